Context: an optimization exercise on an open-source flow, tuned for small area, a short achievable clock period and few clock cycles. The choices shown serve that exercise and are no tape-out recipe. Where RTL was checked, it was by simulation tests only, not by an equivalence proof against the original. Runs are listed by start time; runs that overlapped did not see each other's results, and the first one shown may already differ from the original design. Not every run is shown, and edits may drop behaviour that the tests do not exercise. For runs 2 to 4, only the layout was checked, not whether the RTL still works.

[design/flow/run.sh]
#!/bin/bash
# synth_recipe.tcl (not shown) runs the flow's synth.tcl, then flattens the netlist and writes it again
# the make line also repeats each setting of config.mk as NAME=value (left out here)
make -C /OpenROAD-flow-scripts/flow DESIGN_CONFIG=/design/flow/config.mk WORK_HOME=/design/flow/orfs CLKGATE_MAP_FILE= SYNTH_SCRIPT=/design/flow/synth_recipe.tcl finish
[design/flow/config.mk]
export PLATFORM = sky130hd
export DESIGN_NAME = software_timer_table_top
export DESIGN_NICKNAME = software_timer_table_top
export VERILOG_FILES = /design/flow/design.v
export SDC_FILE = /design/flow/constraint.sdc
export NUM_CORES = 4
export LEC_CHECK = 0
export CAP_MARGIN = 20
export CORE_MARGIN = 2
export CORE_UTILIZATION = 40
export SLEW_MARGIN = 20
[design/flow/constraint.sdc]
create_clock -name core_clock -period 7.0 [get_ports {clk}]
set_input_delay 1.4000 -clock core_clock [delete_from_list [all_inputs] [get_ports {clk}]]
set_output_delay 1.4000 -clock core_clock [all_outputs]
set_load 0.01 [all_outputs]
[design/flow/design.v]
package stt_pkg;
  localparam int SLOTS = 16;
  localparam int QD    = 3;    
  localparam logic [1:0] OP_ADD    = 2'd0;
  localparam logic [1:0] OP_CANCEL = 2'd1;
  localparam logic [1:0] OP_TICK   = 2'd2;
  localparam logic [1:0] OP_NONE   = 2'd3;
endpackage
module stt_cell (
  input  logic        clk,
  input  logic        rst_n,
  input  logic        add_sel,     
  input  logic        tick,        
  input  logic        cancel,      
  input  logic [15:0] cancel_id,
  input  logic [23:0] ivl_in,
  input  logic        per_in,
  input  logic        rn_in,
  input  logic [15:0] new_id,
  output logic        valid,
  output logic        exp,         
  output logic [15:0] id
);
  logic [23:0] rem_r, ivl_r;
  logic        per_r;
  logic        zero;
  assign zero = (rem_r == 24'd0);
  assign exp  = valid && zero;
  always_ff @(posedge clk) begin
    if (!rst_n)                          valid <= 1'b0;
    else if (add_sel)                    valid <= 1'b1;
    else if (tick && exp && !per_r)      valid <= 1'b0;
    else if (cancel && id == cancel_id)  valid <= 1'b0;
    if (add_sel) begin
      id    <= new_id;
      ivl_r <= ivl_in;
      per_r <= per_in;
    end
    if (add_sel)   rem_r <= rn_in ? 24'd0 : ivl_in;
    else if (tick) rem_r <= zero ? ivl_r : rem_r - 24'd1;
  end
endmodule
module software_timer_table_top (
  input  logic          clk,
  input  logic          rst_n,
  input  logic          in_valid,
  output logic          in_ready,
  input  logic [43:0]   in_data,
  output logic          out_valid,
  input  logic          out_ready,
  output logic [18:0]   out_data
);
  localparam int SLOTS = stt_pkg::SLOTS;
  localparam int QD    = stt_pkg::QD;
  localparam int CW    = $clog2(QD + 1);
  logic [1:0]  op;
  logic [23:0] ivl_in;
  logic        per_in, rn_in;
  logic [15:0] cid_in;
  assign op     = in_data[43:42];
  assign ivl_in = in_data[41:18];
  assign per_in = in_data[17];
  assign rn_in  = in_data[16];
  assign cid_in = in_data[15:0];
  logic [15:0]      next_id_r;
  logic             out_valid_r;
  logic [18:0]      out_data_r;
  logic [CW-1:0]    qcnt_r;
  logic [QD-1:0]    qtick_r;            
  logic [16:0]      qpay_r [QD];        
  logic [SLOTS-1:0] valid_vec, exp_vec, first_free, add_sel, pend;
  logic [15:0]      ids [SLOTS];
  logic             acc, is_add, is_tick, is_cancel, lock, any_free;
  always_comb begin
    first_free = '0;
    for (int i = SLOTS - 1; i >= 0; i--)
      if (!valid_vec[i]) first_free = SLOTS'(1) << i;
  end
  assign any_free = !(&valid_vec);
  always_comb begin
    pend = '0;
    for (int k = 0; k < QD; k++)
      if (CW'(k) < qcnt_r && qtick_r[k]) pend = pend | qpay_r[k][SLOTS-1:0];
  end
  assign lock = |(first_free & pend);
  assign in_ready  = (qcnt_r < CW'(QD)) && !lock;
  assign acc       = in_valid && in_ready;
  assign is_add    = acc && (op == stt_pkg::OP_ADD);
  assign is_tick   = acc && (op == stt_pkg::OP_TICK);
  assign is_cancel = acc && (op == stt_pkg::OP_CANCEL);
  assign add_sel   = is_add ? first_free : '0;
  for (genvar g = 0; g < SLOTS; g++) begin : g_slot
    stt_cell u_slot (
      .clk      (clk),
      .rst_n    (rst_n),
      .add_sel  (add_sel[g]),
      .tick     (is_tick),
      .cancel   (is_cancel),
      .cancel_id(cid_in),
      .ivl_in   (ivl_in),
      .per_in   (per_in),
      .rn_in    (rn_in),
      .new_id   (next_id_r),
      .valid    (valid_vec[g]),
      .exp      (exp_vec[g]),
      .id       (ids[g])
    );
  end
  logic             head_tick, head_from_q;
  logic [SLOTS-1:0] smask, slow;
  logic [15:0]      sid;
  logic             slast;
  assign head_from_q = (qcnt_r != '0);
  assign smask = head_from_q ? qpay_r[0][SLOTS-1:0] : exp_vec;
  assign slow  = smask & (~smask + SLOTS'(1));
  assign slast = (smask == slow);
  always_comb begin
    sid = '0;
    for (int i = 0; i < SLOTS; i++) if (slow[i]) sid = sid | ids[i];
  end
  logic        in_has;
  logic        in_tick;
  logic [16:0] in_pay;
  assign in_has  = is_add || (is_tick && |exp_vec);
  assign in_tick = !is_add;
  assign in_pay  = is_add ? {any_free ? next_id_r : 16'd0, !any_free} : {1'b0, exp_vec};
  logic             out_free;
  logic             out_valid_nxt;
  logic [18:0]      out_data_nxt;
  logic [CW-1:0]    qcnt_nxt;
  logic [QD-1:0]    qtick_nxt;
  logic [16:0]      qpay_nxt [QD];
  logic             pop, push;
  logic             push_tick;
  logic [16:0]      push_pay;
  logic [CW-1:0]    wpos;
  assign out_free = !out_valid_r || out_ready;
  always_comb begin
    out_valid_nxt = out_valid_r && !out_ready;
    out_data_nxt  = out_data_r;
    pop       = 1'b0;
    push      = in_has;
    push_tick = in_tick;
    push_pay  = in_pay;
    qtick_nxt = qtick_r;
    for (int k = 0; k < QD; k++) qpay_nxt[k] = qpay_r[k];
    if (out_free) begin
      if (head_from_q) begin
        out_valid_nxt = 1'b1;
        if (qtick_r[0]) begin
          out_data_nxt = {1'b1, sid, 1'b0, slast};
          pop          = slast;
          qpay_nxt[0]  = qpay_r[0] & ~{1'b0, slow};
        end else begin
          out_data_nxt = {1'b0, qpay_r[0][16:1], qpay_r[0][0], 1'b1};
          pop          = 1'b1;
        end
      end else if (in_has) begin
        out_valid_nxt = 1'b1;
        if (is_add) begin
          out_data_nxt = {1'b0, in_pay[16:1], in_pay[0], 1'b1};
          push         = 1'b0;
        end else begin
          out_data_nxt = {1'b1, sid, 1'b0, slast};
          push         = !slast;
          push_pay     = {1'b0, exp_vec & ~slow};
        end
      end
    end
    if (pop) begin
      for (int k = 0; k < QD - 1; k++) begin
        qtick_nxt[k] = qtick_r[k+1];
        qpay_nxt[k]  = qpay_r[k+1];
      end
    end
    wpos = qcnt_r - CW'(pop);
    if (push) begin
      for (int k = 0; k < QD; k++) begin
        if (wpos == CW'(k)) begin
          qtick_nxt[k] = push_tick;
          qpay_nxt[k]  = push_pay;
        end
      end
    end
    qcnt_nxt = wpos + CW'(push);
  end
  always_ff @(posedge clk) begin
    if (!rst_n) begin
      next_id_r   <= '0;
      out_valid_r <= 1'b0;
      qcnt_r      <= '0;
    end else begin
      if (is_add && any_free) next_id_r <= next_id_r + 16'd1;
      out_valid_r <= out_valid_nxt;
      qcnt_r      <= qcnt_nxt;
    end
    out_data_r <= out_data_nxt;
    qtick_r    <= qtick_nxt;
    for (int k = 0; k < QD; k++) qpay_r[k] <= qpay_nxt[k];
  end
  assign out_valid = out_valid_r;
  assign out_data  = out_data_r;
endmodule
==> results of run 1 <==
layer usage:
metal	track usage	vias to the layer above	wire [µm]
li1	-	18480	-
met1	0.3801	20756	79490
met2	0.4020	2367	85310
met3	0.04138	363	20090
met4	0.09381	4	7113
met5	0	-	33
final timing paths:
kind	from	to	slack, ns
max	g_slot[0].u_slot.rem_r[16]$_DFFE_PP_	qpay_r[1][10]$_DFF_P_	0.73
min	g_slot[3].u_slot.ivl_r[21]$_DFFE_PP_	g_slot[3].u_slot.rem_r[21]$_DFFE_PP_	0.56
max reg2reg	g_slot[0].u_slot.rem_r[16]$_DFFE_PP_	qpay_r[1][10]$_DFF_P_	0.73
min reg2reg	g_slot[3].u_slot.ivl_r[21]$_DFFE_PP_	g_slot[3].u_slot.rem_r[21]$_DFFE_PP_	0.56
final cells by class:
cell class / instances / area share
Sequential cell: 1148 / 0.5342
Multi-Input combinational cell: 3254 / 0.3321
Clock buffer: 153 / 0.05087
Tap cell: 1876 / 0.03714
Timing Repair Buffer: 235 / 0.02957
Clock inverter: 69 / 0.01081
Inverter: 85 / 0.005068
Antenna cell: 6 / 0.0002375
flip-flops by register name, indices dropped and copies added (netlist names):
signal	count
out_data_r	19
qpay_r	51
g_slot.u_slot.ivl_r	384
g_slot.u_slot.id	256
g_slot.u_slot.rem_r	384
g_slot.u_slot.valid	16
qtick_r	3
next_id_r	16
qcnt_r	2
g_slot.u_slot.per_r	16
out_valid_r	1
synthesized netlist by cell type, drive strengths merged, types with 10 or more instances:
cell and n:
and3 32, nor4b 15, a211oi 12, mux2 25, a21o 10, clkbuf 246, nor2b 26, a32o 21
buf 47, o211ai 302, a222oi 24, and2 38, xor2 365, or2 32, nor3b 15, nand4 44
nor2 245, or3 113, edfxtp 1077, a21oi 125, and4 11, xnor2 138, nand2b 55, ha 22
dfxtp 71, or3b 10, a22oi 55, inv 83, nor3 161, nand2 351, or4 56, a32oi 18
nand3 106, o31ai 26, o21ai 444, mux2i 55, a31oi 20, a2111oi 13, nor4 172
layout by cell type, fill, tap and decap left out, types with 71 or more instances in the layout:
cell / netlist / final
edfxtp_1: 1077 / 1077
o21ai_0: 443 / 443
xor2_1: 365 / 365
nand2_1: 351 / 337
o211ai_1: 302 / 302
nor2_1: 245 / 241
buf_4: 4 / 165
nor4_1: 168 / 161
nor3_1: 161 / 157
xnor2_1: 138 / 138
a21oi_1: 125 / 124
clkbuf_16: 0 / 121
or3_1: 113 / 113
nand3_1: 106 / 103
inv_1: 83 / 75
dfxtp_1: 71 / 71
worst register-to-register path: cells and delay by family (launching register included):
| kind | cells | cell delay [ns] |
|---|---|---|
| adder cells (fa/ha/maj) | 1 | 0.22 |
| XOR/XNOR | 1 | 0.37 |
| AO/OA/AOI/OAI | 4 | 1.49 |
| multiplexers | 1 | 0.42 |
| flip-flops | 1 | 0.41 |
| AND/OR/NAND/NOR | 5 | 3.22 |
per-stage QoR:
| stage | hold WS [ns] | util | setup WS, ns | area [µm²] | cells |
|---|---|---|---|---|---|
| 3_5_place_dp | 0.5512 | 0.4255 | 0.8922 | 59220 | 6596 |
| 4_1_cts | 0.5676 | 0.4535 | 0.8540 | 63120 | 6818 |
| 2_1_floorplan | 0.4941 | - | 0.5056 | 56010 | 4780 |
| 6_report | 0.5641 | 0.4541 | 0.7321 | 63210 | 6826 |
| 3_3_place_gp | 0.5302 | 0.4255 | 1.005 | 59220 | 6596 |
| 5_1_grt | 0.5883 | 0.4540 | 0.4225 | 63190 | 6820 |
cell families (layout without fill, tap and decap cells):
group | Yosys count | count (layout) | synth area share
multiplexers | 80 | 80 | 0.01486
AND/OR/NAND/NOR | 1505 | 1505 | 0.1404
buffers and inverters | 378 | 542 | 0.02601
XOR/XNOR | 503 | 503 | 0.07868
other | 0 | 6 | 0
adder cells (fa/ha/maj) | 22 | 22 | 0.004916
AO/OA/AOI/OAI | 1144 | 1144 | 0.1321
flip-flops | 1148 | 1148 | 0.6030
==> reports/qor.txt, run 1 <==
status: complete, no violations
Clk Latency, worst-skew pair: 0.73 ns
setup_tns: 0 ns
die span in x: 378.2 µm
Max-Cap Viols: 0
syn nets: 4850
post-DR wirelength/cell: 28.13 µm
Area Growth Syn to Fin: 12.88%
Crit Path Category: reg -> reg
first-pass GRT wire length: 275000 µm
cell family with the largest share of critical-path delay: simple AND/OR/NAND/NOR gates
Worst EP required: 7.60 ns
Final Max Tran Viols: 0
WP buf/inv: 0
Avg Inst Size Synth: 11.71 µm²
area of the multi-input gates: 20990 µm²
cell depth of the worst flop-to-flop path: 12
crit path time final: 6.268 ns
Synth cell types: 78
Crit path depth: 12
final worst-path cycle share: 0.8954
Critical Path AT: 6.87 ns
clock sinks: 1148
Detailed Routing Iterations Pass 1: 6
NumNets Final: 4914
largest net degree at the start of global routing: 52
Yosys top cell area share: 0.5776
CP Max Fanout: 18
top cells by area, synth: edfxtp_1 58%, xor2_1 5.7%, o211ai_1 4.0%
Final setup viols: 0
vias in the first global route: 38.68k
ys async rst share: 0
post-cts hold buffer count: 0
Mapped Cells: 4780
row cnt: 137
DRT iter0 DRCs: 6275
synthesized area: 55990 µm²
leading area contributor after synthesis: edfxtp_1
final hold viol count: 0
DRT antenna net count: 0
crit path capture type: flip-flop
Worst Skew: 0.03257 ns
PostCTS Resize Cnt: 0
layout cell share with drive strength beyond 1: 0.09911
slew margin rel.: 0.1754
RSZ-0062 raised after global routing: false
die area: 143000 µm²
setup bufs post-CTS: 0
grt ovf: 0
Initial Util: 0.4023
CTS H-tree lvls: 3
CTS tree: built
FF/Latch Area: 33760 µm²
fillcell total: 12.74k
Vias: 41.97k
register area share after synthesis: 0.6030
Hold Path Class: reg -> reg
clock-pin slew on the worst setup and hold paths: 0.06 ns
Min-Delay Path Depth: 2
Least-Margin Pin Slew: 1.227 ns
Critical-path top delay cell: a2111o_1
Post-DP HPWL: 122600 µm
input/output buffers: 68
ys flop type: edfxtp_1
Seq cells post-synth: 1148
number of antenna violations at the first check in global routing: 23
fmax: 0.1595 GHz
DRC violations left: 0
Top Ports: 69
Synth warnings: 7
total CTS buffers: 120
routed vias/inst: 6.149
clk root buf: clkbuf_16
WL final: 192000 µm
Die Ht: 378.2 µm
worst stage delay on the critical path: 0.86 ns
core area: 139200 µm²
maximum clock path buffer count: 3
critical path, cell by cell: or4_1 -> nor3b_1 -> nand4_1 -> nand3_1 -> or3_1 -> a21oi_1 -> o221ai_1 -> o31ai_4 -> ha_1 -> xor2_1 -> a2111o_1 -> mux2_2
gpl congestion: 0.9416
crit path launch type: flip-flop
overall routing resource usage: 0.2636
Post-synth EDFFs: 1077
Testbench counts, summed over its fixed seeds: cycles 15,999.
Power of run 1 is not shown: the default activity estimate is doubtful for this run.
==> run 2, diff against run 1 <==
==> design/flow/design.v (replaced) <==
package stt_pkg;
  localparam int SLOTS = 16;
  localparam int QD    = 3;    
  localparam logic [1:0] OP_ADD    = 2'd0;
  localparam logic [1:0] OP_CANCEL = 2'd1;
  localparam logic [1:0] OP_TICK   = 2'd2;
  localparam logic [1:0] OP_NONE   = 2'd3;
endpackage
module stt_cell (
  input  logic        clk,
  input  logic        rst_n,
  input  logic        add_sel,     
  input  logic        tick,        
  input  logic        cancel,      
  input  logic [15:0] cancel_id,
  input  logic [23:0] ivl_in,
  input  logic        ivz_in,      
  input  logic        per_in,
  input  logic        rn_in,
  input  logic [15:0] new_id,
  output logic        valid,
  output logic        exp,         
  output logic [15:0] id
);
  logic [23:0] rem_r, ivl_r;
  logic        per_r, zero_r, ivz_r;
  assign exp = valid && zero_r;
  always_ff @(posedge clk) begin
    if (!rst_n)                          valid <= 1'b0;
    else if (add_sel)                    valid <= 1'b1;
    else if (tick && exp && !per_r)      valid <= 1'b0;
    else if (cancel && id == cancel_id)  valid <= 1'b0;
    if (add_sel) begin
      id    <= new_id;
      ivl_r <= ivl_in;
      ivz_r <= ivz_in;
      per_r <= per_in;
    end
    if (add_sel) begin
      rem_r  <= rn_in ? 24'd0 : ivl_in;
      zero_r <= rn_in || ivz_in;
    end else if (tick) begin
      rem_r  <= zero_r ? ivl_r : rem_r - 24'd1;
      zero_r <= zero_r ? ivz_r : (rem_r == 24'd1);
    end
  end
endmodule
module software_timer_table_top (
  input  logic          clk,
  input  logic          rst_n,
  input  logic          in_valid,
  output logic          in_ready,
  input  logic [43:0]   in_data,
  output logic          out_valid,
  input  logic          out_ready,
  output logic [18:0]   out_data
);
  localparam int SLOTS = stt_pkg::SLOTS;
  localparam int QD    = stt_pkg::QD;
  localparam int PW    = (QD > 1) ? $clog2(QD) : 1;
  logic [1:0]  op;
  logic [23:0] ivl_in;
  logic        per_in, rn_in, ivz_in;
  logic [15:0] cid_in;
  assign op     = in_data[43:42];
  assign ivl_in = in_data[41:18];
  assign per_in = in_data[17];
  assign rn_in  = in_data[16];
  assign cid_in = in_data[15:0];
  assign ivz_in = (ivl_in == 24'd0);
  logic [15:0]      next_id_r;
  logic             out_valid_r;
  logic [18:0]      out_data_r;
  logic [QD-1:0]    qv_r;               
  logic [QD-1:0]    qt_r;               
  logic [16:0]      qp_r [QD];          
  logic [PW-1:0]    head_r, tail_r;
  logic [SLOTS-1:0] valid_vec, exp_vec, first_free, add_sel, pend;
  logic [15:0]      ids [SLOTS];
  logic             acc, is_add, is_tick, is_cancel, lock, any_free, qfull;
  always_comb begin
    first_free = '0;
    for (int i = SLOTS - 1; i >= 0; i--)
      if (!valid_vec[i]) first_free = SLOTS'(1) << i;
  end
  assign any_free = !(&valid_vec);
  always_comb begin
    pend = '0;
    for (int k = 0; k < QD; k++)
      if (qv_r[k] && qt_r[k]) pend = pend | qp_r[k][SLOTS-1:0];
  end
  assign lock  = |(first_free & pend);
  assign qfull = &qv_r;
  assign in_ready  = !qfull && !lock;
  assign acc       = in_valid && in_ready;
  assign is_add    = acc && (op == stt_pkg::OP_ADD);
  assign is_tick   = acc && (op == stt_pkg::OP_TICK);
  assign is_cancel = acc && (op == stt_pkg::OP_CANCEL);
  assign add_sel   = is_add ? first_free : '0;
  for (genvar g = 0; g < SLOTS; g++) begin : g_slot
    stt_cell u_slot (
      .clk      (clk),
      .rst_n    (rst_n),
      .add_sel  (add_sel[g]),
      .tick     (is_tick),
      .cancel   (is_cancel),
      .cancel_id(cid_in),
      .ivl_in   (ivl_in),
      .ivz_in   (ivz_in),
      .per_in   (per_in),
      .rn_in    (rn_in),
      .new_id   (next_id_r),
      .valid    (valid_vec[g]),
      .exp      (exp_vec[g]),
      .id       (ids[g])
    );
  end
  logic             hv, ht;
  logic [16:0]      hp;
  always_comb begin
    hv = 1'b0;
    ht = 1'b0;
    hp = '0;
    for (int k = 0; k < QD; k++)
      if (head_r == PW'(k)) begin
        hv = qv_r[k];
        ht = qt_r[k];
        hp = qp_r[k];
      end
  end
  logic [SLOTS-1:0] smask, slow;
  logic [15:0]      sid;
  logic             slast;
  assign smask = hv ? hp[SLOTS-1:0] : exp_vec;
  assign slow  = smask & (~smask + SLOTS'(1));
  assign slast = (smask == slow);
  always_comb begin
    sid = '0;
    for (int i = 0; i < SLOTS; i++) if (slow[i]) sid = sid | ids[i];
  end
  logic        out_free, load_head, load_in, pop, push;
  logic [16:0] ack_pay;
  assign out_free  = !out_valid_r || out_ready;
  assign ack_pay   = {any_free ? next_id_r : 16'd0, !any_free};
  assign load_head = out_free && hv;
  assign load_in   = out_free && !hv;
  assign pop       = load_head && (!ht || slast);
  assign push      = is_add ? !load_in : (is_tick && |exp_vec && !(load_in && slast));
  always_ff @(posedge clk) begin
    if (!rst_n) begin
      next_id_r   <= '0;
      out_valid_r <= 1'b0;
      qv_r        <= '0;
      head_r      <= '0;
      tail_r      <= '0;
    end else begin
      if (is_add && any_free) next_id_r <= next_id_r + 16'd1;
      if (out_free)
        out_valid_r <= hv || is_add || (is_tick && |exp_vec);
      if (pop) begin
        qv_r[head_r] <= 1'b0;
        head_r       <= (head_r == PW'(QD - 1)) ? '0 : head_r + PW'(1);
      end
      if (push) begin
        qv_r[tail_r] <= 1'b1;
        tail_r       <= (tail_r == PW'(QD - 1)) ? '0 : tail_r + PW'(1);
      end
    end
    if (load_head) begin
      if (ht) out_data_r <= {1'b1, sid, 1'b0, slast};
      else    out_data_r <= {1'b0, hp[16:1], hp[0], 1'b1};
    end else if (load_in) begin
      if (is_add) out_data_r <= {1'b0, ack_pay[16:1], ack_pay[0], 1'b1};
      else        out_data_r <= {1'b1, sid, 1'b0, slast};
    end
    if (load_head && ht) qp_r[head_r] <= hp & ~{1'b0, slow};
    if (push) begin
      qt_r[tail_r] <= !is_add;
      qp_r[tail_r] <= is_add ? ack_pay : {1'b0, load_in ? exp_vec & ~slow : exp_vec};
    end
  end
  assign out_valid = out_valid_r;
  assign out_data  = out_data_r;
endmodule
==> run 2 against run 1 <==
Against the previous run: hold slack got worse by 0.088 ns; cell count increased by 1.5%; sequential share of layout area decreased by 0.16 points; first-iteration DRC count decreased by 5.6%; cell area increased by 4.5%; non-clock buffer count decreased by 32; routed wire length increased by 0.84%; via count decreased by 0.50%; global-route usage decreased by 1.5 points.
==> reports/qor.txt, run 2 <==
Clk Latency, worst-skew pair: 0.74 ns
most frequent cells in the layout: 1145 x edfxtp_1, 429 x xnor2_1, 415 x mux2i_1
Crit Path Category: reg -> out
CTS H-tree lvls: 3
post-cts hold buffer count: 0
syn nets: 4963
crit path launch type: flip-flop
post-DR wirelength/cell: 27.94 µm
clock sinks: 1185
Area Growth Syn to Fin: 11.30%
DRC violations left: 0
setup bufs post-CTS: 0
Vias: 41.76k
Avg Inst Size Synth: 12.17 µm²
FF/Latch Area: 35180 µm²
Synth cell types: 97
core area: 147500 µm²
DRT iter0 DRCs: 5923
final hold viol count: 0
CP Max Fanout: 13
global route hottest layer: met2
top cells by area, synth: edfxtp_1 58%, mux2i_1 7.0%, xnor2_1 6.3%
largest family of logic cells by synthesized area: simple AND/OR/NAND/NOR gates
number of antenna violations at the first check in global routing: 11
total CTS buffers: 121
die area: 151500 µm²
area of the multi-input gates: 22680 µm²
fmax: 0.1759 GHz
complex-gate fraction of the synthesized area: 0.1009
most common cell after layout, fill and taps aside: edfxtp_1
crit path capture type: output port
die span in x: 389.2 µm
Design Area, Final: 66070 µm²
ys flop type: edfxtp_1
mux cell area share after synthesis: 0.07306
post-synthesis xor/xnor area fraction: 0.07909
crit path time final: 5.686 ns
setup_tns: 0 ns
CTS tree: built
Top Ports: 69
Worst EP required: 5.60 ns
fillcell total: 13.39k
Least-Margin Pin Slew: 1.203 ns
met1 GRT Util: 0.3458
area post-placement: 62160 µm²
Final Max Tran Viols: 0
grt ovf: 0
clock-pin slew on the worst setup and hold paths: 0.07 ns
Min-Delay Path Depth: 2
adder-cell area share of the yosys netlist: 0.007925
largest net degree at the start of global routing: 72
final core utilization: 0.4480
Seq cells post-synth: 1185
WL final: 193600 µm
Detailed Routing Iterations Pass 1: 9
row cnt: 141
most frequent cells after synthesis: 1145 x edfxtp_1, 429 x xnor2_1, 415 x mux2i_1, 407 x a21oi_1, 335 x nor2_1
Max-Cap Viols: 0
slew margin rel.: 0.1904
Critical Path AT: 4.29 ns
M2 GR Usage: 0.3908
synthesized area: 59360 µm²
maximum clock path buffer count: 3
clk root buf: clkbuf_16
input/output buffers: 68
Hold Path Class: reg -> reg
gpl congestion: 0.9875
status: complete, no violations
Worst Skew: 0.01808 ns
Final setup viols: 0
Die Ht: 389.2 µm
Post-synth EDFFs: 1145
final worst-path cycle share: 0.8123
register area share after synthesis: 0.5927
Yosys top cell area share: 0.5792
leading area contributor after synthesis: edfxtp_1
DRT antenna net count: 0
ys async rst share: 0
layout cell share with drive strength beyond 1: 0.08920
overall routing resource usage: 0.2486
Mapped Cells: 4879
cell depth of the worst flop-to-flop path: 12
vias in the first global route: 38.95k
Initial Util: 0.4025
Largest regs: g_slot.u_slot.ivl_r: 384 flops, g_slot.u_slot.rem_r: 384 flops, g_slot.u_slot.id: 256 flops
RSZ-0062 raised after global routing: false
simple-gate share of the synthesized area: 0.1177
first-pass GRT wire length: 275600 µm
Synth warnings: 3
routed vias/inst: 6.025
NumNets Final: 4983
PostCTS Resize Cnt: 0
count leader, synth: edfxtp_1
met3 GRT Util: 0.03705
Post-DP HPWL: 116300 µm
run 2: cell types whose count changed in the layout (fill, tap and decap cells not counted), sizes merged, moves of 65 or more:
| cell | previous run | this run |
|---|---|---|
| a21oi | 125 | 409 |
| edfxtp | 1077 | 1145 |
| mux2i | 55 | 416 |
| nand2 | 351 | 280 |
| nor2 | 245 | 337 |
| nor4 | 172 | 107 |
| o211ai | 302 | 18 |
| o21ai | 444 | 184 |
| xnor2 | 138 | 429 |
| xor2 | 365 | 107 |
run 2: kinds of logic after synthesis:
kind of cell / count (synthesis)
AO/OA/AOI/OAI: 944
XOR/XNOR: 536
adder cells (fa/ha/maj): 38
buffers and inverters: 380
flip-flops: 1185
multiplexers: 431
AND/OR/NAND/NOR: 1365
run 2: path summary, 6_finish.rpt:
check	start	to	slack, ns
max reg2reg	head_r[0]$_SDFFE_PN0P_	qp_r[2][10]$_DFFE_PP_	1.84
min	next_id_r[14]$_SDFFE_PN0P_	next_id_r[14]$_SDFFE_PN0P_	0.48
min reg2reg	next_id_r[14]$_SDFFE_PN0P_	next_id_r[14]$_SDFFE_PN0P_	0.48
max	qt_r[2]$_DFFE_PP_	in_ready	1.31
run 2: per-layer routing:
metal	part of all wire	vias to the layer above
li1	-	18538
met1	0.41	20723
met2	0.45	2095
met3	0.090	404
met4	0.045	0
met5	0	-
run 2: per-stage QoR:
step	hold WS, ns	setup slack (ns)	instances
floorplan	0.4548	0.5263	4879
global placement	0.4525	1.794	6705
detailed placement	0.4682	1.716	6706
CTS	0.4772	1.367	6930
global route	0.5023	1.187	6930
finish	0.4765	1.314	6931
run 2: area by class of cell:
| cell class | count | area share |
|---|---|---|
| Clock buffer | 164 | 0.05060 |
| Clock inverter | 60 | 0.008579 |
| Antenna cell | 1 | 0.00003788 |
| Tap cell | 1930 | 0.03655 |
| Inverter | 74 | 0.004204 |
| Sequential cell | 1185 | 0.5325 |
| Multi-Input combinational cell | 3314 | 0.3432 |
| Timing Repair Buffer | 203 | 0.02428 |
run 2: worst max-delay path, stage by stage, from the launching register on:
cell and delay (ns):
edfxtp_1 0.69, and2_1 0.39, a221oi_1 0.67, o311ai_0 0.22, o21a_1 0.37, and2b_1 0.44, clkdlybuf4s50_1 0.75
Power of run 2 is not shown: the default activity estimate is doubtful for this run.
==> run 3, diff against run 2 <==
--- a/design/flow/design.v
+++ b/design/flow/design.v
@@ -21,2 +21,3 @@
   output logic        valid,
+  output logic        valid_nxt,   
   output logic        exp,         
@@ -27,7 +28,11 @@
   assign exp = valid && zero_r;
+  always_comb begin
+    if (!rst_n)                          valid_nxt = 1'b0;
+    else if (add_sel)                    valid_nxt = 1'b1;
+    else if (tick && exp && !per_r)      valid_nxt = 1'b0;
+    else if (cancel && id == cancel_id)  valid_nxt = 1'b0;
+    else                                 valid_nxt = valid;
+  end
   always_ff @(posedge clk) begin
-    if (!rst_n)                          valid <= 1'b0;
-    else if (add_sel)                    valid <= 1'b1;
-    else if (tick && exp && !per_r)      valid <= 1'b0;
-    else if (cancel && id == cancel_id)  valid <= 1'b0;
+    valid <= valid_nxt;
     if (add_sel) begin
@@ -77,4 +82,5 @@
   logic [PW-1:0]    head_r, tail_r;
-  logic [SLOTS-1:0] valid_vec, exp_vec, first_free, add_sel, pend;
+  logic [SLOTS-1:0] valid_vec, exp_vec, first_free, add_sel;
   logic [15:0]      ids [SLOTS];
+  logic [SLOTS-1:0] valid_nxt;
   logic             acc, is_add, is_tick, is_cancel, lock, any_free, qfull;
@@ -86,8 +92,4 @@
   assign any_free = !(&valid_vec);
-  always_comb begin
-    pend = '0;
-    for (int k = 0; k < QD; k++)
-      if (qv_r[k] && qt_r[k]) pend = pend | qp_r[k][SLOTS-1:0];
-  end
-  assign lock  = |(first_free & pend);
+  logic [SLOTS-1:0] lock_r;
+  assign lock  = |lock_r;
   assign qfull = &qv_r;
@@ -113,2 +115,3 @@
       .valid    (valid_vec[g]),
+      .valid_nxt(valid_nxt[g]),
       .exp      (exp_vec[g]),
@@ -148,2 +151,24 @@
   assign push      = is_add ? !load_in : (is_tick && |exp_vec && !(load_in && slast));
+  logic [QD-1:0]    qv_nxt, qt_nxt;
+  logic [16:0]      qp_nxt [QD];
+  logic [SLOTS-1:0] pend_nxt;
+  always_comb begin
+    qv_nxt = qv_r;
+    qt_nxt = qt_r;
+    for (int k = 0; k < QD; k++) qp_nxt[k] = qp_r[k];
+    if (load_head && ht) qp_nxt[head_r] = hp & ~{1'b0, slow};
+    if (pop) qv_nxt[head_r] = 1'b0;
+    if (push) begin
+      qv_nxt[tail_r] = 1'b1;
+      qt_nxt[tail_r] = !is_add;
+      qp_nxt[tail_r] = is_add ? ack_pay : {1'b0, load_in ? exp_vec & ~slow : exp_vec};
+    end
+    pend_nxt = '0;
+    for (int k = 0; k < QD; k++)
+      if (qv_nxt[k] && qt_nxt[k]) pend_nxt = pend_nxt | qp_nxt[k][SLOTS-1:0];
+  end
+  always_ff @(posedge clk) begin
+    if (!rst_n) lock_r <= '0;
+    else        lock_r <= pend_nxt & ~valid_nxt;
+  end
   always_ff @(posedge clk) begin
@@ -159,10 +184,5 @@
         out_valid_r <= hv || is_add || (is_tick && |exp_vec);
-      if (pop) begin
-        qv_r[head_r] <= 1'b0;
-        head_r       <= (head_r == PW'(QD - 1)) ? '0 : head_r + PW'(1);
-      end
-      if (push) begin
-        qv_r[tail_r] <= 1'b1;
-        tail_r       <= (tail_r == PW'(QD - 1)) ? '0 : tail_r + PW'(1);
-      end
+      qv_r <= qv_nxt;
+      if (pop)  head_r <= (head_r == PW'(QD - 1)) ? '0 : head_r + PW'(1);
+      if (push) tail_r <= (tail_r == PW'(QD - 1)) ? '0 : tail_r + PW'(1);
     end
@@ -175,7 +195,4 @@
     end
-    if (load_head && ht) qp_r[head_r] <= hp & ~{1'b0, slow};
-    if (push) begin
-      qt_r[tail_r] <= !is_add;
-      qp_r[tail_r] <= is_add ? ack_pay : {1'b0, load_in ? exp_vec & ~slow : exp_vec};
-    end
+    qt_r <= qt_nxt;
+    for (int k = 0; k < QD; k++) qp_r[k] <= qp_nxt[k];
   end
--- a/design/flow/config.mk
+++ b/design/flow/config.mk
@@ -9,3 +9,5 @@
 export CORE_MARGIN = 2
-export CORE_UTILIZATION = 40
+export CORE_UTILIZATION = 55
+export SETUP_SLACK_MARGIN = 4.2
 export SLEW_MARGIN = 20
+export TNS_END_PERCENT = 10
==> run 3 against run 2 <==
Against the previous run: clock skew grew 0.010 ns; first-iteration DRC count is 25% higher; via count increased by 17%; critical endpoint is now lock_r[3]$_SDFF_PN0_; sequential cell count increased by 16; utilization rose by 24 points; still clean on timing, DRC and antenna; setup slack improved by 1.8 ns; routed wire length grew 17%.
==> reports/qor.txt, run 3 <==
Crit path depth: 15
count leader, synth: edfxtp_1
FF/Latch Area: 34980 µm²
RSZ-0062 raised after global routing: true
Critical-path top delay cell: o31ai_4
largest net degree at the start of global routing: 55
Post-DP HPWL: 127200 µm
Final Max Tran Viols: 0
gpl congestion: 0.9589
input/output buffers: 68
CP Max Fanout: 8
syn nets: 5567
Post-synth EDFFs: 1091
total CTS buffers: 134
setup_tns: 0 ns
crit path time final: 3.843 ns
reg2reg setup slack: 3.16 ns
layout cell share with drive strength beyond 1: 0.1992
area of the multi-input gates: 26280 µm²
CP most frequent cell: buf_12
worst setup margin: 3.157 ns
cell depth of the worst flop-to-flop path: 15
Hold WS: 0.4621 ns
worst stage delay on the critical path: 0.50 ns
routed vias/inst: 6.604
vias in the first global route: 43.72k
Yosys top cell area share: 0.5491
DP Worst Slack: 1.527 ns
Mapped Cells: 5483
Worst EP required: 7.64 ns
leading area contributor after synthesis: edfxtp_1
Max-Cap Viols: 0
DRT iter0 DRCs: 7421
clock sinks: 1201
ys flop type: edfxtp_1
Final setup viols: 0
die span in x: 333.4 µm
crit path capture type: flip-flop
crit path launch type: flip-flop
DRC violations left: 0
ys async rst share: 0
most common cell after layout, fill and taps aside: edfxtp_1
most frequent cells after synthesis: 1091 x edfxtp_1, 867 x nand2_1, 713 x o21ai_0, 340 x xor2_1, 303 x clkbuf_1
Synth warnings: 7
maximum clock path buffer count: 3
crit path from: head_r[0]$_SDFFE_PN0P_
crit path to: lock_r[3]$_SDFF_PN0_
CTS tree: built
most frequent cells in the layout: 1091 x edfxtp_1, 852 x nand2_1, 664 x o21ai_0
fmax: 0.2602 GHz
register area share after synthesis: 0.5860
core area: 107400 µm²
Seq cells post-synth: 1201
clock-pin slew on the worst setup and hold paths: 0.07 ns
critical path, cell by cell: buf_12 -> buf_12 -> mux2i_4 -> o2bb2ai_4 -> o31ai_4 -> buf_4 -> a31oi_4 -> o22ai_2 -> and4_4 -> buf_8 -> o32a_1 -> buf_6 -> mux2_4 -> nor2b_1 -> o31a_1
clk root buf: clkbuf_16
Clk Latency, worst-skew pair: 0.78 ns
post-DR wirelength/cell: 30.61 µm
Crit Reg-Reg Startpoint: head_r[0]$_SDFFE_PN0P_
DRT antenna net count: 0
Avg Inst Size Synth: 10.88 µm²
final worst-path cycle share: 0.5490
Min-Delay Path Depth: 2
NumNets Final: 5981
Hold Path Class: reg -> reg
Initial Util: 0.5558
cell family with the largest share of critical-path delay: compound AO/OA/AOI/OAI gates
synthesized area: 59660 µm²
grt ovf: 0
area post-placement: 62330 µm²
top cells by area, synth: edfxtp_1 55%, o21ai_0 6.0%, nand2_1 5.5%
Area Growth Syn to Fin: 23.50%
Vias: 48.91k
final hold viol count: 0
CTS H-tree lvls: 4
number of antenna violations at the first check in global routing: 14
row cnt: 120
Least-Margin Pin Slew: 1.210 ns
Synth cell types: 87
status: complete, no violations
Largest regs: g_slot.u_slot.ivl_r: 384 flops, g_slot.u_slot.rem_r: 384 flops, g_slot.u_slot.id: 256 flops
Worst Skew: 0.02814 ns
Design Area, Final: 73680 µm²
Top Ports: 69
fillcell total: 7906
overall routing resource usage: 0.3830
Critical Path AT: 4.48 ns
die area: 111100 µm²
reg-to-reg endpoint: lock_r[3]$_SDFF_PN0_
first-pass GRT wire length: 306200 µm
Crit Path Category: reg -> reg
Die Ht: 333.4 µm
WL final: 226700 µm
Detailed Routing Iterations Pass 1: 8
post-cts hold buffer count: 0
slew margin rel.: 0.1920
WP buf/inv: 5
## run 3: changes by cell type after synthesis, sizes merged, moves of 54 or more
cell	change
nor2	-65
o21ai	+535
edfxtp	-54
a21oi	-233
clkbuf	+86
mux2i	-335
xnor2	-176
nand2	+587
xor2	+233
dfxtp	+70
## run 3: cells by family after synthesis
group | count (synthesis) | synth area share
flops | 1201 | 0.5860
fa+ha+maj | 39 | 0.008053
xor+xnor | 593 | 0.08705
mux | 97 | 0.01661
compound gates | 1272 | 0.1285
buf+inv | 409 | 0.02710
simple gates | 1872 | 0.1466
## run 3: worst min-delay path by stage
stage	start	endpoint	slack [ns]
global route	qp_r[1][16]$_DFF_P_	qp_r[1][16]$_DFF_P_	0.49
finish	qp_r[2][16]$_DFF_P_	qp_r[2][16]$_DFF_P_	0.46
CTS	qp_r[2][16]$_DFF_P_	qp_r[2][16]$_DFF_P_	0.47
floorplan	qp_r[1][16]$_DFF_P_	qp_r[1][16]$_DFF_P_	0.41
global placement	qp_r[0][16]$_DFF_P_	qp_r[0][16]$_DFF_P_	0.45
detailed placement	qp_r[2][16]$_DFF_P_	qp_r[2][16]$_DFF_P_	0.46
## run 3: final cells by class
class,count,share of cell area
antenna,9,0.0003057
clock buffer,176,0.05047
clock inverter,57,0.007811
inverter,68,0.003668
multi-input combinational,3899,0.3567
sequential,1201,0.4748
tap,1403,0.02382
timing repair buffer,593,0.08246
## run 3: worst min-delay path: cells and delay by family, from the launching register on
family / cells / cell delay (ns)
and+or+nand+nor: 1 / 0.04
AOI/OAI and AO/OA: 1 / 0.06
DFF: 1 / 0.33
## run 3: layer usage
layer | GRT usage | up-vias | routed length [µm]
met5 | 0 | - | 8
met4 | 0.2277 | 2 | 16650
met3 | 0.06419 | 804 | 25490
met2 | 0.5989 | 3312 | 101300
met1 | 0.5047 | 23710 | 83260
li1 | - | 21081 | -
## run 3: timing repair
action | CTS | global route
setup buffers | 119 | 200
pin swaps | 89 | 157
cloned | 30 | 33
endpoints found under the setup margin | 1613 | 1498
resized for setup | 321 | 513
## run 3: stage by stage
step                utilization  instances
floorplan                     -       5483
global placement         0.5807       6782
detailed placement       0.5807       6782
CTS                      0.6466       7164
global route             0.6861       7397
finish                   0.6863       7406
Power of run 3 is not shown: the default activity estimate is doubtful for this run.
==> run 4, diff against run 3 <==
--- a/design/flow/design.v
+++ b/design/flow/design.v
@@ -2,3 +2,3 @@
   localparam int SLOTS = 16;
-  localparam int QD    = 3;    
+  localparam int QR    = 2;    
   localparam logic [1:0] OP_ADD    = 2'd0;
@@ -63,4 +63,4 @@
   localparam int SLOTS = stt_pkg::SLOTS;
-  localparam int QD    = stt_pkg::QD;
-  localparam int PW    = (QD > 1) ? $clog2(QD) : 1;
+  localparam int QR    = stt_pkg::QR;
+  localparam int PW    = (QR > 1) ? $clog2(QR) : 1;
   logic [1:0]  op;
@@ -78,10 +78,11 @@
   logic [18:0]      out_data_r;
-  logic [QD-1:0]    qv_r;               
-  logic [QD-1:0]    qt_r;               
-  logic [16:0]      qp_r [QD];          
-  logic [PW-1:0]    head_r, tail_r;
-  logic [SLOTS-1:0] valid_vec, exp_vec, first_free, add_sel;
+  logic             lock_r;
+  logic             hv_r, ht_r;          
+  logic [16:0]      hp_r;                
+  logic [QR-1:0]    qv_r, qt_r;
+  logic [16:0]      qp_r [QR];
+  logic [PW-1:0]    qh_r, qtl_r;
+  logic [SLOTS-1:0] valid_vec, valid_nxt, exp_vec, freeing, first_free, add_sel;
   logic [15:0]      ids [SLOTS];
-  logic [SLOTS-1:0] valid_nxt;
-  logic             acc, is_add, is_tick, is_cancel, lock, any_free, qfull;
+  logic             acc, is_add, is_tick, is_cancel, any_free;
   always_comb begin
@@ -92,6 +93,3 @@
   assign any_free = !(&valid_vec);
-  logic [SLOTS-1:0] lock_r;
-  assign lock  = |lock_r;
-  assign qfull = &qv_r;
-  assign in_ready  = !qfull && !lock;
+  assign in_ready  = !lock_r && !(&qv_r);
   assign acc       = in_valid && in_ready;
@@ -120,21 +118,12 @@
   end
-  logic             hv, ht;
-  logic [16:0]      hp;
-  always_comb begin
-    hv = 1'b0;
-    ht = 1'b0;
-    hp = '0;
-    for (int k = 0; k < QD; k++)
-      if (head_r == PW'(k)) begin
-        hv = qv_r[k];
-        ht = qt_r[k];
-        hp = qp_r[k];
-      end
-  end
-  logic [SLOTS-1:0] smask, slow;
+  logic [SLOTS-1:0] hmask, head_low, exp_low, slow;
+  logic             head_single, exp_single, slast;
   logic [15:0]      sid;
-  logic             slast;
-  assign smask = hv ? hp[SLOTS-1:0] : exp_vec;
-  assign slow  = smask & (~smask + SLOTS'(1));
-  assign slast = (smask == slow);
+  assign hmask       = hp_r[SLOTS-1:0];
+  assign head_low    = hmask & (~hmask + SLOTS'(1));
+  assign exp_low     = exp_vec & (~exp_vec + SLOTS'(1));
+  assign head_single = (hmask == head_low);
+  assign exp_single  = (exp_vec == exp_low);
+  assign slow        = hv_r ? head_low : exp_low;
+  assign slast       = hv_r ? head_single : exp_single;
   always_comb begin
@@ -143,32 +132,25 @@
   end
-  logic        out_free, load_head, load_in, pop, push;
-  logic [16:0] ack_pay;
-  assign out_free  = !out_valid_r || out_ready;
-  assign ack_pay   = {any_free ? next_id_r : 16'd0, !any_free};
-  assign load_head = out_free && hv;
-  assign load_in   = out_free && !hv;
-  assign pop       = load_head && (!ht || slast);
-  assign push      = is_add ? !load_in : (is_tick && |exp_vec && !(load_in && slast));
-  logic [QD-1:0]    qv_nxt, qt_nxt;
-  logic [16:0]      qp_nxt [QD];
-  logic [SLOTS-1:0] pend_nxt;
-  always_comb begin
-    qv_nxt = qv_r;
-    qt_nxt = qt_r;
-    for (int k = 0; k < QD; k++) qp_nxt[k] = qp_r[k];
-    if (load_head && ht) qp_nxt[head_r] = hp & ~{1'b0, slow};
-    if (pop) qv_nxt[head_r] = 1'b0;
-    if (push) begin
-      qv_nxt[tail_r] = 1'b1;
-      qt_nxt[tail_r] = !is_add;
-      qp_nxt[tail_r] = is_add ? ack_pay : {1'b0, load_in ? exp_vec & ~slow : exp_vec};
-    end
-    pend_nxt = '0;
-    for (int k = 0; k < QD; k++)
-      if (qv_nxt[k] && qt_nxt[k]) pend_nxt = pend_nxt | qp_nxt[k][SLOTS-1:0];
-  end
-  always_ff @(posedge clk) begin
-    if (!rst_n) lock_r <= '0;
-    else        lock_r <= pend_nxt & ~valid_nxt;
-  end
+  logic        in_has, in_t;
+  logic [16:0] in_p, ack_pay;
+  assign ack_pay = {any_free ? next_id_r : 16'd0, !any_free};
+  assign in_has  = is_add || (is_tick && |exp_vec);
+  assign in_t    = !is_add;
+  assign in_p    = is_add ? ack_pay : {1'b0, exp_vec};
+  logic out_free, from_head, from_in, head_done, in_rest, ring_empty;
+  assign out_free   = !out_valid_r || out_ready;
+  assign from_head  = out_free && hv_r;
+  assign from_in    = out_free && !hv_r;
+  assign head_done  = from_head && (!ht_r || head_single);
+  assign in_rest    = in_has && !(from_in && (is_add || exp_single));
+  assign ring_empty = !(|qv_r);
+  logic [SLOTS-1:0] pend_ring, pend_nxt;
+  always_comb begin
+    pend_ring = '0;
+    for (int k = 0; k < QR; k++)
+      if (qv_r[k] && qt_r[k]) pend_ring = pend_ring | qp_r[k][SLOTS-1:0];
+  end
+  assign pend_nxt = pend_ring
+                  | ((hv_r && ht_r) ? hmask & ~(from_head ? head_low : '0) : '0)
+                  | (is_tick ? exp_vec & ~(from_in ? exp_low : '0) : '0);
+  assign freeing = ~valid_nxt | (is_cancel ? {SLOTS{1'b1}} : '0);
   always_ff @(posedge clk) begin
@@ -177,22 +159,47 @@
       out_valid_r <= 1'b0;
+      lock_r      <= 1'b0;
+      hv_r        <= 1'b0;
       qv_r        <= '0;
-      head_r      <= '0;
-      tail_r      <= '0;
+      qh_r        <= '0;
+      qtl_r       <= '0;
     end else begin
       if (is_add && any_free) next_id_r <= next_id_r + 16'd1;
-      if (out_free)
-        out_valid_r <= hv || is_add || (is_tick && |exp_vec);
-      qv_r <= qv_nxt;
-      if (pop)  head_r <= (head_r == PW'(QD - 1)) ? '0 : head_r + PW'(1);
-      if (push) tail_r <= (tail_r == PW'(QD - 1)) ? '0 : tail_r + PW'(1);
-    end
-    if (load_head) begin
-      if (ht) out_data_r <= {1'b1, sid, 1'b0, slast};
-      else    out_data_r <= {1'b0, hp[16:1], hp[0], 1'b1};
-    end else if (load_in) begin
+      if (out_free) out_valid_r <= hv_r || in_has;
+      lock_r <= |(pend_nxt & freeing);
+      if (!hv_r || head_done) begin
+        if (!ring_empty) begin
+          hv_r         <= 1'b1;
+          qv_r[qh_r]   <= 1'b0;
+          qh_r         <= (qh_r == PW'(QR - 1)) ? '0 : qh_r + PW'(1);
+        end else begin
+          hv_r <= in_rest;
+        end
+      end
+      if (in_rest && !((!hv_r || head_done) && ring_empty)) begin
+        qv_r[qtl_r] <= 1'b1;
+        qtl_r       <= (qtl_r == PW'(QR - 1)) ? '0 : qtl_r + PW'(1);
+      end
+    end
+    if (from_head) begin
+      if (ht_r) out_data_r <= {1'b1, sid, 1'b0, head_single};
+      else      out_data_r <= {1'b0, hp_r[16:1], hp_r[0], 1'b1};
+    end else if (from_in) begin
       if (is_add) out_data_r <= {1'b0, ack_pay[16:1], ack_pay[0], 1'b1};
-      else        out_data_r <= {1'b1, sid, 1'b0, slast};
-    end
-    qt_r <= qt_nxt;
-    for (int k = 0; k < QD; k++) qp_r[k] <= qp_nxt[k];
+      else        out_data_r <= {1'b1, sid, 1'b0, exp_single};
+    end
+    if (!hv_r || head_done) begin
+      if (!ring_empty) begin
+        ht_r <= qt_r[qh_r];
+        hp_r <= qp_r[qh_r];
+      end else begin
+        ht_r <= in_t;
+        hp_r <= (from_in && !is_add) ? {1'b0, exp_vec & ~exp_low} : in_p;
+      end
+    end else if (from_head) begin
+      hp_r <= {1'b0, hmask & ~head_low};
+    end
+    if (in_rest && !((!hv_r || head_done) && ring_empty)) begin
+      qt_r[qtl_r] <= in_t;
+      qp_r[qtl_r] <= in_p;
+    end
   end
==> run 4 against run 3 <==
Against the previous run: still clean on timing, DRC and antenna; setup slack better by 0.26 ns; synthesized cell count is 4.6% lower; non-clock buffer count is 207 lower; first-iteration DRC count is 0.77% lower; hold slack better by 0.083 ns; critical path depth is 5 lower; sequential cell count is 16 lower; maximum frequency is 7.1% higher; register-to-register slack better by 0.26 ns; synthesized area is 2.2% lower; clock skew is 0.0040 ns lower; critical path type unchanged; critical endpoint is now qp_r[1][9]$_DFFE_PP_; highest routed layer unchanged.
==> reports/qor.txt, run 4 <==
reg2reg setup slack: 3.41 ns
clk root buf: clkbuf_16
die span in x: 329.7 µm
Crit Reg-Reg Startpoint: g_slot[2].u_slot.zero_r$_DFFE_PP_
Largest regs: g_slot.u_slot.ivl_r: 384 flops, g_slot.u_slot.rem_r: 384 flops, g_slot.u_slot.id: 256 flops
Initial Util: 0.5543
Worst Skew: 0.02419 ns
Top Ports: 69
Die Ht: 329.7 µm
Post-DP HPWL: 121300 µm
final worst-path cycle share: 0.5124
critical path, cell by cell: buf_6 -> a222oi_1 -> buf_4 -> a22oi_2 -> or4_1 -> or3_1 -> or4_4 -> o21a_4 -> o221a_4 -> and2_4
slew margin rel.: 0.2211
most frequent cells in the layout: 1145 x edfxtp_1, 763 x nand2_1, 629 x o21ai_0
Vias: 45.33k
Area Growth Syn to Fin: 17.54%
Critical-path top delay cell: or4_4
clock sinks: 1185
DRT antenna net count: 0
leading area contributor after synthesis: edfxtp_1
reg-to-reg endpoint: qp_r[1][9]$_DFFE_PP_
Detailed Routing Iterations Pass 1: 10
worst stage delay on the critical path: 0.53 ns
ys async rst share: 0
RSZ-0062 raised after global routing: true
most frequent cells after synthesis: 1145 x edfxtp_1, 797 x nand2_1, 643 x o21ai_0, 341 x xnor2_1, 293 x clkbuf_1
crit path capture type: flip-flop
core area: 105300 µm²
Post-synth EDFFs: 1145
crit path from: g_slot[2].u_slot.zero_r$_DFFE_PP_
maximum clock path buffer count: 3
final hold viol count: 0
status: complete, no violations
top cells by area, synth: edfxtp_1 59%, o21ai_0 5.5%, nand2_1 5.1%
Critical Path AT: 4.07 ns
Least-Margin Pin Slew: 1.168 ns
die area: 108700 µm²
post-cts hold buffer count: 0
synthesized area: 58350 µm²
syn nets: 5311
Seq cells post-synth: 1185
Min-Delay Path Depth: 2
gpl congestion: 0.9497
Crit Path Category: reg -> reg
total CTS buffers: 134
WL final: 205700 µm
Max-Cap Viols: 0
largest net degree at the start of global routing: 73
DRT iter0 DRCs: 7364
CTS tree: built
Final Max Tran Viols: 0
crit path launch type: flip-flop
setup_tns: 0 ns
most common cell after layout, fill and taps aside: edfxtp_1
DRC violations left: 0
NumNets Final: 5529
Mapped Cells: 5230
cell depth of the worst flop-to-flop path: 10
vias in the first global route: 41.04k
post-DR wirelength/cell: 29.66 µm
routed vias/inst: 6.537
Synth warnings: 3
Clk Latency, worst-skew pair: 0.75 ns
Avg Inst Size Synth: 11.16 µm²
first-pass GRT wire length: 284800 µm
layout cell share with drive strength beyond 1: 0.1407
count leader, synth: edfxtp_1
ys flop type: edfxtp_1
number of antenna violations at the first check in global routing: 31
CTS H-tree lvls: 4
row cnt: 119
crit path to: qp_r[1][9]$_DFFE_PP_
fmax: 0.2788 GHz
input/output buffers: 68
Worst EP required: 7.48 ns
CP Max Fanout: 8
Hold Path Class: reg -> reg
Synth cell types: 81
Final setup viols: 0
fillcell total: 8217
register area share after synthesis: 0.6030
crit path time final: 3.587 ns
clock-pin slew on the worst setup and hold paths: 0.06 ns
overall routing resource usage: 0.3646
grt ovf: 0
Yosys top cell area share: 0.5892
==> run 4: changes by cell type in the layout (fill, tap and decap cells not counted), sizes merged, moves of 26 or more <==
cell and delta:
dfxtp -70, mux2i -31, buf -195, or3 +26
nor4 -45, xnor2 +88, edfxtp +54, nand2 -70
inv +32, xor2 -107, o21ai -56, o211ai +52
nor2 -45, nand2b -36
==> run 4: logic make-up after synthesis <==
| logic type | count (synthesis) | synth area share |
|---|---|---|
| simple gates | 1759 | 0.1423 |
| compound gates | 1205 | 0.1249 |
| flops | 1185 | 0.6030 |
| xor+xnor | 574 | 0.08616 |
| buf+inv | 419 | 0.02704 |
| mux | 54 | 0.009349 |
| fa+ha+maj | 34 | 0.007248 |
==> run 4: cell type report <==
class | instances | area, µm² | area share
clock inverters | 55 | 575.6 | 0.008392
repair buffers | 386 | 3861 | 0.05630
clock buffers | 175 | 3677 | 0.05362
diodes | 1 | 2.502 | 0.00003649
multi-input cells | 3635 | 23000 | 0.3354
flip-flops and latches | 1185 | 35220 | 0.5135
well taps | 1391 | 1740 | 0.02538
repair inverters | 5 | 56.30 | 0.0008210
inverters | 101 | 454.2 | 0.006622
==> run 4: how the worst min path moves through the flow <==
stage	start	endpoint
final	g_slot[8].u_slot.ivl_r[16]$_DFFE_PP_	g_slot[8].u_slot.rem_r[16]$_DFFE_PP_
after global routing	g_slot[0].u_slot.ivl_r[15]$_DFFE_PP_	g_slot[0].u_slot.rem_r[15]$_DFFE_PP_
after CTS	next_id_r[12]$_SDFFE_PN0P_	g_slot[6].u_slot.id[12]$_DFFE_PP_
after detailed placement	next_id_r[12]$_SDFFE_PN0P_	g_slot[0].u_slot.id[12]$_DFFE_PP_
after global placement	g_slot[11].u_slot.ivl_r[1]$_DFFE_PP_	g_slot[11].u_slot.rem_r[1]$_DFFE_PP_
after floorplan	qv_r[0]$_SDFF_PN0_	qv_r[0]$_SDFF_PN0_
==> run 4: through the flow <==
step           std cells  utilization  hold slack [ns]  setup slack [ns]  cell area, µm²
2_1_floorplan       5230            -           0.5041             2.509           58520
3_5_place_dp        6532       0.5791           0.5454             1.303           60960
3_3_place_gp        6530       0.5788           0.5384             1.322           60930
6_report            6934       0.6515           0.5456             3.413           68580
4_1_cts             6833       0.6338           0.5546             3.422           66720
5_1_grt             6933       0.6515           0.5729             3.344           68580
==> run 4: what timing repair did <==
action                                  in CTS  in global routing
endpoints found under the setup margin    1657               1242
resized for setup                          230                209
setup buffers                               53                 85
pin swaps                                   29                 54
cloned                                      18                 14
==> run 4: worst max-delay path, delay by kind of cell (launching register included) <==
kind / cells / cell delay [ns]
compound gates: 4 / 1.00
buf+inv: 2 / 0.42
flops: 1 / 0.38
simple gates: 4 / 1.53
==> run 4: layer usage <==
metal  vias to the layer above  wire length, µm  GRT usage
met5                         -               27          0
met4                         4             7731     0.1249
met3                       471            27860    0.07843
met2                      2945            88910     0.5358
met1                     22091            81140     0.5376
li1                      19818                -          -
Power of run 4 is not shown: the default activity estimate is doubtful for this run.
==> run 5, diff against run 4 <==
--- a/design/flow/design.v
+++ b/design/flow/design.v
@@ -69,7 +69,9 @@
   logic [15:0] cid_in;
-  assign op     = in_data[43:42];
-  assign ivl_in = in_data[41:18];
-  assign per_in = in_data[17];
-  assign rn_in  = in_data[16];
-  assign cid_in = in_data[15:0];
+  logic        c_v_r, c_exec;
+  logic [43:0] c_d_r;
+  assign op     = c_d_r[43:42];
+  assign ivl_in = c_d_r[41:18];
+  assign per_in = c_d_r[17];
+  assign rn_in  = c_d_r[16];
+  assign cid_in = c_d_r[15:0];
   assign ivz_in = (ivl_in == 24'd0);
@@ -93,4 +95,10 @@
   assign any_free = !(&valid_vec);
-  assign in_ready  = !lock_r && !(&qv_r);
-  assign acc       = in_valid && in_ready;
+  assign c_exec    = !lock_r && !(&qv_r);
+  assign in_ready  = !c_v_r || c_exec;
+  assign acc       = c_v_r && c_exec;
+  always_ff @(posedge clk) begin
+    if (!rst_n)        c_v_r <= 1'b0;
+    else if (in_ready) c_v_r <= in_valid;
+    if (in_ready) c_d_r <= in_data;
+  end
   assign is_add    = acc && (op == stt_pkg::OP_ADD);
@@ -154,3 +162,3 @@
                   | (is_tick ? exp_vec & ~(from_in ? exp_low : '0) : '0);
-  assign freeing = ~valid_nxt | (is_cancel ? {SLOTS{1'b1}} : '0);
+  assign freeing = ~valid_nxt;
   always_ff @(posedge clk) begin
--- a/design/flow/config.mk
+++ b/design/flow/config.mk
@@ -9,4 +9,6 @@
 export CORE_MARGIN = 2
-export CORE_UTILIZATION = 55
-export SETUP_SLACK_MARGIN = 4.2
+export CORE_UTILIZATION = 60
+export CTS_CLUSTER_DIAMETER = 60
+export CTS_CLUSTER_SIZE = 25
+export SETUP_SLACK_MARGIN = 4.3
 export SLEW_MARGIN = 20
==> run 5 against run 4 <==
Against the previous run: still clean on timing, DRC and antenna; setup slack improved by 0.44 ns; clock skew grew 0.0091 ns; sequential share of layout area increased by 1.0 points; critical path depth is 1 higher; non-clock buffer count increased by 54; register-to-register slack better by 0.44 ns; synthesized cell count is 1.5% lower; synthesized area up 2.6%; via count increased by 2.3%; first-iteration DRC count rose by 3.3%; global-route usage grew 4.4 points; routed wire length rose by 4.5%.
==> reports/qor.txt, run 5 <==
status: complete, no violations
die span in x: 319.9 µm
largest family of logic cells by synthesized area: simple AND/OR/NAND/NOR gates
Crit Path Category: reg -> reg
DRT antenna net count: 0
Yosys top cell area share: 0.5962
mux cell area share after synthesis: 0.007919
Detailed Routing Iterations Pass 1: 6
crit path capture type: flip-flop
clock sinks: 1230
first-pass GRT wire length: 299900 µm
ys flop type: edfxtp_1
clk root buf: clkbuf_16
Clk Latency, worst-skew pair: 0.75 ns
Worst EP required: 7.47 ns
routed vias/inst: 6.844
Avg Inst Size Synth: 11.62 µm²
CTS H-tree lvls: 3
complex-gate fraction of the synthesized area: 0.1318
total CTS buffers: 97
most common cell after layout, fill and taps aside: edfxtp_1
DRT iter0 DRCs: 7604
Vias: 46.36k
row cnt: 115
CTS tree: built
Final Max Tran Viols: 0
Critical Path AT: 3.61 ns
crit path launch type: flip-flop
DRC violations left: 0
Synth cell types: 93
Hold Path Class: reg -> reg
worst stage delay on the critical path: 0.44 ns
cell family with the largest share of critical-path delay: compound AO/OA/AOI/OAI gates
RSZ-0062 raised after global routing: true
WP buf/inv: 5
setup_tns: 0 ns
overall routing resource usage: 0.4087
grt ovf: 0
Seq cells post-synth: 1230
CP Max Fanout: 7
Least-Margin Pin Slew: 1.189 ns
Post-synth EDFFs: 1189
critical path, cell by cell: buf_12 -> buf_4 -> buf_6 -> buf_6 -> nand3_4 -> o21ai_4 -> buf_2 -> a222oi_1 -> nand3_1 -> a211o_1 -> o32a_1
post-cts hold buffer count: 0
die area: 102400 µm²
Max-Cap Viols: 0
Design Area, Final: 69850 µm²
Final setup viols: 0
most frequent cells in the layout: 1189 x edfxtp_1, 583 x nand2_1, 578 x o21ai_0
clock-pin slew on the worst setup and hold paths: 0.09 ns
final hold viol count: 0
Synth warnings: 3
post-synthesis xor/xnor area fraction: 0.08395
input/output buffers: 68
Largest regs: g_slot.u_slot.ivl_r: 384 flops, g_slot.u_slot.rem_r: 384 flops, g_slot.u_slot.id: 256 flops
gpl congestion: 1.002
post-DR wirelength/cell: 31.73 µm
WL final: 215000 µm
Initial Util: 0.6067
layout cell share with drive strength beyond 1: 0.1527
Post-DP HPWL: 125500 µm
leading area contributor after synthesis: edfxtp_1
count leader, synth: edfxtp_1
area post-placement: 62380 µm²
CP most frequent cell: buf_6
fmax: 0.3182 GHz
register area share after synthesis: 0.6099
vias in the first global route: 42.98k
adder-cell area share of the yosys netlist: 0.007062
core area: 98710 µm²
syn nets: 5233
most frequent cells after synthesis: 1189 x edfxtp_1, 615 x nand2_1, 602 x o21ai_0, 336 x xor2_1, 285 x clkbuf_1
simple-gate share of the synthesized area: 0.1333
top cells by area, synth: edfxtp_1 60%, o21ai_0 5.0%, xor2_1 4.9%
Critical-path top delay cell: edfxtp_1
fillcell total: 7025
final worst-path cycle share: 0.4489
largest net degree at the start of global routing: 54
Area Growth Syn to Fin: 16.64%
ys async rst share: 0
synthesized area: 59880 µm²
NumNets Final: 5465
crit path time final: 3.142 ns
Worst Skew: 0.03326 ns
maximum clock path buffer count: 3
number of antenna violations at the first check in global routing: 23
Die Ht: 319.9 µm
Top Ports: 69
Mapped Cells: 5152
slew margin rel.: 0.2060
-- run 5: cell types whose count changed after synthesis, moves of 42 or more --
| cell | delta |
|---|---|
| nand2_1 | -182 |
| xnor2_1 | -103 |
| xor2_1 | +103 |
| o211ai_1 | +74 |
| a21oi_1 | -56 |
| edfxtp_1 | +44 |
| nand2b_1 | +42 |
-- run 5: cells by family after synthesis --
family	count (synthesis)
AND/OR/NAND/NOR	1621
AO/OA/AOI/OAI	1237
flip-flops	1230
XOR/XNOR	574
buffers and inverters	409
multiplexers	47
adder cells (fa/ha/maj)	34
-- run 5: worst reg2reg max path, stage by stage (launching register included) --
cell and delay [ns]:
edfxtp_1 0.44, buf_12 0.18, buf_4 0.14, buf_6 0.12, buf_6 0.11, nand3_4 0.07, o21ai_4 0.08, buf_2 0.22
a222oi_1 0.41, nand3_1 0.28, a211o_1 0.44, o32a_1 0.39
-- run 5: layout make-up --
| type | count | area (µm²) | area share |
|---|---|---|---|
| inverters | 86 | 439.2 | 0.006287 |
| repair buffers | 440 | 4466 | 0.06393 |
| well taps | 1287 | 1610 | 0.02305 |
| flip-flops and latches | 1230 | 36560 | 0.5234 |
| diodes | 19 | 47.55 | 0.0006807 |
| clock inverters | 82 | 944.7 | 0.01352 |
| multi-input cells | 3524 | 23280 | 0.3333 |
| clock buffers | 101 | 2442 | 0.03496 |
| repair inverters | 5 | 58.81 | 0.0008419 |
-- run 5: what timing repair did --
item                        CTS  global route
setup buffers               135            66
pin swaps                    82            63
resized for setup           282           146
setup endpoints to repair  1363           800
gates cloned                 26             9
-- run 5: worst paths after layout --
path,endpoint,startpoint,cells after the start,slack (ns)
max,out_data_r[7]$_DFFE_PP_,g_slot[1].u_slot.zero_r$_DFFE_PP_,11,3.86
min,g_slot[3].u_slot.rem_r[2]$_DFFE_PP_,g_slot[3].u_slot.ivl_r[2]$_DFFE_PP_,2,0.56
max reg2reg,out_data_r[7]$_DFFE_PP_,g_slot[1].u_slot.zero_r$_DFFE_PP_,11,3.86
min reg2reg,g_slot[3].u_slot.rem_r[2]$_DFFE_PP_,g_slot[3].u_slot.ivl_r[2]$_DFFE_PP_,2,0.56
-- run 5: metal layers --
layer / global-route usage / up-vias / wire length [µm]
met1: 0.5286 / 22457 / 75910
met3: 0.09176 / 751 / 26040
met4: 0.2436 / 10 / 15140
li1: - / 19897 / -
met2: 0.6348 / 3243 / 97800
met5: 0 / - / 87
-- run 5: metrics by stage --
stage	setup slack (ns)	util	hold slack (ns)	cells
2_1_floorplan	3.618	-	0.4916	5152
3_3_place_gp	2.122	0.6314	0.5069	6334
3_5_place_dp	2.087	0.6320	0.5167	6336
4_1_cts	3.923	0.6939	0.5592	6680
5_1_grt	3.848	0.7072	0.5849	6757
6_report	3.858	0.7077	0.5618	6774
Testbench counts for the RTL of run 5, summed over its fixed seeds: cycles 16,048.
Power of run 5 is not shown: the default activity estimate is doubtful for this run.
==> run 6, diff against run 5 <==
--- a/design/flow/config.mk
+++ b/design/flow/config.mk
@@ -9,6 +9,6 @@
 export CORE_MARGIN = 2
-export CORE_UTILIZATION = 60
-export CTS_CLUSTER_DIAMETER = 60
-export CTS_CLUSTER_SIZE = 25
-export SETUP_SLACK_MARGIN = 4.3
+export CORE_UTILIZATION = 70
+export CTS_CLUSTER_DIAMETER = 100
+export CTS_CLUSTER_SIZE = 20
+export SETUP_SLACK_MARGIN = 4.5
 export SLEW_MARGIN = 20
==> run 6 against run 5 <==
Against the previous run: still clean on timing, DRC and antenna; global-route usage rose by 6.8 points; synthesized area did not move; critical path depth fell by 1; via count rose by 4.7%; highest routed layer unchanged.
==> reports/qor.txt, run 6 <==
crit path from: g_slot[1].u_slot.zero_r$_DFFE_PP_
crit path time final: 3.076 ns
Clk Latency, worst-skew pair: 0.68 ns
Final setup viols: 0
NumNets Final: 5488
final worst-path cycle share: 0.4395
most common cell after layout, fill and taps aside: edfxtp_1
crit path to: out_data_r[10]$_DFFE_PP_
Post-DP HPWL: 123100 µm
reg-to-reg endpoint: out_data_r[10]$_DFFE_PP_
Crit Path Category: reg -> reg
top cells by area, synth: edfxtp_1 60%, o21ai_0 5.0%, xor2_1 4.9%
worst stage delay on the critical path: 0.66 ns
Synth warnings: 3
hold_sp: g_slot[6].u_slot.ivl_r[13]$_DFFE_PP_
clock-pin slew on the worst setup and hold paths: 0.09 ns
Largest regs: g_slot.u_slot.ivl_r: 384 flops, g_slot.u_slot.rem_r: 384 flops, g_slot.u_slot.id: 256 flops
reg2reg setup slack: 3.92 ns
Vias: 48.55k
slew margin rel.: 0.2122
Worst EP required: 7.41 ns
Crit Reg-Reg Startpoint: g_slot[1].u_slot.zero_r$_DFFE_PP_
global route hottest layer: met2
DRT iter0 DRCs: 8767
leading area contributor after synthesis: edfxtp_1
RSZ-0062 raised after global routing: true
cell depth of the worst flop-to-flop path: 10
Yosys top cell area share: 0.5962
post-cts hold buffer count: 0
Critical-path top delay cell: a222oi_1
Mapped Cells: 5152
die area: 87910 µm²
Initial Util: 0.7044
Final Max Tran Viols: 0
ys async rst share: 0
synthesized area: 59880 µm²
Max-Cap Viols: 0
Die Ht: 296.5 µm
Least-Margin Pin Slew: 1.180 ns
number of antenna violations at the first check in global routing: 23
FF/Latch Area: 36570 µm²
clock sinks: 1230
row cnt: 107
ys flop type: edfxtp_1
register area share after synthesis: 0.6099
maximum clock path buffer count: 3
DRT antenna net count: 0
M2 GR Usage: 0.6870
Hold Path Class: reg -> reg
gpl congestion: 0.9885
Worst Skew: 0.02420 ns
met3 GRT Util: 0.1584
Top Ports: 69
Synth cell types: 93
core area: 85010 µm²
routed vias/inst: 7.343
setup_tns: 0 ns
DRC violations left: 0
overall routing resource usage: 0.4768
status: complete, no violations
Seq cells post-synth: 1230
final hold viol count: 0
fillcell total: 4778
largest net degree at the start of global routing: 54
area of the multi-input gates: 23560 µm²
Critical Path AT: 3.49 ns
first-pass GRT wire length: 299600 µm
layout cell share with drive strength beyond 1: 0.1471
most frequent cells in the layout: 1189 x edfxtp_1, 585 x nand2_1, 566 x o21ai_0
post-DR wirelength/cell: 32.59 µm
clk root buf: clkbuf_16
count leader, synth: edfxtp_1
fmax: 0.3251 GHz
critical path, cell by cell: buf_4 -> buf_12 -> nand2_2 -> nand2_4 -> o32ai_4 -> buf_6 -> a222oi_1 -> nand3_2 -> a211o_1 -> o32a_1
Area Growth Syn to Fin: 15.43%
grt ovf: 0
Avg Inst Size Synth: 11.62 µm²
input/output buffers: 68
met1 GRT Util: 0.6064
Detailed Routing Iterations Pass 1: 9
CTS tree: built
CTS H-tree lvls: 3
most frequent cells after synthesis: 1189 x edfxtp_1, 615 x nand2_1, 602 x o21ai_0, 336 x xor2_1, 285 x clkbuf_1
crit path launch type: flip-flop
Post-synth EDFFs: 1189
crit path capture type: flip-flop
WL final: 215500 µm
vias in the first global route: 44.77k
CP Max Fanout: 7
die span in x: 296.5 µm
syn nets: 5233
total CTS buffers: 71
run 6: layout make-up:
type | count | share of cell area
multi-input cells | 3527 | 0.3408
well taps | 1144 | 0.02071
clock buffers | 99 | 0.02845
repair inverters | 7 | 0.001140
flip-flops and latches | 1230 | 0.5290
diodes | 31 | 0.001122
inverters | 86 | 0.006751
clock inverters | 4 | 0.0009774
repair buffers | 484 | 0.07108
run 6: worst min path at each step:
stage	to	slack, ns	depth (start not counted)
after global routing	g_slot[3].u_slot.id[5]$_DFFE_PP_	0.59	0
after global placement	qv_r[1]$_SDFF_PN0_	0.51	1
final	g_slot[6].u_slot.rem_r[13]$_DFFE_PP_	0.57	2
after detailed placement	qv_r[1]$_SDFF_PN0_	0.51	1
after floorplan	qv_r[1]$_SDFF_PN0_	0.49	1
after CTS	g_slot[12].u_slot.rem_r[12]$_DFFE_PP_	0.57	2
run 6: timing repair:
action,in CTS,in global routing
gates cloned,40,3
resized for setup,301,202
hold endpoints to repair,0,0
pin swaps,88,99
endpoints found under the setup margin,1656,1193
setup buffers,149,92
run 6: cells by family (layout without fill, tap and decap cells):
group / count (synthesis) / count (layout) / synth area share
DFF: 1230 / 1230 / 0.6099
muxes: 47 / 47 / 0.007919
and+or+nand+nor: 1621 / 1631 / 0.1333
buffers and inverters: 409 / 680 / 0.02610
other: 0 / 31 / 0
AOI/OAI and AO/OA: 1237 / 1241 / 0.1318
xor gates and xnor gates: 574 / 574 / 0.08395
adders and majority gates: 34 / 34 / 0.007062
run 6: critical path: cells and delay by family, from the launching register on:
kind / cells / cell delay [ns]
simple gates: 3 / 0.58
flops: 1 / 0.36
compound gates: 4 / 1.48
buf+inv: 3 / 0.41
run 6: layer usage:
layer,vias up,share of wire
li1,19866,-
met4,4,0.090
met2,4481,0.43
met1,23008,0.32
met3,1190,0.16
met5,-,0.00015
run 6: through the flow:
step	cells	cell area, µm²	hold WS [ns]	worst slack (ns)	util
after global placement	6193	62130	0.5087	2.082	0.7308
after detailed placement	6194	62150	0.5103	1.962	0.7311
after CTS	6486	67400	0.5685	4.027	0.7928
after global routing	6584	69060	0.5856	3.913	0.8123
final	6612	69130	0.5683	3.924	0.8131
after floorplan	5152	60070	0.4916	3.618	-
Power of run 6 is not shown: the default activity estimate is doubtful for this run.
==> run 7, diff against run 6 <==
--- a/design/flow/config.mk
+++ b/design/flow/config.mk
@@ -11,3 +11,3 @@
 export CTS_CLUSTER_DIAMETER = 100
-export CTS_CLUSTER_SIZE = 20
+export CTS_CLUSTER_SIZE = 24
 export SETUP_SLACK_MARGIN = 4.5
==> run 7 against run 6 <==
Against the previous run: hold slack worse by 0.033 ns; register-to-register slack worse by 0.03 ns; critical endpoint is now qp_r[1][8]$_DFFE_PP_; critical path depth unchanged; first-iteration DRC count rose by 2.2%; cell count fell by 0.57%; setup slack got worse by 0.030 ns.
==> reports/qor.txt, run 7 <==
status: complete, no violations
Worst EP required: 7.47 ns
Largest regs: g_slot.u_slot.ivl_r: 384 flops, g_slot.u_slot.rem_r: 384 flops, g_slot.u_slot.id: 256 flops
input/output buffers: 68
clock-pin slew on the worst setup and hold paths: 0.10 ns
CTS H-tree lvls: 2
Synth cell types: 93
setup_tns: 0 ns
Crit path depth: 10
clock sinks: 1230
cell depth of the worst flop-to-flop path: 10
Die Ht: 296.5 µm
final core utilization: 0.8011
clk root buf: clkbuf_16
synthesized area: 59880 µm²
reg2reg setup slack: 3.89 ns
Seq cells post-synth: 1230
cell family with the largest share of critical-path delay: compound AO/OA/AOI/OAI gates
post-DR wirelength/cell: 32.40 µm
Min-Delay Path Depth: 1
WL final: 213000 µm
Avg Inst Size Synth: 11.62 µm²
Worst Skew: 0.01846 ns
worst stage delay on the critical path: 0.54 ns
WP buf/inv: 3
number of antenna violations at the first check in global routing: 21
ys async rst share: 0
die span in x: 296.5 µm
Post-synth EDFFs: 1189
critical path, cell by cell: buf_6 -> a22oi_1 -> o21ai_0 -> o41ai_4 -> o21ai_2 -> o31ai_4 -> a221oi_4 -> buf_6 -> buf_6 -> and2_4
most frequent cells in the layout: 1189 x edfxtp_1, 582 x o21ai_0, 580 x nand2_1
Max-Cap Viols: 0
Hold Path Class: reg -> reg
register area share after synthesis: 0.6099
placed cell count: 6194
fmax: 0.3219 GHz
crit path launch type: flip-flop
count leader, synth: edfxtp_1
crit path time final: 3.106 ns
CP Max Fanout: 43
reg-to-reg endpoint: qp_r[1][8]$_DFFE_PP_
grt ovf: 0
leading area contributor after synthesis: edfxtp_1
maximum clock path buffer count: 3
row cnt: 107
hold_sp: qv_r[1]$_SDFF_PN0_
Critical-path top delay cell: a22oi_1
DP Worst Slack: 1.962 ns
final hold viol count: 0
Top Ports: 69
final worst-path cycle share: 0.4438
Yosys top cell area share: 0.5962
Final Instance Count excl. Fillers: 6574
Post-DP HPWL: 123100 µm
overall routing resource usage: 0.4717
most frequent cells after synthesis: 1189 x edfxtp_1, 615 x nand2_1, 602 x o21ai_0, 336 x xor2_1, 285 x clkbuf_1
routed vias/inst: 7.325
top cells by area, synth: edfxtp_1 60%, o21ai_0 5.0%, xor2_1 4.9%
CP most frequent cell: buf_6
RSZ-0062 raised after global routing: true
DRT iter0 DRCs: 8960
Critical Path AT: 3.57 ns
post-cts hold buffer count: 0
DRC violations left: 0
total CTS buffers: 57
largest net degree at the start of global routing: 54
Least-Margin Pin Slew: 1.131 ns
Mapped Cells: 5152
area of the multi-input gates: 23330 µm²
Final Max Tran Viols: 0
Initial Util: 0.7044
CTS tree: built
Crit Reg-Reg Startpoint: g_slot[14].u_slot.zero_r$_DFFE_PP_
Min-Delay Endpoint: qv_r[1]$_SDFF_PN0_
layout cell share with drive strength beyond 1: 0.1371
Area Growth Syn to Fin: 13.72%
crit path capture type: flip-flop
fillcell total: 4917
FF/Latch Area: 36570 µm²
Final setup viols: 0
core area: 85010 µm²
die area: 87910 µm²
slew margin rel.: 0.2450
NumNets Final: 5441
gpl congestion: 0.9885
most common cell after layout, fill and taps aside: edfxtp_1
Crit Path Category: reg -> reg
syn nets: 5233
vias in the first global route: 44.32k
worst setup margin: 3.894 ns
Synth warnings: 3
DRT antenna net count: 0
Clk Latency, worst-skew pair: 0.70 ns
Vias: 48.16k
Detailed Routing Iterations Pass 1: 7
first-pass GRT wire length: 297000 µm
ys flop type: edfxtp_1
==> run 7: per-layer routing <==
metal / routed length (µm) / up-vias / share of wire / global-route usage
li1: - / 19804 / - / -
met1: 69480 / 22706 / 0.33 / 0.6043
met2: 91040 / 4475 / 0.43 / 0.6813
met3: 33310 / 1159 / 0.16 / 0.1494
met4: 19010 / 11 / 0.089 / 0.3406
met5: 153 / - / 0.00072 / 0.004435
==> run 7: how the worst max path moves through the flow <==
| stage | end | from |
|---|---|---|
| floorplan | qp_r[0][0]$_DFFE_PP_ | out_ready |
| global placement | qp_r[0][10]$_DFFE_PP_ | out_ready |
| detailed placement | qp_r[0][11]$_DFFE_PP_ | out_ready |
| CTS | in_ready | qv_r[0]$_SDFF_PN0_ |
| global route | qp_r[1][9]$_DFFE_PP_ | g_slot[1].u_slot.zero_r$_DFFE_PP_ |
| finish | qp_r[1][8]$_DFFE_PP_ | g_slot[14].u_slot.zero_r$_DFFE_PP_ |
==> run 7: cell families after synthesis <==
group | count (synthesis) | synth area share
flip-flops | 1230 | 0.6099
adder cells (fa/ha/maj) | 34 | 0.007062
AO/OA/AOI/OAI | 1237 | 0.1318
XOR/XNOR | 574 | 0.08395
AND/OR/NAND/NOR | 1621 | 0.1333
multiplexers | 47 | 0.007919
buffers and inverters | 409 | 0.02610
==> run 7: final cells by class <==
cell class	instances	share of cell area
clock buffers	92	0.02350
repair buffers	454	0.06671
clock inverters	3	0.0004777
repair inverters	5	0.0008267
diodes	34	0.001249
well taps	1144	0.02102
flip-flops and latches	1230	0.5370
multi-input cells	3526	0.3426
inverters	86	0.006669
==> run 7: worst reg2reg max path, cell delays in order, from the launching register on <==
cell and delay (ns):
edfxtp_1 0.39, buf_6 0.23, a22oi_1 0.56, o21ai_0 0.26
o41ai_4 0.28, o21ai_2 0.13, o31ai_4 0.44, a221oi_4 0.17
buf_6 0.17, buf_6 0.11, and2_4 0.15
==> run 7: what timing repair did <==
item | 4_1_cts | 5_1_grt
pin swaps | 83 | 54
setup buffers | 134 | 76
resized for setup | 263 | 177
endpoints found under the setup margin | 1656 | 1188
cloned | 38 | 3
==> run 7: through the flow <==
step	hold WS [ns]	instance area [µm²]
2_1_floorplan	0.4916	60070
3_3_place_gp	0.5087	62130
3_5_place_dp	0.5103	62150
4_1_cts	0.5308	66640
5_1_grt	0.5477	68040
6_report	0.5357	68100
Power of run 7 is not shown: the default activity estimate is doubtful for this run.
==> run 8, diff against run 7 <==
--- a/design/flow/design.v
+++ b/design/flow/design.v
@@ -23,2 +23,3 @@
   output logic        exp,         
+  output logic        exp_nxt,     
   output logic [15:0] id
@@ -27,3 +28,10 @@
   logic        per_r, zero_r, ivz_r;
+  logic        zero_nxt;
   assign exp = valid && zero_r;
+  always_comb begin
+    if (add_sel)   zero_nxt = rn_in || ivz_in;
+    else if (tick) zero_nxt = zero_r ? ivz_r : (rem_r == 24'd1);
+    else           zero_nxt = zero_r;
+  end
+  assign exp_nxt = valid_nxt && zero_nxt;
   always_comb begin
@@ -43,9 +51,5 @@
     end
-    if (add_sel) begin
-      rem_r  <= rn_in ? 24'd0 : ivl_in;
-      zero_r <= rn_in || ivz_in;
-    end else if (tick) begin
-      rem_r  <= zero_r ? ivl_r : rem_r - 24'd1;
-      zero_r <= zero_r ? ivz_r : (rem_r == 24'd1);
-    end
+    zero_r <= zero_nxt;
+    if (add_sel)   rem_r <= rn_in ? 24'd0 : ivl_in;
+    else if (tick) rem_r <= zero_r ? ivl_r : rem_r - 24'd1;
   end
@@ -65,3 +69,2 @@
   localparam int PW    = (QR > 1) ? $clog2(QR) : 1;
-  logic [1:0]  op;
   logic [23:0] ivl_in;
@@ -71,3 +74,3 @@
   logic [43:0] c_d_r;
-  assign op     = c_d_r[43:42];
+  logic        c_add_r, c_tick_r, c_cancel_r;    
   assign ivl_in = c_d_r[41:18];
@@ -80,3 +83,2 @@
   logic [18:0]      out_data_r;
-  logic             lock_r;
   logic             hv_r, ht_r;          
@@ -86,3 +88,3 @@
   logic [PW-1:0]    qh_r, qtl_r;
-  logic [SLOTS-1:0] valid_vec, valid_nxt, exp_vec, freeing, first_free, add_sel;
+  logic [SLOTS-1:0] valid_vec, valid_nxt, exp_vec, exp_nxt, freeing, first_free, add_sel;
   logic [15:0]      ids [SLOTS];
@@ -95,4 +97,5 @@
   assign any_free = !(&valid_vec);
-  assign c_exec    = !lock_r && !(&qv_r);
-  assign in_ready  = !c_v_r || c_exec;
+  logic c_exec_r, in_ready_r;
+  assign c_exec    = c_exec_r;
+  assign in_ready  = in_ready_r;
   assign acc       = c_v_r && c_exec;
@@ -101,7 +104,12 @@
     else if (in_ready) c_v_r <= in_valid;
-    if (in_ready) c_d_r <= in_data;
-  end
-  assign is_add    = acc && (op == stt_pkg::OP_ADD);
-  assign is_tick   = acc && (op == stt_pkg::OP_TICK);
-  assign is_cancel = acc && (op == stt_pkg::OP_CANCEL);
+    if (in_ready) begin
+      c_d_r      <= in_data;
+      c_add_r    <= (in_data[43:42] == stt_pkg::OP_ADD);
+      c_tick_r   <= (in_data[43:42] == stt_pkg::OP_TICK);
+      c_cancel_r <= (in_data[43:42] == stt_pkg::OP_CANCEL);
+    end
+  end
+  assign is_add    = acc && c_add_r;
+  assign is_tick   = acc && c_tick_r;
+  assign is_cancel = acc && c_cancel_r;
   assign add_sel   = is_add ? first_free : '0;
@@ -123,2 +131,3 @@
       .exp      (exp_vec[g]),
+      .exp_nxt  (exp_nxt[g]),
       .id       (ids[g])
@@ -129,7 +138,16 @@
   logic [15:0]      sid;
+  logic [SLOTS-1:0] exp_low_r;
+  logic             exp_single_r, exp_any_r;
+  logic [SLOTS-1:0] exp_low_nxt;
+  assign exp_low_nxt = exp_nxt & (~exp_nxt + SLOTS'(1));
+  always_ff @(posedge clk) begin
+    exp_low_r    <= exp_low_nxt;
+    exp_single_r <= (exp_nxt == exp_low_nxt);
+    exp_any_r    <= |exp_nxt;
+  end
   assign hmask       = hp_r[SLOTS-1:0];
   assign head_low    = hmask & (~hmask + SLOTS'(1));
-  assign exp_low     = exp_vec & (~exp_vec + SLOTS'(1));
+  assign exp_low     = exp_low_r;
   assign head_single = (hmask == head_low);
-  assign exp_single  = (exp_vec == exp_low);
+  assign exp_single  = exp_single_r;
   assign slow        = hv_r ? head_low : exp_low;
@@ -143,5 +161,5 @@
   assign ack_pay = {any_free ? next_id_r : 16'd0, !any_free};
-  assign in_has  = is_add || (is_tick && |exp_vec);
-  assign in_t    = !is_add;
-  assign in_p    = is_add ? ack_pay : {1'b0, exp_vec};
+  assign in_has  = is_add || (is_tick && exp_any_r);
+  assign in_t    = !c_add_r;
+  assign in_p    = in_t ? {1'b0, exp_vec} : ack_pay;
   logic out_free, from_head, from_in, head_done, in_rest, ring_empty;
@@ -163,2 +181,24 @@
   assign freeing = ~valid_nxt;
+  logic          refill, push;
+  logic [QR-1:0] qv_nxt;
+  logic          lock_nxt, c_v_nxt, c_exec_nxt;
+  assign refill = (!hv_r || head_done) && !ring_empty;
+  assign push   = in_rest && !((!hv_r || head_done) && ring_empty);
+  always_comb begin
+    qv_nxt = qv_r;
+    if (refill) qv_nxt[qh_r]  = 1'b0;
+    if (push)   qv_nxt[qtl_r] = 1'b1;
+  end
+  assign lock_nxt   = |(pend_nxt & freeing);
+  assign c_v_nxt    = in_ready ? in_valid : c_v_r;
+  assign c_exec_nxt = !lock_nxt && !(&qv_nxt);
+  always_ff @(posedge clk) begin
+    if (!rst_n) begin
+      c_exec_r   <= 1'b1;
+      in_ready_r <= 1'b1;
+    end else begin
+      c_exec_r   <= c_exec_nxt;
+      in_ready_r <= !c_v_nxt || c_exec_nxt;
+    end
+  end
   always_ff @(posedge clk) begin
@@ -167,3 +207,2 @@
       out_valid_r <= 1'b0;
-      lock_r      <= 1'b0;
       hv_r        <= 1'b0;
@@ -175,3 +214,2 @@
       if (out_free) out_valid_r <= hv_r || in_has;
-      lock_r <= |(pend_nxt & freeing);
       if (!hv_r || head_done) begin
@@ -179,3 +217,2 @@
           hv_r         <= 1'b1;
-          qv_r[qh_r]   <= 1'b0;
           qh_r         <= (qh_r == PW'(QR - 1)) ? '0 : qh_r + PW'(1);
@@ -185,6 +222,4 @@
       end
-      if (in_rest && !((!hv_r || head_done) && ring_empty)) begin
-        qv_r[qtl_r] <= 1'b1;
-        qtl_r       <= (qtl_r == PW'(QR - 1)) ? '0 : qtl_r + PW'(1);
-      end
+      qv_r <= qv_nxt;
+      if (push) qtl_r <= (qtl_r == PW'(QR - 1)) ? '0 : qtl_r + PW'(1);
     end
@@ -208,3 +243,3 @@
     end
-    if (in_rest && !((!hv_r || head_done) && ring_empty)) begin
+    if (!qv_r[qtl_r]) begin
       qt_r[qtl_r] <= in_t;
--- a/design/flow/config.mk
+++ b/design/flow/config.mk
@@ -11,3 +11,3 @@
 export CTS_CLUSTER_DIAMETER = 100
-export CTS_CLUSTER_SIZE = 24
+export CTS_CLUSTER_SIZE = 20
 export SETUP_SLACK_MARGIN = 4.5
==> run 8 against run 7 <==
Against the previous run: register-to-register slack better by 0.02 ns; utilization up 1.4 points; first-iteration DRC count down 3.3%; clock-buffer cell count up 17; critical path depth down 1; routed wire length down 4.7%; non-clock buffer count down 6; setup slack better by 0.019 ns; via count down 1.8%; sequential cell count up 20; cell count up 2.6%; clock skew up 0.018 ns.
==> reports/qor.txt, run 8 <==
Critical Path AT: 3.49 ns
clk root buf: clkbuf_16
largest net degree at the start of global routing: 53
grt ovf: 0
crit path launch type: flip-flop
die span in x: 296.4 µm
layout cell share with drive strength beyond 1: 0.1473
clock-pin slew on the worst setup and hold paths: 0.09 ns
Detailed Routing Iterations Pass 1: 10
ys async rst share: 0
top cells by area, synth: edfxtp_1 59%, o21ai_0 6.4%, nand2_1 5.5%
Worst EP required: 7.40 ns
Initial Util: 0.7050
Mapped Cells: 5319
die area: 87840 µm²
maximum clock path buffer count: 3
DRT iter0 DRCs: 8660
ys flop type: edfxtp_1
Top Ports: 69
syn nets: 5400
Max-Cap Viols: 0
most common cell after layout, fill and taps aside: edfxtp_1
Synth cell types: 75
Least-Margin Pin Slew: 1.192 ns
synthesized area: 59840 µm²
final hold viol count: 0
cell depth of the worst flop-to-flop path: 9
DRT antenna net count: 0
setup_tns: 0 ns
Crit path depth: 9
total CTS buffers: 72
Post-DP HPWL: 118900 µm
CTS tree: built
Clk Latency, worst-skew pair: 0.68 ns
Min-Delay Path Depth: 2
clock sinks: 1250
Die Ht: 296.4 µm
final worst-path cycle share: 0.4410
Final Max Tran Viols: 0
critical path, cell by cell: buf_6 -> mux2_4 -> buf_4 -> a222oi_1 -> nand4_1 -> a221oi_1 -> nand3_1 -> a221oi_1 -> o21ai_0
CP most frequent cell: a221oi_1
Largest regs: g_slot.u_slot.ivl_r: 384 flops, g_slot.u_slot.rem_r: 384 flops, g_slot.u_slot.id: 256 flops
vias in the first global route: 43.02k
WP buf/inv: 2
Crit Path Category: reg -> reg
Yosys top cell area share: 0.5892
RSZ-0062 raised after global routing: true
most frequent cells in the layout: 1174 x edfxtp_1, 855 x nand2_1, 731 x o21ai_0
worst stage delay on the critical path: 0.46 ns
post-DR wirelength/cell: 30.09 µm
leading area contributor after synthesis: edfxtp_1
routed vias/inst: 7.015
crit path time final: 3.087 ns
Worst Skew: 0.03663 ns
Post-synth EDFFs: 1174
core area: 84880 µm²
reg2reg setup slack: 3.91 ns
gpl congestion: 1.058
Critical-path top delay cell: edfxtp_1
Seq cells post-synth: 1250
fmax: 0.3239 GHz
post-cts hold buffer count: 0
Synth warnings: 3
register area share after synthesis: 0.6146
WL final: 202900 µm
count leader, synth: edfxtp_1
NumNets Final: 5627
slew margin rel.: 0.2043
overall routing resource usage: 0.4434
Hold Path Class: reg -> reg
DRC violations left: 0
Vias: 47.31k
Area Growth Syn to Fin: 15.61%
most frequent cells after synthesis: 1174 x edfxtp_1, 881 x nand2_1, 771 x o21ai_0, 338 x xnor2_1, 289 x clkbuf_1
number of antenna violations at the first check in global routing: 15
cell family with the largest share of critical-path delay: compound AO/OA/AOI/OAI gates
crit path capture type: flip-flop
Avg Inst Size Synth: 11.25 µm²
input/output buffers: 68
status: complete, no violations
first-pass GRT wire length: 280800 µm
CTS H-tree lvls: 3
row cnt: 107
Final setup viols: 0
CP Max Fanout: 6
-- run 8: changes by cell type in the layout (fill, tap and decap cells not counted), moves of 23 or more --
| cell | before | now |
|---|---|---|
| a22o_1 | 33 | 3 |
| dfxtp_1 | 24 | 57 |
| nand2_1 | 580 | 855 |
| nand2b_1 | 98 | 54 |
| nand4_1 | 79 | 56 |
| nor2_1 | 232 | 202 |
| nor4_1 | 103 | 80 |
| o211ai_1 | 151 | 25 |
| o21ai_0 | 582 | 731 |
| or3_1 | 55 | 29 |
| xnor2_1 | 238 | 334 |
| xor2_1 | 335 | 253 |
-- run 8: through the flow --
step	worst slack, ns	hold slack, ns	util	cells	area [µm²]
2_1_floorplan	3.552	0.4443	-	5319	60010
3_3_place_gp	2.381	0.5728	0.7312	6360	62070
3_5_place_dp	2.349	0.5506	0.7316	6361	62100
4_1_cts	3.921	0.5603	0.7906	6619	67100
5_1_grt	3.835	0.6006	0.8146	6731	69140
6_report	3.913	0.5669	0.8150	6744	69180
-- run 8: worst register-to-register path, stage by stage (launching register included) --
cell,delay [ns]
edfxtp_1,0.46
buf_6,0.18
mux2_4,0.34
buf_4,0.17
a222oi_1,0.45
nand4_1,0.25
a221oi_1,0.36
nand3_1,0.19
a221oi_1,0.32
o21ai_0,0.12
-- run 8: routing by layer --
metal  track usage  routed length [µm]  vias to the layer above
li1              -                   -                    19994
met1        0.5984               68210                    22335
met2        0.6498               87140                     4045
met3        0.1204               32470                      931
met4        0.2636               15070                        6
met5             0                  64                        -
-- run 8: final timing paths --
kind	from	end
hold reg to reg	qtl_r$_SDFFE_PN0P_	qtl_r$_SDFFE_PN0P_
setup reg to reg	hp_r[0]$_SDFFCE_PP0P_	out_data_r[16]$_DFFE_PP_
setup / recovery	hp_r[0]$_SDFFCE_PP0P_	out_data_r[16]$_DFFE_PP_
hold / removal	qtl_r$_SDFFE_PN0P_	qtl_r$_SDFFE_PN0P_
-- run 8: logic make-up after synthesis --
logic type	after synthesis	synth area share
buffers and inverters	407	0.02578
XOR/XNOR	591	0.08651
AO/OA/AOI/OAI	1198	0.1171
adder cells (fa/ha/maj)	37	0.007570
multiplexers	61	0.01052
AND/OR/NAND/NOR	1775	0.1379
flip-flops	1250	0.6146
-- run 8: what timing repair did --
action / in CTS / in global routing
cloned: 28 / 10
gates resized for setup: 328 / 238
endpoints found under the setup margin: 1307 / 922
setup buffers: 115 / 99
pin swaps: 61 / 82
-- run 8: cell type report --
class	instances	area (µm²)
Antenna cell	13	32.53
Clock buffer	109	1941
Clock inverter	6	102.6
Fill cell	4828	15700
Inverter	96	422.9
Multi-Input combinational cell	3674	23830
Sequential cell	1250	36820
Tap cell	1144	1431
Timing Repair Buffer	448	4567
Timing Repair inverter	4	23.77
Testbench counts for the RTL of run 8, summed over its fixed seeds: cycles 16,048.
Power of run 8 is not shown: the default activity estimate is doubtful for this run.
==> run 9, diff against run 8 <==
--- a/design/flow/config.mk
+++ b/design/flow/config.mk
@@ -12,3 +12,3 @@
 export CTS_CLUSTER_SIZE = 20
-export SETUP_SLACK_MARGIN = 4.5
+export SETUP_SLACK_MARGIN = 4.8
 export SLEW_MARGIN = 20
==> run 9 against run 8 <==
Against the previous run: global-route usage grew 1.8 points; clock skew shrank 0.0074 ns; setup slack got worse by 0.14 ns; still clean; synthesized cell count did not move; cell count up 0.85%; critical path depth unchanged; sequential share of layout area down 0.66 points; synthesized area did not move; routed wire length up 4.4%.
==> reports/qor.txt, run 9 <==
Detailed Routing Iterations Pass 1: 11
NumNets Final: 5689
final core utilization: 0.8252
Largest regs: g_slot.u_slot.ivl_r: 384 flops, g_slot.u_slot.rem_r: 384 flops, g_slot.u_slot.id: 256 flops
Least-Margin Pin Slew: 1.238 ns
synthesized area: 59840 µm²
crit path time final: 3.224 ns
clk root buf: clkbuf_16
Synth cell types: 75
complex-gate fraction of the synthesized area: 0.1171
DRT antenna net count: 0
Post-synth EDFFs: 1174
post-synthesis xor/xnor area fraction: 0.08651
die span in x: 296.4 µm
total CTS buffers: 73
layout cell share with drive strength beyond 1: 0.1614
fillcell total: 4717
Initial Util: 0.7050
final hold viol count: 0
most frequent cells in the layout: 1174 x edfxtp_1, 853 x nand2_1, 729 x o21ai_0
Max-Cap Viols: 0
Critical Path AT: 3.63 ns
mux cell area share after synthesis: 0.01052
DRT iter0 DRCs: 9193
register area share after synthesis: 0.6146
WL final: 211900 µm
Worst EP required: 7.40 ns
Synth warnings: 3
vias in the first global route: 44.47k
Clk Latency, worst-skew pair: 0.67 ns
Post-DP HPWL: 118500 µm
routed vias/inst: 7.153
post-DR wirelength/cell: 31.15 µm
clock-pin slew on the worst setup and hold paths: 0.08 ns
first-pass GRT wire length: 291600 µm
Avg Inst Size Synth: 11.25 µm²
input/output buffers: 68
core area: 84880 µm²
Final Max Tran Viols: 0
reg2reg setup slack: 3.78 ns
gpl congestion: 1.052
post-cts hold buffer count: 0
Hold Path Class: reg -> reg
syn nets: 5400
slew margin rel.: 0.1735
RSZ-0062 raised after global routing: true
CP Max Fanout: 5
die area: 87840 µm²
CTS tree: built
Crit Path Category: reg -> reg
CTS H-tree lvls: 3
grt ovf: 0
Yosys top cell area share: 0.5892
most frequent cells after synthesis: 1174 x edfxtp_1, 881 x nand2_1, 771 x o21ai_0, 338 x xnor2_1, 289 x clkbuf_1
number of antenna violations at the first check in global routing: 21
adder-cell area share of the yosys netlist: 0.007570
leading area contributor after synthesis: edfxtp_1
setup_tns: 0 ns
Die Ht: 296.4 µm
most common cell after layout, fill and taps aside: edfxtp_1
Seq cells post-synth: 1250
largest family of logic cells by synthesized area: simple AND/OR/NAND/NOR gates
row cnt: 107
clock sinks: 1250
overall routing resource usage: 0.4614
DRC violations left: 0
Area Growth Syn to Fin: 17.06%
maximum clock path buffer count: 3
Vias: 48.65k
crit path capture type: flip-flop
Mapped Cells: 5319
largest net degree at the start of global routing: 53
ys async rst share: 0
status: complete, no violations
count leader, synth: edfxtp_1
Final setup viols: 0
ys flop type: edfxtp_1
final worst-path cycle share: 0.4606
crit path launch type: flip-flop
Worst Skew: 0.02926 ns
top cells by area, synth: edfxtp_1 59%, o21ai_0 6.4%, nand2_1 5.5%
fmax: 0.3101 GHz
Top Ports: 69
simple-gate share of the synthesized area: 0.1379
## run 9: cell counts after synthesis
Identical to the previous run, type by type.
## run 9: path summary, 6_finish.rpt
kind / startpoint / to / cells after the start
min reg2reg: qtl_r$_SDFFE_PN0P_ / qtl_r$_SDFFE_PN0P_ / 2
max: hp_r[0]$_SDFFCE_PP0P_ / out_data_r[4]$_DFFE_PP_ / 9
max reg2reg: hp_r[0]$_SDFFCE_PP0P_ / out_data_r[4]$_DFFE_PP_ / 9
min: qtl_r$_SDFFE_PN0P_ / qtl_r$_SDFFE_PN0P_ / 2
## run 9: what timing repair did
item                       4_1_cts  5_1_grt
setup endpoints to repair     1538     1373
setup buffers                  159       97
hold endpoints to repair         0        0
pin swaps                      100       75
gates resized for setup        373      258
cloned                          42       17
## run 9: metrics by stage
step | instances | cell area, µm² | setup WS [ns] | hold slack [ns]
6_report | 6801 | 70040 | 3.776 | 0.5877
2_1_floorplan | 5319 | 60010 | 3.552 | 0.4443
3_5_place_dp | 6361 | 62070 | 1.882 | 0.5405
4_1_cts | 6674 | 67790 | 3.892 | 0.5781
3_3_place_gp | 6361 | 62070 | 1.926 | 0.5501
5_1_grt | 6795 | 70030 | 3.781 | 0.6023
## run 9: worst max-delay path, stage by stage, from the launching register on
cell	delay, ns
edfxtp_1	0.51
buf_6	0.20
buf_12	0.13
mux2_4	0.31
a222oi_1	0.46
nand4_1	0.37
a221oi_2	0.38
nand3_1	0.19
a221oi_2	0.32
o21ai_1	0.10
## run 9: layout make-up
class                           instances  area, µm²  share of cell area
Antenna cell                           12      30.03           0.0004287
Timing Repair inverter                  7      92.59            0.001322
Timing Repair Buffer                  491       4905             0.07002
Tap cell                             1144       1431             0.02044
Clock inverter                          7      107.6            0.001536
Inverter                               96      427.9            0.006109
Sequential cell                      1250      36820              0.5257
Multi-Input combinational cell       3689      24220              0.3457
Clock buffer                          105       2011             0.02871
## run 9: kinds of logic (layout without fill, tap and decap cells)
group / Yosys count / count (layout)
and+or+nand+nor: 1775 / 1801
DFF: 1250 / 1250
AOI/OAI and AO/OA: 1198 / 1198
xor gates and xnor gates: 591 / 591
buffers and inverters: 407 / 706
muxes: 61 / 62
adders and majority gates: 37 / 37
other: 0 / 12
## run 9: metal layers
metal,global-route usage,up-vias,part of all wire
met5,0,-,0.00076
met4,0.2839,12,0.080
met3,0.1406,1096,0.17
met2,0.6670,4528,0.42
met1,0.6161,22861,0.32
li1,-,20153,-
Power of run 9 is not shown: the default activity estimate is doubtful for this run.

-- what the ideal ports hide --
The flow's constraints put no driver on any port. The routed layouts listed below were extracted and timed again, unchanged, in two steps. Step 1: set_driving_cell puts a clkbuf_16 on clk and a buf_2 on each other input, an assumption about the parent block. Step 2 times the ports against the registers' clock, not the clock port: input delays grow and output delays shrink by t, the midpoint of the rising clock arrivals with the driver on. Slacks: no drivers / after step 1 / after step 2; pairs: no drivers / after step 1.
| run | t (ns) | slack for setup (ns) | worst hold slack (ns) | latest minus earliest clock arrival (ns) | slew at the worst register clock pin (ns) |
|---|---|---|---|---|---|
| run 1 | 0.796 | 0.732 / 0.732 / 0.732 | 0.564 / 0.564 / 0.564 | 0.032 / 0.033 | 0.07 / 0.07 |
| run 2 | 0.821 | 1.314 / 1.228 / 1.622 | 0.476 / 0.476 / 0.476 | 0.021 / 0.021 | 0.07 / 0.07 |
| run 3 | 0.837 | 3.157 / 3.157 / 2.611 | 0.462 / 0.462 / 0.462 | 0.031 / 0.031 | 0.07 / 0.07 |
| run 4 | 0.808 | 3.413 / 3.413 / 2.853 | 0.546 / 0.546 / 0.546 | 0.027 / 0.027 | 0.07 / 0.07 |
| run 5 | 0.807 | 3.858 / 3.832 / 3.238 | 0.562 / 0.562 / 0.562 | 0.036 / 0.035 | 0.10 / 0.10 |
| run 6 | 0.736 | 3.924 / 3.917 / 3.342 | 0.568 / 0.568 / 0.568 | 0.027 / 0.027 | 0.10 / 0.10 |
| run 7 | 0.764 | 3.894 / 3.840 / 3.302 | 0.536 / 0.536 / 0.536 | 0.019 / 0.020 | 0.11 / 0.11 |
| run 8 | 0.734 | 3.913 / 3.879 / 3.386 | 0.567 / 0.567 / 0.567 | 0.038 / 0.039 | 0.10 / 0.10 |
| run 9 | 0.732 | 3.776 / 3.776 / 3.310 | 0.588 / 0.588 / 0.588 | 0.031 / 0.032 | 0.10 / 0.10 |
After both steps every run listed still meets setup and hold. For run 5, which loses most, drivers alone change the setup slack by -0.026 ns; drivers and shift together by -0.620 ns.
